This is an optimization exercise on Yosys and OpenROAD, whose aim is small area, not a production implementation.
The RTL was checked by simulation tests, not by an equivalence proof against the original design.
The runs stand in the order in which they began. Some may have run side by side, so a run need not build on the results above it, and the first need not be the original design.
The series may have gaps, and a smaller design here may also do less where the tests do not look.
No activity file was given, so power comes from the tool's default toggle rates. The clock port is modelled as an ideal driver; clocking choices that lean on that would not hold on a real chip.

===== flow/run.sh =====
#!/bin/bash
# synth_recipe.tcl (not shown) runs the flow's synth.tcl, then flattens the netlist and writes it again
# the make line also repeats each setting of config.mk as NAME=value (left out here)
make -C /OpenROAD-flow-scripts/flow DESIGN_CONFIG=/design/flow/config.mk WORK_HOME=/design/flow/orfs CLKGATE_MAP_FILE= SYNTH_SCRIPT=/design/flow/synth_recipe.tcl finish

===== flow/config.mk =====
export PLATFORM = sky130hd
export DESIGN_NAME = regfile_scoreboard
export DESIGN_NICKNAME = regfile_scoreboard
export VERILOG_FILES = /design/flow/design.v
export SDC_FILE = /design/flow/constraint.sdc
export NUM_CORES = 4
export LEC_CHECK = 0
export CAP_MARGIN = 20
export CORE_MARGIN = 2
export CORE_UTILIZATION = 30
export SETUP_SLACK_MARGIN = 0.2
export SLEW_MARGIN = 20

===== flow/constraint.sdc =====
create_clock -name core_clock -period 8.0 [get_ports {clk}]
set_input_delay 1.6000 -clock core_clock [delete_from_list [all_inputs] [get_ports {clk}]]
set_output_delay 1.6000 -clock core_clock [all_outputs]
set_load 0.01 [all_outputs]

===== flow/design.v =====
module regfile_scoreboard #(
  parameter int REG_LEN      = 32,
  parameter int REG_ADDR_LEN = 5,
  parameter int CNT_W        = 2
) (
  input  logic                    clk,
  input  logic                    rst,
  input  logic [REG_LEN-1:0]      wb_rd_data,
  input  logic [REG_ADDR_LEN-1:0] wb_rd_addr,
  input  logic                    wb_rd_enable,
  input  logic                    id_rs1_read,
  input  logic [REG_ADDR_LEN-1:0] id_rs1_addr,
  input  logic                    id_rs2_read,
  input  logic [REG_ADDR_LEN-1:0] id_rs2_addr,
  input  logic                    issue_valid,
  input  logic [REG_ADDR_LEN-1:0] issue_rd_addr,
  output logic [REG_LEN-1:0]      rs1_data,
  output logic [REG_LEN-1:0]      rs2_data,
  output logic                    stall_req
);
  localparam int NUM_REGS = 1 << REG_ADDR_LEN;
  localparam logic [CNT_W-1:0] CNT_MAX = '1;
  logic [REG_LEN-1:0] r_regs [NUM_REGS];
  logic [CNT_W-1:0]   r_cnt  [NUM_REGS];
  logic [NUM_REGS-1:0] w_inc;
  logic [NUM_REGS-1:0] w_dec;
  logic                w_rs1_hazard;
  logic                w_rs2_hazard;
  logic                w_cap_hazard;
  logic                w_stall;
  genvar gi;
  generate
    for (gi = 0; gi < NUM_REGS; gi++) begin : g_decode
      if (gi == 0) begin : g_zero
        assign w_inc[gi] = 1'b0;
        assign w_dec[gi] = 1'b0;
      end else begin : g_reg
        assign w_inc[gi] = issue_valid && !w_stall &&
                           (issue_rd_addr == REG_ADDR_LEN'(gi));
        assign w_dec[gi] = wb_rd_enable && (r_cnt[gi] != '0) &&
                           (wb_rd_addr == REG_ADDR_LEN'(gi));
      end
    end
  endgenerate
  always_comb begin
    w_rs1_hazard = id_rs1_read && (id_rs1_addr != '0) &&
                   ((r_cnt[id_rs1_addr] - CNT_W'(w_dec[id_rs1_addr])) != '0);
    w_rs2_hazard = id_rs2_read && (id_rs2_addr != '0) &&
                   ((r_cnt[id_rs2_addr] - CNT_W'(w_dec[id_rs2_addr])) != '0);
    w_cap_hazard = issue_valid && (issue_rd_addr != '0) &&
                   (r_cnt[issue_rd_addr] == CNT_MAX) && !w_dec[issue_rd_addr];
    w_stall      = w_rs1_hazard || w_rs2_hazard || w_cap_hazard;
  end
  always_comb begin
    rs1_data = r_regs[id_rs1_addr];
    if (id_rs1_addr == '0)
      rs1_data = '0;
    else if (wb_rd_enable && (wb_rd_addr == id_rs1_addr))
      rs1_data = wb_rd_data;
    rs2_data = r_regs[id_rs2_addr];
    if (id_rs2_addr == '0)
      rs2_data = '0;
    else if (wb_rd_enable && (wb_rd_addr == id_rs2_addr))
      rs2_data = wb_rd_data;
    stall_req = w_stall;
  end
  always_ff @(posedge clk or negedge rst) begin
    if (!rst) begin
      for (int i = 0; i < NUM_REGS; i++) begin
        r_regs[i] <= '0;
        r_cnt[i]  <= '0;
      end
    end else begin
      if (wb_rd_enable && (wb_rd_addr != '0))
        r_regs[wb_rd_addr] <= wb_rd_data;
      for (int i = 1; i < NUM_REGS; i++) begin
        if (w_inc[i] && !w_dec[i])
          r_cnt[i] <= r_cnt[i] + 1'b1;
        else if (w_dec[i] && !w_inc[i])
          r_cnt[i] <= r_cnt[i] - 1'b1;
      end
    end
  end
endmodule

==> summary.txt, run 1 <==
Detailed routing
  • DR DRC count: 0
  • DRT Pass-1 Iters: 12
  • Routed WL: 286.7 mm
  • Detail Route Antenna Nets: 0
  • Via count: 51,870
  • Vias per cell: 6.839
  • DRC marker count from the first detailed-route iteration: 11,160
  • Wirelength per Cell: 37.80 um

Worst setup path
  • Crit start category: primary input
  • Arr. time, crit path: 5920 ps
  • Crit path required time: 6400 ps
  • CP startpoint: wb_rd_addr[1]
  • Critical Setup Path Class: primary input to primary output
  • Largest fanout on the critical path: 14
  • Reg2reg start: r_cnt[26][0]$_DFFE_PN0P_
  • CP Capture Type: primary output

Synth
  • Seq cells post-synth: 1,054
  • Area share of the largest cell type after synthesis: 0.4725
  • Dominant cell type by area after synthesis: dfrtp_1
  • Commonest cells in the netlist: dfrtp_1 (1,054), mux2_2 (1,000), a22oi_1 (842)
  • Top FF cell, synth: dfrtp_1
  • Post-Syn Instances: 4,997
  • Avg Synthesized Cell Area: 11.17 um^2
  • Seq/Total Area, Yosys: 0.4725
  • Ranking of synthesized cells by area: dfrtp_1 (47%), mux2_2 (20%), a22oi_1 (11%)
  • Distinct cells, synth: 81
  • EDFF count, synth: 0
  • Yosys warns: 3
  • Async SR Flop Fraction: 1.000
  • Most instantiated library cell after synthesis: dfrtp_1
  • Mapped cell area: 55,820 um^2

Pwr
  • Total power: 16.41 mW
  • P_leak: 27.11 nW
  • VDD IR max: 0.1937 mV
  • Power per Cell Area: 251.3 nW/um^2

STA
  • Slew @ Worst Pin: 1229 ps
  • Setup violations, final: 0
  • Final hold vios: 0
  • Tcrit/Tclk final: 0.9400
  • Final Hold Slack: 529.2 ps
  • TNS Setup: 0 ps
  • Final Max Tran Viols: 0
  • Fin crit period: 7520 ps
  • Slew margin rel.: 0.1785
  • Final Skew: 41.34 ps
  • RSZ-0062 raised after global routing: false
  • Fmax: 0.1330 GHz

Min path
  • Hold Crit Start: r_regs[1][26]$_DFFE_PN0P_
  • Hold Path Class: flop to flop

CTS
  • H-tree Lvls: 3
  • Post-cts resize count: 0
  • CTS Buf Count: 112
  • Postcts setup bufs: 0
  • Longest Clk Path Bufs: 3
  • Clk Latency, worst-skew pair: 760 ps
  • Clk slew on worst S/H paths: 60 ps
  • Root Buffer Master: clkbuf_16
  • CTS tree: built
  • Sink Count: 1,054
  • Hold-fix buffers at CTS: 0

Place
  • IO Port Bufs: 122
  • GPL Wtd Cong: 1.022
  • HPWL after DPL: 171.8 mm

Floorplanning
  • I/O Pins: 123
  • Initial core utilization: 0.3013
  • Chip width: 435.3 um
  • Die Ht: 435.3 um
  • Num rows: 158
  • Die area: 189,500 um^2
  • Area of the core: 185,200 um^2

Global route
  • Vias in the first global route: 49,830
  • Pin count of the biggest net entering global routing: 187
  • First-pass GRT wire length: 397.2 mm
  • Initial antenna violation count: 16
  • GR Util All Layers: 0.2910
  • Total gr overflow: 0

Layout
  • Final #Nets: 5,093
  • Layout area overhead: 16.97%
  • Share of layout cells above drive strength 1: 0.3170

Run
  • Max-cap violation count: 0

Outcome
  • Status: complete, no violations
==> area by class of cell <==
cell class                 instances  area (um^2)
fill                           18240       119900
inverter                          24        90.09
timing repair buffer             399         3819
tap                             2480         3103
antenna                            7        17.52
sequential                      1054        26380
multi-input combinational       3413        28060
clock inverter                    56        620.6
clock buffer                     151         3199
==> critical path, cell delays in order <==
cell,delay (ps)
clkdlybuf4s50_1,780
buf_4,390
nor2b_1,600
o21ai_0,330
mux4_2,570
nor4_1,200
o311ai_1,300
a31oi_2,360
nand4_1,230
clkdlybuf4s50_1,540
==> power by group <==
part | internal (mW) | switching [mW] | leakage, nW
Sequential | 6.46 | 1.60 | 13.4
Combinational | 1.40 | 1.43 | 11.8
Clock | 3.10 | 2.42 | 1.90
==> placed cells by master (no fill, tap or decap), types with 11 or more instances in the layout <==
cell	netlist	final
a21oi_1	104	104
inv_1	23	23
clkbuf_1	376	14
clkbuf_8	0	25
nor4_1	38	37
dfrtp_1	1054	1054
ha_1	31	31
o22ai_1	16	16
nor3_1	83	78
buf_12	0	42
nand2_1	223	213
mux2_2	1000	1000
nand3_1	80	74
xnor2_1	43	43
clkbuf_16	0	112
a221oi_1	35	35
a32oi_1	11	11
o211ai_1	39	39
a222oi_1	63	63
nand2b_1	16	16
a22o_1	17	17
nand3b_1	17	17
nor2_4	0	71
or3_1	24	24
nand4_1	148	148
a211oi_1	20	20
and4_1	26	26
clkinv_2	0	33
o21ai_0	60	60
buf_2	41	12
a22oi_1	842	842
nor2b_1	16	16
nor2_1	233	162
xor2_1	58	58
buf_4	2	232
clkdlybuf4s50_1	0	109
==> routing by layer <==
metal,routed length [um],track usage,vias to the layer above
met4,24300,0.1943,22
met1,104500,0.3693,25930
met5,136,0.001008,-
met3,43340,0.1192,1588
li1,-,-,19270
met2,114400,0.4021,5058
==> through the flow <==
stage                     std cells  area, um^2  worst slack [ps]    util
after floorplan                4997       55820              2563       -
after global placement         7365       61410             218.1  0.3315
after detailed placement       7367       61440             274.7  0.3317
after CTS                      7574       65260             270.8  0.3523
after global routing           7577       65270             336.6  0.3524
final                          7584       65290             480.3  0.3525
==> kinds of logic (layout without fill, tap and decap cells) <==
group	Yosys count	count (layout)	synth area share
multiplexers	1017	1017	0.2064
XOR/XNOR	101	101	0.01585
other	0	7	0
AO/OA/AOI/OAI	1277	1277	0.1696
AND/OR/NAND/NOR	987	987	0.09175
adder cells (fa/ha/maj)	31	31	0.006949
flip-flops	1054	1054	0.4725
buffers and inverters	530	630	0.03696
==> worst paths after layout <==
check | to | slack, ps | cells past startpoint
max in group asynchronous | r_regs[5][11]$_DFFE_PN0P_ | 5350 | 3
max | stall_req | 480 | 10
min reg2reg | r_regs[1][26]$_DFFE_PN0P_ | 530 | 1
min in group asynchronous | r_regs[18][9]$_DFFE_PN0P_ | 850 | 1
max reg2reg | r_cnt[23][1]$_DFFE_PN0P_ | 3770 | 13
min | r_regs[1][26]$_DFFE_PN0P_ | 530 | 1
==> flip-flops by register name (all words and copies together), names as in the netlist <==
name	count
r_regs	992
r_cnt	62
==> inputs of run 2 (changes only) <==
==> flow/design.v (replaced) <==
module rf_word #(
  parameter int W = 32
) (
  input  logic         clk,
  input  logic         we,
  input  logic         wen,
  input  logic [W-1:0] wd,
  output logic [W-1:0] q
);
  always_ff @(posedge clk)
    q <= (wd & {W{we}}) | (q & {W{wen}});
endmodule
module rf_aoi222 (
  input  logic [2:0] a,
  input  logic [2:0] b,
  output logic       y
);
  assign y = ~|(a & b);
endmodule
module rf_aoi22 (
  input  logic [1:0] a,
  input  logic [1:0] b,
  output logic       y
);
  assign y = ~|(a & b);
endmodule
module rf_nand4 (
  input  logic [3:0] a,
  output logic       y
);
  assign y = ~&a;
endmodule
module rf_nand3 (
  input  logic [2:0] a,
  output logic       y
);
  assign y = ~&a;
endmodule
module rf_or3 (
  input  logic [2:0] a,
  output logic       y
);
  assign y = |a;
endmodule
module rf_ao32 (
  input  logic [31:0] s,
  input  logic [31:0] d,
  output logic        y
);
  logic [10:0] n;
  logic [2:0]  g;
  genvar k;
  generate
    for (k = 0; k < 10; k++) begin : g_aoi
      rf_aoi222 u_aoi (.a(s[3*k+2:3*k]), .b(d[3*k+2:3*k]), .y(n[k]));
    end
  endgenerate
  rf_aoi22 u_aoi_last (.a(s[31:30]), .b(d[31:30]), .y(n[10]));
  rf_nand4 u_n0 (.a(n[3:0]),  .y(g[0]));
  rf_nand4 u_n1 (.a(n[7:4]),  .y(g[1]));
  rf_nand3 u_n2 (.a(n[10:8]), .y(g[2]));
  rf_or3   u_o  (.a(g), .y(y));
endmodule
module regfile_scoreboard #(
  parameter int REG_LEN      = 32,
  parameter int REG_ADDR_LEN = 5,
  parameter int CNT_W        = 2
) (
  input  logic                    clk,
  input  logic                    rst,
  input  logic [REG_LEN-1:0]      wb_rd_data,
  input  logic [REG_ADDR_LEN-1:0] wb_rd_addr,
  input  logic                    wb_rd_enable,
  input  logic                    id_rs1_read,
  input  logic [REG_ADDR_LEN-1:0] id_rs1_addr,
  input  logic                    id_rs2_read,
  input  logic [REG_ADDR_LEN-1:0] id_rs2_addr,
  input  logic                    issue_valid,
  input  logic [REG_ADDR_LEN-1:0] issue_rd_addr,
  output logic [REG_LEN-1:0]      rs1_data,
  output logic [REG_LEN-1:0]      rs2_data,
  output logic                    stall_req
);
  localparam int NUM_REGS = 1 << REG_ADDR_LEN;
  logic [NUM_REGS-1:0][REG_LEN-1:0] w_regs;
  logic [NUM_REGS-1:0]              w_valid;
  logic [NUM_REGS-1:0][CNT_W-1:0]   w_cnt;
  logic [NUM_REGS-1:0] w_we;      
  logic [NUM_REGS-1:0] w_sel1;    
  logic [NUM_REGS-1:0] w_sel2;
  logic [NUM_REGS-1:0] w_busy;    
  logic [NUM_REGS-1:0] w_full;    
  logic [NUM_REGS-1:0] w_hit1, w_hit2, w_hiti;
  logic [NUM_REGS-1:0] w_inc;
  logic [NUM_REGS-1:0] w_dec;
  logic                w_byp1, w_byp2;
  logic                w_haz1, w_haz2, w_hazi;
  logic                w_stall;
  assign w_byp1 = wb_rd_enable && (wb_rd_addr == id_rs1_addr) && (id_rs1_addr != '0);
  assign w_byp2 = wb_rd_enable && (wb_rd_addr == id_rs2_addr) && (id_rs2_addr != '0);
  assign w_regs[0]  = wb_rd_data;
  assign w_valid[0] = 1'b0;
  assign w_cnt[0]   = '0;
  assign w_we[0]    = 1'b0;
  assign w_sel1[0]  = w_byp1;
  assign w_sel2[0]  = w_byp2;
  assign w_busy[0]  = 1'b0;
  assign w_full[0]  = 1'b0;
  assign w_hit1[0]  = 1'b0;
  assign w_hit2[0]  = 1'b0;
  assign w_hiti[0]  = 1'b0;
  assign w_inc[0]   = 1'b0;
  assign w_dec[0]   = 1'b0;
  genvar gi;
  generate
    for (gi = 1; gi < NUM_REGS; gi++) begin : g_reg
      logic             r_valid;
      logic [CNT_W-1:0] r_cnt;
      assign w_valid[gi] = r_valid;
      assign w_cnt[gi]   = r_cnt;
      assign w_we[gi]   = wb_rd_enable && (wb_rd_addr == REG_ADDR_LEN'(gi));
      assign w_hit1[gi] = (id_rs1_addr == REG_ADDR_LEN'(gi));
      assign w_hit2[gi] = (id_rs2_addr == REG_ADDR_LEN'(gi));
      assign w_hiti[gi] = (issue_rd_addr == REG_ADDR_LEN'(gi));
      assign w_sel1[gi] = w_hit1[gi] && r_valid && !w_byp1;
      assign w_sel2[gi] = w_hit2[gi] && r_valid && !w_byp2;
      assign w_busy[gi] = (r_cnt != '0) && !(w_we[gi] && (r_cnt == CNT_W'(1)));
      assign w_full[gi] = (r_cnt == '1) && !w_we[gi];
      assign w_dec[gi]  = w_we[gi] && (r_cnt != '0);
      assign w_inc[gi]  = issue_valid && !w_stall && w_hiti[gi];
      rf_word #(.W(REG_LEN)) u_word (
        .clk(clk), .we(w_we[gi]), .wen(!w_we[gi]), .wd(wb_rd_data), .q(w_regs[gi])
      );
      always_ff @(posedge clk or negedge rst) begin
        if (!rst) begin
          r_valid <= 1'b0;
          r_cnt   <= '0;
        end else begin
          if (w_we[gi])
            r_valid <= 1'b1;
          if (w_inc[gi] && !w_dec[gi])
            r_cnt <= r_cnt + 1'b1;
          else if (w_dec[gi] && !w_inc[gi])
            r_cnt <= r_cnt - 1'b1;
        end
      end
    end
    for (gi = 0; gi < REG_LEN; gi++) begin : g_bit
      logic [NUM_REGS-1:0] col;
      for (genvar r = 0; r < NUM_REGS; r++) begin : g_col
        assign col[r] = w_regs[r][gi];
      end
      rf_ao32 u_rd1 (.s(w_sel1), .d(col), .y(rs1_data[gi]));
      rf_ao32 u_rd2 (.s(w_sel2), .d(col), .y(rs2_data[gi]));
    end
  endgenerate
  rf_ao32 u_haz1 (.s(w_hit1), .d(w_busy), .y(w_haz1));
  rf_ao32 u_haz2 (.s(w_hit2), .d(w_busy), .y(w_haz2));
  rf_ao32 u_hazi (.s(w_hiti), .d(w_full), .y(w_hazi));
  assign w_stall   = (id_rs1_read && w_haz1) || (id_rs2_read && w_haz2) ||
                     (issue_valid && w_hazi);
  assign stall_req = w_stall;
endmodule
--- a/flow/config.mk
+++ b/flow/config.mk
@@ -7,6 +7,7 @@
 export LEC_CHECK = 0
 export CAP_MARGIN = 20
 export CORE_MARGIN = 2
-export CORE_UTILIZATION = 30
-export SETUP_SLACK_MARGIN = 0.2
+export CORE_UTILIZATION = 55
 export SLEW_MARGIN = 20
+export SYNTH_HIERARCHICAL = 1
+export SYNTH_MINIMUM_KEEP_SIZE = 0
==> summary.txt, run 2 <==
Outcome
  • Status: complete, no violations

Detailed routing
  • Wire length on met2: 82.09 mm
  • Top layer in use: met4
  • Vias per cell: 7.939
  • Via count: 44,400
  • Metal3 WL: 30.41 mm
  • Routed WL: 203.6 mm
  • DRT Pass-1 Iters: 12
  • Wirelength per Cell: 36.41 um
  • Detail Route Antenna Nets: 0
  • Post-Route M1 WL: 74.63 mm
  • DRC marker count from the first detailed-route iteration: 9,882
  • DR DRC count: 0

Synth
  • Ranking of synthesized cells by area: dfxtp_1 (42%), a22o_1 (17%), a222oi_1 (14%)
  • Mapped cell area: 47,810 um^2
  • Distinct cells, synth: 49
  • Commonest cells in the netlist: dfxtp_1 (992), a22o_1 (930), a222oi_1 (671)
  • Dominant cell type by area after synthesis: dfxtp_1
  • Seq cells post-synth: 1,085
  • Seq/Total Area, Yosys: 0.4640
  • Post-Syn Instances: 4,153
  • Avg Synthesized Cell Area: 11.51 um^2
  • Yosys warns: 8
  • EDFF count, synth: 0
  • Most instantiated library cell after synthesis: dfxtp_1
  • Top FF cell, synth: dfxtp_1
  • Async SR Flop Fraction: 0.08571
  • Area share of the largest cell type after synthesis: 0.4153

STA
  • Slew @ Worst Pin: 1250 ps
  • Final hold vios: 0
  • Setup violations, final: 0
  • Fmax: 0.1306 GHz
  • Tcrit/Tclk final: 0.9569
  • Final Max Tran Viols: 0
  • RSZ-0062 raised after global routing: false
  • Fin crit period: 7655 ps
  • TNS Setup: 0 ps
  • Slew margin rel.: 0.1650
  • Final Hold Slack: 485.5 ps
  • Final Skew: 10.97 ps

Layout
  • Final #Nets: 4,522
  • Largest regs: g.u_word.q: 992 flops, g.r_cnt: 62 flops, g.r_valid: 31 flops
  • Commonest non-fill, non-tap cell in the layout: dfxtp_1
  • Largest reg by FF count: g.u_word.q
  • Most frequent cells in the layout: dfxtp_1 (992), a22o_1 (930), a222oi_1 (671), buf_4 (164), nand4_1 (136)
  • Largest register FFs: 992
  • Share of layout cells above drive strength 1: 0.1372
  • Layout area overhead: 13.37%

Floorplanning
  • Die area: 89,310 um^2
  • Chip width: 298.9 um
  • I/O Pins: 123
  • Num rows: 108
  • Die Ht: 298.9 um
  • Area of the core: 86,480 um^2
  • Initial core utilization: 0.5529

Worst setup path
  • CP Buf/Inv Count: 2
  • Largest fanout on the critical path: 32
  • Critical Setup Path Class: primary input to primary output
  • CP Capture Type: primary output
  • Arr. time, crit path: 6060 ps
  • CP Cell Sequence: clkdlybuf4s50_1 > xor2_1 > nor3_2 > nand3_1 > and4_2 > a222oi_1 > nand4_1 > or3_1 > clkdlybuf4s50_1
  • Worst path max stage delay: 840 ps
  • Crit start category: primary input
  • Crit path required time: 6400 ps
  • Critical path's slowest cell: and4_2
  • CP top delay family: simple AND/OR/NAND/NOR gates
  • Most frequent CP cell: clkdlybuf4s50_1

Global route
  • Vias in the first global route: 41,530
  • Pin count of the biggest net entering global routing: 53
  • GR Util All Layers: 0.4327
  • First-pass GRT wire length: 287.5 mm
  • Initial antenna violation count: 4
  • Total gr overflow: 0

CTS
  • Root Buffer Master: clkbuf_16
  • CTS Buf Count: 114
  • Longest Clk Path Bufs: 3
  • Hold-fix buffers at CTS: 0
  • Clk Latency, worst-skew pair: 710 ps
  • Postcts setup bufs: 0
  • Sink Count: 1,085
  • Clk slew on worst S/H paths: 60 ps
  • CTS tree: built
  • H-tree Lvls: 3
  • Post-cts resize count: 0

Place
  • HPWL after DPL: 118.5 mm
  • GPL Wtd Cong: 0.9739
  • IO Port Bufs: 122

Pwr
  • P_leak: 22.07 nW
  • Power per Cell Area: 293.1 nW/um^2
  • VDD IR max: 0.2571 mV

Min path
  • Hold Path Class: flop to flop

Run
  • Max-cap violation count: 0
## run 2: final timing paths
path                                           startpoint                        endpoint  slack (ps)  depth (start not counted)
max                                         wb_rd_addr[1]                    rs1_data[28]         340                          9
min                         g_reg[14].r_valid$_DFFE_PN0P_   g_reg[14].r_valid$_DFFE_PN0P_         490                          1
max reg2reg                g_reg[21].r_cnt[0]$_DFFE_PN0P_  g_reg[10].r_cnt[1]$_DFFE_PN0P_        3780                         12
min reg2reg                 g_reg[14].r_valid$_DFFE_PN0P_   g_reg[14].r_valid$_DFFE_PN0P_         490                          1
max in group asynchronous                             rst  g_reg[22].r_cnt[1]$_DFFE_PN0P_        5890                          2
min in group asynchronous                             rst  g_reg[10].r_cnt[0]$_DFFE_PN0P_         890                          1
## run 2: layout make-up
class	instances	area (um^2)
inverter	94	352.8
tap	1155	1445
sequential	1085	22190
fill	7064	32280
clock inverter	46	671.9
timing repair buffer	296	2695
antenna	5	12.51
clock buffer	163	3436
multi-input combinational	2749	23410
## run 2: metal layers
metal | global-route usage | vias up
li1 | - | 18250
met1 | 0.5762 | 21330
met2 | 0.6073 | 4081
met3 | 0.1241 | 751
met4 | 0.2906 | 0
met5 | 0 | -
## run 2: kinds of logic after synthesis
kind of cell	synth area share
flops	0.4640
buf+inv	0.05616
xor+xnor	0.01282
compound gates	0.3487
fa+ha+maj	0.03245
other cells	0.00007843
simple gates	0.08583
## run 2: per-stage QoR
stage | cell area [um^2] | total power [mW] | instances | setup slack [ps] | utilization
CTS | 54030 | 15.82 | 5581 | 598.1 | 0.6247
finish | 54210 | 15.89 | 5593 | 344.8 | 0.6268
global placement | 49890 | 10.01 | 5371 | 637.8 | 0.5769
detailed placement | 49920 | 10.09 | 5372 | 599.9 | 0.5772
floorplan | 47840 | 9.056 | 4158 | 514.8 | -
global route | 54190 | 16.47 | 5588 | 335.2 | 0.6266
## run 2: where the power goes
| part | switching [mW] | total [mW] | internal (mW) |
|---|---|---|---|
| Sequential | 0.998 | 7.58 | 6.59 |
| Combinational | 1.25 | 2.52 | 1.27 |
| Clock | 2.32 | 5.78 | 3.46 |
## run 2: per-module statistics from Yosys (local to each module, per instance), excerpt
module	area, um^2	flip-flops and latches
regfile_scoreboard	7958	93
rf_aoi22	12.51	0
rf_aoi222	10.01	0
rf_nand3	5.005	0
rf_nand4	6.256	0
rf_or3	6.256	0
==> inputs of run 3 (changes only) <==
--- a/flow/design.v
+++ b/flow/design.v
@@ -61,6 +61,26 @@
   rf_nand3 u_n2 (.a(n[10:8]), .y(g[2]));
   rf_or3   u_o  (.a(g), .y(y));
 endmodule
+module rf_cnt (
+  input  logic clk,
+  input  logic rst,
+  input  logic we,
+  input  logic inc,
+  output logic busy,    
+  output logic full     
+);
+  logic [1:0] r_cnt;
+  logic       x;
+  assign x    = we ? (r_cnt[1] & ~r_cnt[0]) : r_cnt[0];
+  assign busy = r_cnt[1] | (r_cnt[0] & ~we);
+  assign full = r_cnt[1] & r_cnt[0] & ~we;
+  always_ff @(posedge clk or negedge rst) begin
+    if (!rst)
+      r_cnt <= 2'b00;
+    else
+      r_cnt <= {(r_cnt[1] & (~we | inc | r_cnt[0])) | (~we & inc & r_cnt[0]), inc ^ x};
+  end
+endmodule
 module regfile_scoreboard #(
   parameter int REG_LEN      = 32,
   parameter int REG_ADDR_LEN = 5,
@@ -84,7 +104,6 @@
   localparam int NUM_REGS = 1 << REG_ADDR_LEN;
   logic [NUM_REGS-1:0][REG_LEN-1:0] w_regs;
   logic [NUM_REGS-1:0]              w_valid;
-  logic [NUM_REGS-1:0][CNT_W-1:0]   w_cnt;
   logic [NUM_REGS-1:0] w_we;      
   logic [NUM_REGS-1:0] w_sel1;    
   logic [NUM_REGS-1:0] w_sel2;
@@ -92,7 +111,6 @@
   logic [NUM_REGS-1:0] w_full;    
   logic [NUM_REGS-1:0] w_hit1, w_hit2, w_hiti;
   logic [NUM_REGS-1:0] w_inc;
-  logic [NUM_REGS-1:0] w_dec;
   logic                w_byp1, w_byp2;
   logic                w_haz1, w_haz2, w_hazi;
   logic                w_stall;
@@ -100,7 +118,6 @@
   assign w_byp2 = wb_rd_enable && (wb_rd_addr == id_rs2_addr) && (id_rs2_addr != '0);
   assign w_regs[0]  = wb_rd_data;
   assign w_valid[0] = 1'b0;
-  assign w_cnt[0]   = '0;
   assign w_we[0]    = 1'b0;
   assign w_sel1[0]  = w_byp1;
   assign w_sel2[0]  = w_byp2;
@@ -110,39 +127,30 @@
   assign w_hit2[0]  = 1'b0;
   assign w_hiti[0]  = 1'b0;
   assign w_inc[0]   = 1'b0;
-  assign w_dec[0]   = 1'b0;
   genvar gi;
   generate
     for (gi = 1; gi < NUM_REGS; gi++) begin : g_reg
-      logic             r_valid;
-      logic [CNT_W-1:0] r_cnt;
+      logic r_valid;
       assign w_valid[gi] = r_valid;
-      assign w_cnt[gi]   = r_cnt;
       assign w_we[gi]   = wb_rd_enable && (wb_rd_addr == REG_ADDR_LEN'(gi));
       assign w_hit1[gi] = (id_rs1_addr == REG_ADDR_LEN'(gi));
       assign w_hit2[gi] = (id_rs2_addr == REG_ADDR_LEN'(gi));
       assign w_hiti[gi] = (issue_rd_addr == REG_ADDR_LEN'(gi));
       assign w_sel1[gi] = w_hit1[gi] && r_valid && !w_byp1;
       assign w_sel2[gi] = w_hit2[gi] && r_valid && !w_byp2;
-      assign w_busy[gi] = (r_cnt != '0) && !(w_we[gi] && (r_cnt == CNT_W'(1)));
-      assign w_full[gi] = (r_cnt == '1) && !w_we[gi];
-      assign w_dec[gi]  = w_we[gi] && (r_cnt != '0);
       assign w_inc[gi]  = issue_valid && !w_stall && w_hiti[gi];
+      rf_cnt u_cnt (
+        .clk(clk), .rst(rst), .we(w_we[gi]), .inc(w_inc[gi]),
+        .busy(w_busy[gi]), .full(w_full[gi])
+      );
       rf_word #(.W(REG_LEN)) u_word (
         .clk(clk), .we(w_we[gi]), .wen(!w_we[gi]), .wd(wb_rd_data), .q(w_regs[gi])
       );
       always_ff @(posedge clk or negedge rst) begin
-        if (!rst) begin
+        if (!rst)
           r_valid <= 1'b0;
-          r_cnt   <= '0;
-        end else begin
-          if (w_we[gi])
-            r_valid <= 1'b1;
-          if (w_inc[gi] && !w_dec[gi])
-            r_cnt <= r_cnt + 1'b1;
-          else if (w_dec[gi] && !w_inc[gi])
-            r_cnt <= r_cnt - 1'b1;
-        end
+        else if (w_we[gi])
+          r_valid <= 1'b1;
       end
     end
     for (gi = 0; gi < REG_LEN; gi++) begin : g_bit
==> flow/flow/run.sh (new file) <==
#!/bin/bash
# The standard ORFS layout (standard.sh, unchanged synthesis), with two changes:
# - clock tree: larger sink clusters and no dummy loads, so fewer clock buffers;
# - port buffers: the smallest buffer, sky130_fd_sc_hd__buf_1, on every input and output.
# make's output goes to standard.log; ORFS keeps each step's log under orfs/logs/.
set -euo pipefail
export CTS_ARGS="-sink_clustering_enable -repair_clock_nets -dont_use_dummy_load -sink_clustering_size 25 -sink_clustering_max_diameter 100"
export BUFFER_PORTS_ARGS="-buffer_cell sky130_fd_sc_hd__buf_1"
bash standard.sh finish > standard.log 2>&1
==> flow/standard.sh (new file) <==
#!/bin/bash
# synth_recipe.tcl (not shown) runs the flow's synth.tcl, then flattens the netlist and writes it again
# the make line also repeats each setting of config.mk as NAME=value (left out here)
make -C /OpenROAD-flow-scripts/flow DESIGN_CONFIG=/design/flow/config.mk WORK_HOME=/design/flow/orfs CLKGATE_MAP_FILE= SYNTH_SCRIPT=/design/flow/synth_recipe.tcl "${@:-finish}"
removed: flow/run.sh
==> summary.txt, run 3 <==
CTS
  • Postcts setup bufs: 0
  • H-tree Lvls: 2
  • Hold-fix buffers at CTS: 0
  • Clk Latency, worst-skew pair: 660 ps
  • Sink Count: 1,085
  • CTS Buf Count: 50
  • CTS tree: built
  • Clk slew on worst S/H paths: 70 ps
  • Longest Clk Path Bufs: 3
  • Post-cts resize count: 0
  • Root Buffer Master: clkbuf_16

Detailed routing
  • Wirelength per Cell: 38.19 um
  • Detail Route Antenna Nets: 0
  • DRT Pass-1 Iters: 14
  • Via count: 44,330
  • Routed WL: 202.4 mm
  • Vias per cell: 8.365
  • DRC marker count from the first detailed-route iteration: 9,918
  • DR DRC count: 0

STA
  • Final Skew: 63.79 ps
  • Fin crit period: 7097 ps
  • Slew margin rel.: 0.1510
  • Final Max Tran Viols: 0
  • Fmax: 0.1409 GHz
  • Tcrit/Tclk final: 0.8871
  • TNS Setup: 0 ps
  • Setup violations, final: 0
  • Final hold vios: 0
  • Final setup margin: 903.4 ps
  • Slew @ Worst Pin: 1270 ps
  • RSZ-0062 raised after global routing: false

Floorplanning
  • Num rows: 106
  • Initial core utilization: 0.5563
  • Die Ht: 295.2 um
  • Chip width: 295.2 um
  • Area of the core: 83,820 um^2
  • Die area: 87,130 um^2
  • I/O Pins: 123

Worst setup path
  • CP Capture Type: primary output
  • Reg2reg start: g_reg[3].u_cnt.r_cnt[1]$_DFF_PN0_
  • Arr. time, crit path: 5500 ps
  • Critical path's slowest cell: nor3b_4
  • Crit start category: primary input
  • Critical Setup Path Class: primary input to primary output
  • Worst path max stage delay: 820 ps
  • Crit path required time: 6400 ps
  • Largest fanout on the critical path: 32
  • CP startpoint: id_rs2_addr[0]
  • CP Cell Sequence: buf_1 > nor2_2 > a21oi_1 > nor3b_4 > buf_4 > nor4b_2 > buf_4 > a222oi_1 > nand4_1 > or3_1 > buf_1

Min path
  • Hold Crit Start: g_reg[26].r_valid$_DFFE_PN0P_
  • Hold Path Class: flop to flop

Layout
  • N_diodes: 0
  • Final Cell Area: 49,180 um^2
  • Fin util: 0.5867
  • Most frequent cells in the layout: dfxtp_1 (992), a22o_1 (930), a222oi_1 (671), buf_4 (155), nand4_1 (134)
  • Largest regs: g.u_word.q: 992 flops, g.u_cnt.r_cnt: 62 flops, g.r_valid: 31 flops
  • Final #Nets: 4,226
  • Non-Filler Instances: 5,300
  • Largest reg by FF count: g.u_word.q
  • Largest register FFs: 992
  • Fill cells: 6,983
  • Commonest non-fill, non-tap cell in the layout: dfxtp_1
  • Layout area overhead: 5.463%
  • Share of layout cells above drive strength 1: 0.1246

Synth
  • Most instantiated library cell after synthesis: dfxtp_1
  • EDFF count, synth: 0
  • Mapped cell area: 46,630 um^2
  • Yosys warns: 9
  • Area share of the largest cell type after synthesis: 0.4259
  • Async SR Flop Fraction: 0.08571
  • Top FF cell, synth: dfxtp_1
  • Commonest cells in the netlist: dfxtp_1 (992), a22o_1 (930), a222oi_1 (671)
  • Seq/Total Area, Yosys: 0.4758
  • Avg Synthesized Cell Area: 11.49 um^2
  • Ranking of synthesized cells by area: dfxtp_1 (43%), a22o_1 (17%), a222oi_1 (14%)
  • Seq cells post-synth: 1,085
  • Post-Syn Instances: 4,057
  • Distinct cells, synth: 47
  • Dominant cell type by area after synthesis: dfxtp_1

Place
  • DP Area: 47,870 um^2
  • Worst setup slack after placement: 1072 ps
  • GPL Wtd Cong: 1.094
  • IO Port Bufs: 122
  • Cells after DPL: 5,248
  • HPWL after DPL: 116.5 mm

Global route
  • Pin count of the biggest net entering global routing: 52
  • Initial antenna violation count: 2
  • GR Util All Layers: 0.4435
  • Vias in the first global route: 42,550
  • First-pass GRT wire length: 287.7 mm
  • Total gr overflow: 0

Pwr
  • VDD IR max: 0.1930 mV
  • P_leak: 19.58 nW
  • Power per Cell Area: 257.5 nW/um^2

Run
  • Max-cap violation count: 0

Outcome
  • Status: complete, no violations
run 3: final timing paths:
| check | slack, ps | cells past startpoint | to |
|---|---|---|---|
| hold reg to reg | 490 | 1 | g_reg[26].r_valid$_DFFE_PN0P_ |
| min in group asynchronous | 990 | 1 | g_reg[22].u_cnt.r_cnt[0]$_DFF_PN0_ |
| hold / removal | 490 | 1 | g_reg[26].r_valid$_DFFE_PN0P_ |
| setup reg to reg | 4470 | 10 | g_reg[7].u_cnt.r_cnt[1]$_DFF_PN0_ |
| max in group asynchronous | 5780 | 2 | g_reg[31].u_cnt.r_cnt[0]$_DFF_PN0_ |
| setup / recovery | 900 | 11 | rs2_data[0] |
run 3: where the power goes:
part / switching, mW / leakage, nW / internal (mW)
sequential: 1.02 / 9.30 / 6.57
combinational: 1.12 / 9.66 / 1.08
clock: 1.74 / 0.616 / 1.12
total: 3.89 / 19.6 / 8.78
run 3: final cells by class:
cell class	count	area, um^2	area share
Clock buffer	50	1251	0.02544
Inverter	94	352.8	0.007175
Multi-Input combinational cell	2658	22260	0.4526
Sequential cell	1085	22190	0.4511
Tap cell	1134	1419	0.02885
Timing Repair Buffer	279	1713	0.03483
run 3: critical path, delay by kind of cell:
kind / cells / cell delay [ps]
buffers and inverters: 4 / 1370
AO/OA/AOI/OAI: 2 / 670
AND/OR/NAND/NOR: 5 / 1830
run 3: per-module statistics from Yosys (local to each module, per instance), a selection:
| module | cells | copies in the design | area [um^2] |
|---|---|---|---|
| rf_nand3 | 1 | 67 | 5.005 |
| rf_aoi222 | 1 | 670 | 10.01 |
| rf_aoi22 | 1 | 67 | 12.51 |
| rf_cnt | 13 | 31 | 113.9 |
| rf_nand4 | 1 | 134 | 6.256 |
| rf_or3 | 1 | 67 | 6.256 |
| regfile_scoreboard | 479 | 1 | 3244 |
run 3: stage by stage:
step                total power, mW  hold WS [ps]
floorplan                     8.883         438.9
CTS                           12.58         481.1
global placement              9.612         457.3
global route                  13.12         509.0
detailed placement            9.794         463.9
finish                        12.66         486.9
run 3: cell families (layout without fill, tap and decap cells):
family                 count (synthesis)  count (layout)  share of synthesized area
AND/OR/NAND/NOR                      754             754                    0.09252
AO/OA/AOI/OAI                       1859            1859                     0.3667
flip-flops                          1085            1085                     0.4758
other                                  1               6                 0.00008042
buffers and inverters                319             423                    0.05691
XOR/XNOR                              39              39                   0.007969
run 3: per-layer routing:
layer	vias to the layer above	share of wire	global-route usage	wire length [um]
met5	-	0	0	0
met3	900	0.15	0.1213	30740
met4	0	0.088	0.3238	17820
met1	21510	0.35	0.5707	70800
li1	17690	-	-	-
met2	4228	0.41	0.6387	83030
==> inputs of run 4 (changes only) <==
--- a/flow/design.v
+++ b/flow/design.v
@@ -7,8 +7,22 @@
   input  logic [W-1:0] wd,
   output logic [W-1:0] q
 );
+  logic [W-1:0] d;
+  genvar k;
+  generate
+    for (k = 0; k < W; k++) begin : g_bit
+      rf_ao22 u_mux (.a({we, wen}), .b({wd[k], q[k]}), .y(d[k]));
+    end
+  endgenerate
   always_ff @(posedge clk)
-    q <= (wd & {W{we}}) | (q & {W{wen}});
+    q <= d;
+endmodule
+module rf_ao22 (
+  input  logic [1:0] a,
+  input  logic [1:0] b,
+  output logic       y
+);
+  assign y = |(a & b);
 endmodule
 module rf_aoi222 (
   input  logic [2:0] a,
@@ -17,21 +31,14 @@
 );
   assign y = ~|(a & b);
 endmodule
-module rf_aoi22 (
+module rf_nand2 (
   input  logic [1:0] a,
-  input  logic [1:0] b,
-  output logic       y
-);
-  assign y = ~|(a & b);
-endmodule
-module rf_nand4 (
-  input  logic [3:0] a,
   output logic       y
 );
   assign y = ~&a;
 endmodule
-module rf_nand3 (
-  input  logic [2:0] a,
+module rf_nand4 (
+  input  logic [3:0] a,
   output logic       y
 );
   assign y = ~&a;
@@ -47,7 +54,7 @@
   input  logic [31:0] d,
   output logic        y
 );
-  logic [10:0] n;
+  logic [11:0] n;
   logic [2:0]  g;
   genvar k;
   generate
@@ -55,10 +62,11 @@
       rf_aoi222 u_aoi (.a(s[3*k+2:3*k]), .b(d[3*k+2:3*k]), .y(n[k]));
     end
   endgenerate
-  rf_aoi22 u_aoi_last (.a(s[31:30]), .b(d[31:30]), .y(n[10]));
+  rf_nand2 u_t30 (.a({s[30], d[30]}), .y(n[10]));
+  rf_nand2 u_t31 (.a({s[31], d[31]}), .y(n[11]));
   rf_nand4 u_n0 (.a(n[3:0]),  .y(g[0]));
   rf_nand4 u_n1 (.a(n[7:4]),  .y(g[1]));
-  rf_nand3 u_n2 (.a(n[10:8]), .y(g[2]));
+  rf_nand4 u_n2 (.a(n[11:8]), .y(g[2]));
   rf_or3   u_o  (.a(g), .y(y));
 endmodule
 module rf_cnt (
--- a/flow/config.mk
+++ b/flow/config.mk
@@ -7,7 +7,7 @@
 export LEC_CHECK = 0
 export CAP_MARGIN = 20
 export CORE_MARGIN = 2
-export CORE_UTILIZATION = 55
+export CORE_UTILIZATION = 65
 export SLEW_MARGIN = 20
 export SYNTH_HIERARCHICAL = 1
 export SYNTH_MINIMUM_KEEP_SIZE = 0
==> summary.txt, run 4 <==
Outcome
  • Status: complete, no violations

Floorplanning
  • Initial core utilization: 0.6571
  • I/O Pins: 123
  • Die Ht: 264.8 um
  • Chip width: 264.8 um
  • Num rows: 95
  • Area of the core: 67,280 um^2
  • Die area: 70,110 um^2

Worst setup path
  • CP Cell Sequence: buf_1 > nor2_2 > a21oi_1 > nor3b_4 > buf_4 > nor3_2 > buf_4 > a222oi_1 > nand4_1 > or3_1 > buf_1
  • Critical Setup Path Class: primary input to primary output
  • Critical path depth in cells: 11
  • CP Capture Type: primary output
  • Crit path required time: 6400 ps
  • Crit start category: primary input
  • Arr. time, crit path: 5660 ps
  • Critical path's slowest cell: nand4_1
  • Worst path max stage delay: 730 ps
  • Largest fanout on the critical path: 32
  • Reg2Reg Depth: 10
  • CP Buf/Inv Count: 4
  • CP top delay family: simple AND/OR/NAND/NOR gates
  • R2r setup slk: 4590 ps

STA
  • RSZ-0062 raised after global routing: false
  • Setup violations, final: 0
  • Final Hold Slack: 495.7 ps
  • Fmax: 0.1377 GHz
  • Final setup margin: 736.2 ps
  • Final hold vios: 0
  • Slew @ Worst Pin: 1377 ps
  • Final Skew: 38.83 ps
  • Fin crit period: 7264 ps
  • Slew margin rel.: 0.07988
  • Tcrit/Tclk final: 0.9080
  • Final Max Tran Viols: 0
  • TNS Setup: 0 ps

Detailed routing
  • DRC marker count from the first detailed-route iteration: 11,470
  • Vias per cell: 8.759
  • Wirelength per Cell: 37.39 um
  • Detail Route Antenna Nets: 0
  • Routed WL: 191.4 mm
  • DR DRC count: 0
  • Via count: 44,830
  • DRT Pass-1 Iters: 15

CTS
  • Longest Clk Path Bufs: 3
  • Hold-fix buffers at CTS: 0
  • H-tree Lvls: 2
  • Clk Latency, worst-skew pair: 670 ps
  • CTS Buf Count: 49
  • Post-cts resize count: 0
  • Root Buffer Master: clkbuf_16
  • Sink Count: 1,085
  • Clk slew on worst S/H paths: 60 ps
  • Postcts setup bufs: 0
  • CTS tree: built

Global route
  • Total gr overflow: 0
  • Met2 usage: 0.7129
  • Grt peak-use layer: met2
  • Pin count of the biggest net entering global routing: 78
  • Initial antenna violation count: 13
  • Vias in the first global route: 42,040
  • First-pass GRT wire length: 274.1 mm
  • Met3 GRT Util: 0.2204
  • GR Util All Layers: 0.5222
  • GR Util met1: 0.6566

Layout
  • Fin util: 0.7213
  • Layout area overhead: 9.764%
  • Non-Filler Instances: 5,118
  • Largest regs: g.u_word.q: 992 flops, g.u_cnt.r_cnt: 62 flops, g.r_valid: 31 flops
  • Final #Nets: 4,298
  • Most frequent cells in the layout: a22o_1 (992), dfxtp_1 (992), a222oi_1 (671), nand2_1 (212), nand4_1 (201)
  • Fill cells: 4,994
  • Final Cell Area: 48,520 um^2
  • Largest reg by FF count: g.u_word.q
  • Largest register FFs: 992
  • Share of layout cells above drive strength 1: 0.09084

Synth
  • Yosys warns: 9
  • Mapped cell area: 44,210 um^2
  • Async SR Flop Fraction: 0.08571
  • EDFF count, synth: 0
  • Avg Synthesized Cell Area: 11.23 um^2
  • Distinct cells, synth: 45
  • Top FF cell, synth: dfxtp_1
  • Post-Syn Instances: 3,938
  • Dominant cell type by area after synthesis: dfxtp_1
  • Area share of the largest cell type after synthesis: 0.4492
  • Ranking of synthesized cells by area: dfxtp_1 (45%), a22o_1 (20%), a222oi_1 (15%)
  • Seq cells post-synth: 1,085
  • Seq/Total Area, Yosys: 0.5019
  • Commonest cells in the netlist: a22o_1 (992), dfxtp_1 (992), a222oi_1 (671)

Place
  • IO Port Bufs: 122
  • GPL Wtd Cong: 0.9606
  • DP Area: 47,220 um^2
  • Worst setup slack after placement: 1276 ps
  • HPWL after DPL: 105.7 mm
  • Cells after DPL: 5,059

Pwr
  • VDD IR max: 0.1758 mV
  • Power per Cell Area: 259.9 nW/um^2
  • P_leak: 18.22 nW
  • Total power: 12.61 mW

Min path
  • Worst hold stages: 1
  • Hold Path Class: flop to flop

Run
  • Max-cap violation count: 0
run 4: cell count changes in the layout (fill, tap and decap cells not counted), moves of 11 or more:
cell and delta:
nand3_1 -67, clkbuf_2 -21, nand2_2 +11, nand2_1 +123, a22oi_2 -67, a22o_1 +62
buf_1 +21, nand4_1 +67, a22o_2 -62
run 4: per-layer routing:
layer | vias to the layer above | routed length, um
met5 | - | 39
met4 | 6 | 18360
met3 | 1146 | 35240
met2 | 4730 | 73840
met1 | 21110 | 63890
li1 | 17830 | -
run 4: worst register-to-register path: stages (launching register included):
cell	delay (ps)
dfrtp_1	440
and3_2	190
a222oi_1	480
nand4_1	130
or3_1	400
nand2b_1	170
a221oi_2	330
nand3_1	510
nor2_1	420
a21oi_1	110
o21ai_0	140
run 4: power by group:
group	internal, mW	switching (mW)
clock network	1.10	1.73
registers	6.57	0.985
logic	1.17	1.05
total	8.84	3.76
run 4: cell type report:
class | count | area (um^2) | share of cell area
diodes | 7 | 17.52 | 0.0003610
well taps | 873 | 1092 | 0.02251
repair buffers | 285 | 1734 | 0.03574
flip-flops and latches | 1085 | 22190 | 0.4572
inverters | 94 | 352.8 | 0.007271
multi-input cells | 2725 | 21910 | 0.4516
clock buffers | 49 | 1226 | 0.02527
run 4: final timing paths:
kind	startpoint	end
setup / recovery	id_rs2_addr[0]	rs2_data[18]
hold / removal	g_reg[8].r_valid$_DFFE_PN0P_	g_reg[8].r_valid$_DFFE_PN0P_
setup reg to reg	g_reg[21].u_cnt.r_cnt[0]$_DFF_PN0_	g_reg[28].u_cnt.r_cnt[1]$_DFF_PN0_
hold reg to reg	g_reg[8].r_valid$_DFFE_PN0P_	g_reg[8].r_valid$_DFFE_PN0P_
max in group asynchronous	rst	g_reg[23].u_cnt.r_cnt[1]$_DFF_PN0_
min in group asynchronous	rst	g_reg[7].u_cnt.r_cnt[1]$_DFF_PN0_
run 4: cells by family (layout without fill, tap and decap cells):
logic type | after synthesis | in the layout | synth area share
buf+inv | 133 | 428 | 0.01265
xor+xnor | 39 | 39 | 0.008406
flops | 1085 | 1085 | 0.5019
simple gates | 888 | 888 | 0.1109
compound gates | 1792 | 1792 | 0.3661
other cells | 1 | 13 | 0.00008483
run 4: modules after synthesis, one instance, submodules excluded, a selection:
module,times used,flops+latches
regfile_scoreboard,1,31
rf_cnt,31,2
rf_aoi222,670,0
rf_ao22,992,0
rf_nand4,201,0
rf_or3,67,0
rf_nand2,134,0
==> inputs of run 5 (changes only) <==
--- a/flow/design.v
+++ b/flow/design.v
@@ -30,6 +30,18 @@
   output logic       y
 );
   assign y = ~|(a & b);
+endmodule
+module rf_and2 (
+  input  logic [1:0] a,
+  output logic       y
+);
+  assign y = &a;
+endmodule
+module rf_and3 (
+  input  logic [2:0] a,
+  output logic       y
+);
+  assign y = &a;
 endmodule
 module rf_nand2 (
   input  logic [1:0] a,
@@ -124,6 +136,22 @@
   logic                w_stall;
   assign w_byp1 = wb_rd_enable && (wb_rd_addr == id_rs1_addr) && (id_rs1_addr != '0);
   assign w_byp2 = wb_rd_enable && (wb_rd_addr == id_rs2_addr) && (id_rs2_addr != '0);
+  logic [7:0] w_r1_hi, w_r2_hi, w_r1_hs, w_r2_hs, w_wb_hi;
+  logic [3:0] w_r1_lo, w_r2_lo, w_wb_lo;
+  always_comb begin
+    for (int j = 0; j < 8; j++) begin
+      w_r1_hi[j] = (id_rs1_addr[4:2] == 3'(j));
+      w_r2_hi[j] = (id_rs2_addr[4:2] == 3'(j));
+      w_r1_hs[j] = w_r1_hi[j] && !w_byp1;
+      w_r2_hs[j] = w_r2_hi[j] && !w_byp2;
+      w_wb_hi[j] = wb_rd_enable && (wb_rd_addr[4:2] == 3'(j));
+    end
+    for (int k = 0; k < 4; k++) begin
+      w_r1_lo[k] = (id_rs1_addr[1:0] == 2'(k));
+      w_r2_lo[k] = (id_rs2_addr[1:0] == 2'(k));
+      w_wb_lo[k] = (wb_rd_addr[1:0] == 2'(k));
+    end
+  end
   assign w_regs[0]  = wb_rd_data;
   assign w_valid[0] = 1'b0;
   assign w_we[0]    = 1'b0;
@@ -138,21 +166,25 @@
   genvar gi;
   generate
     for (gi = 1; gi < NUM_REGS; gi++) begin : g_reg
+      localparam int HI = gi / 4;
+      localparam int LO = gi % 4;
       logic r_valid;
+      logic w_wen;
       assign w_valid[gi] = r_valid;
-      assign w_we[gi]   = wb_rd_enable && (wb_rd_addr == REG_ADDR_LEN'(gi));
-      assign w_hit1[gi] = (id_rs1_addr == REG_ADDR_LEN'(gi));
-      assign w_hit2[gi] = (id_rs2_addr == REG_ADDR_LEN'(gi));
+      rf_and2  u_we   (.a({w_wb_hi[HI], w_wb_lo[LO]}), .y(w_we[gi]));
+      rf_nand2 u_wen  (.a({w_wb_hi[HI], w_wb_lo[LO]}), .y(w_wen));
+      rf_and3  u_sel1 (.a({w_r1_hs[HI], w_r1_lo[LO], r_valid}), .y(w_sel1[gi]));
+      rf_and3  u_sel2 (.a({w_r2_hs[HI], w_r2_lo[LO], r_valid}), .y(w_sel2[gi]));
+      assign w_hit1[gi] = w_r1_hi[HI] && w_r1_lo[LO];
+      assign w_hit2[gi] = w_r2_hi[HI] && w_r2_lo[LO];
       assign w_hiti[gi] = (issue_rd_addr == REG_ADDR_LEN'(gi));
-      assign w_sel1[gi] = w_hit1[gi] && r_valid && !w_byp1;
-      assign w_sel2[gi] = w_hit2[gi] && r_valid && !w_byp2;
       assign w_inc[gi]  = issue_valid && !w_stall && w_hiti[gi];
       rf_cnt u_cnt (
         .clk(clk), .rst(rst), .we(w_we[gi]), .inc(w_inc[gi]),
         .busy(w_busy[gi]), .full(w_full[gi])
       );
       rf_word #(.W(REG_LEN)) u_word (
-        .clk(clk), .we(w_we[gi]), .wen(!w_we[gi]), .wd(wb_rd_data), .q(w_regs[gi])
+        .clk(clk), .we(w_we[gi]), .wen(w_wen), .wd(wb_rd_data), .q(w_regs[gi])
       );
       always_ff @(posedge clk or negedge rst) begin
         if (!rst)
==> flow/flow/run.sh (replaced) <==
#!/bin/bash
# The standard ORFS layout (standard.sh, unchanged synthesis), with three changes:
# - port buffers: the smallest buffer, sky130_fd_sc_hd__buf_1, on every input and output;
# - resize step: internal placer buffers removed and high-fanout drivers upsized one step
#   before repair_design (flow/resize_pre.tcl);
# - clock tree: larger sink clusters and no dummy loads, so fewer clock buffers.
# make's output goes to standard.log; ORFS keeps each step's log under orfs/logs/.
set -euo pipefail
here=$(pwd)
export BUFFER_PORTS_ARGS="-buffer_cell sky130_fd_sc_hd__buf_1"
export PRE_RESIZE_TCL="$here/flow/resize_pre.tcl"
export CTS_ARGS="-sink_clustering_enable -repair_clock_nets -dont_use_dummy_load -sink_clustering_size 25 -sink_clustering_max_diameter 100"
bash standard.sh finish > standard.log 2>&1
==> flow/flow/resize_pre.tcl (new file) <==
# Sourced by ORFS's resize step (PRE_RESIZE_TCL) before its repair_design.
# Timing-driven global placement buffers every high-fanout net (decoded selects and write
# enables that each reach a whole register, and the write-data bits). A driver one size up
# can carry those loads alone, which is smaller than driver plus buffer. So: take out the
# buffers that the placer's repair added on internal nets (port buffers stay), upsize the
# drivers of high-fanout nets by one step, and let repair_design fix whatever is left.
set block [ord::get_db_block]
set db [ord::get_db]

proc net_has_port {net} {
  if {$net eq "NULL"} { return 0 }
  return [expr {[llength [$net getBTerms]] > 0}]
}

set rm {}
foreach inst [$block getInsts] {
  set m [[$inst getMaster] getName]
  if {![regexp {^sky130_fd_sc_hd__(buf|clkbuf)_[0-9]+$} $m]} { continue }
  set touches_port 0
  foreach it [$inst getITerms] {
    if {[$it isInputSignal] || [$it isOutputSignal]} {
      if {[net_has_port [$it getNet]]} { set touches_port 1 }
    }
  }
  if {!$touches_port} { lappend rm [$inst getName] }
}
puts "bench-flow: removing [llength $rm] internal buffers"
if {[llength $rm] > 0} {
  set objs {}
  foreach n $rm { lappend objs [sta::find_instance $n] }
  remove_buffers {*}$objs
}

set up 0
foreach net [$block getNets] {
  set sig [$net getSigType]
  if {$sig eq "POWER" || $sig eq "GROUND" || $sig eq "CLOCK"} { continue }
  set drv ""
  set fo 0
  foreach it [$net getITerms] {
    if {[$it isOutputSignal]} { set drv $it } elseif {[$it isInputSignal]} { incr fo }
  }
  if {$drv eq "" || $fo < 16} { continue }
  set inst [$drv getInst]
  set m [[$inst getMaster] getName]
  if {[regexp {^(sky130_fd_sc_hd__[a-z0-9]+)_[01]$} $m -> base]} {
    set new ${base}_2
    if {[$db findMaster $new] ne "NULL"} {
      replace_cell [get_cells [$inst getName]] [lindex [get_lib_cells */$new] 0]
      incr up
    }
  }
}
puts "bench-flow: upsized $up high-fanout drivers"
==> summary.txt, run 5 <==
Min path
  • Hold Path Class: flop to flop
  • Worst hold stages: 1

Floorplanning
  • Die Ht: 262.8 um
  • Die area: 69,040 um^2
  • Initial core utilization: 0.6596
  • Num rows: 94
  • I/O Pins: 123
  • Chip width: 262.8 um
  • Area of the core: 65,980 um^2

Synth
  • Top FF cell, synth: dfxtp_1
  • Commonest cells in the netlist: a22o_1 (992), dfxtp_1 (992), a222oi_1 (670)
  • EDFF count, synth: 0
  • Yosys warns: 9
  • Ranking of synthesized cells by area: dfxtp_1 (46%), a22o_1 (20%), a222oi_1 (15%)
  • Distinct cells, synth: 30
  • Avg Synthesized Cell Area: 11.25 um^2
  • Seq cells post-synth: 1,085
  • Seq/Total Area, Yosys: 0.5098
  • Post-Syn Instances: 3,867
  • Async SR Flop Fraction: 0.08571
  • Area share of the largest cell type after synthesis: 0.4563
  • Mapped cell area: 43,520 um^2
  • Dominant cell type by area after synthesis: dfxtp_1

Detailed routing
  • Via count: 45,640
  • Detail Route Antenna Nets: 0
  • DRC marker count from the first detailed-route iteration: 13,470
  • DR DRC count: 0
  • Routed WL: 197.6 mm
  • Wirelength per Cell: 40.39 um
  • Vias per cell: 9.330
  • DRT Pass-1 Iters: 22

Global route
  • Initial antenna violation count: 11
  • Total gr overflow: 0
  • Vias in the first global route: 43,870
  • First-pass GRT wire length: 282.1 mm
  • Pin count of the biggest net entering global routing: 94
  • GR Util All Layers: 0.5406

Pwr
  • VDD IR max: 0.2008 mV
  • P_leak: 17.78 nW
  • Power per Cell Area: 272.0 nW/um^2

Layout
  • Fin util: 0.7062
  • Share of layout cells above drive strength 1: 0.06488
  • Most frequent cells in the layout: a22o_1 (992), dfxtp_1 (992), a222oi_1 (670), nand2_1 (205), nand4_1 (202)
  • Largest reg by FF count: g.u_word.q
  • Final #Nets: 4,083
  • Fill cells: 4,720
  • Largest regs: g.u_word.q: 992 flops, g.u_cnt.r_cnt: 62 flops, g.r_valid: 31 flops
  • Largest register FFs: 992
  • Final Cell Area: 46,600 um^2
  • Layout area overhead: 7.066%

Run
  • Max-cap violation count: 0

Worst setup path
  • Arr. time, crit path: 5970 ps
  • Critical path's slowest cell: and2_2
  • Reg2Reg Depth: 10
  • Crit path required time: 6400 ps
  • CP Cell Sequence: buf_1 > nor2b_2 > and2_2 > nand2b_1 > nand2_1 > a222oi_1 > nand4_1 > or3_1 > a22oi_1 > nand2_1 > buf_1
  • CP Buf/Inv Count: 2
  • CP top delay family: simple AND/OR/NAND/NOR gates
  • Critical Setup Path Class: primary input to primary output
  • Worst path max stage delay: 1060 ps
  • Crit start category: primary input
  • Largest fanout on the critical path: 36
  • CP Capture Type: primary output
  • Critical path depth in cells: 11

Place
  • GPL Wtd Cong: 1.002
  • IO Port Bufs: 122
  • DP Area: 45,230 um^2
  • HPWL after DPL: 108.7 mm

CTS
  • Sink Count: 1,085
  • CTS tree: built
  • H-tree Lvls: 2
  • Post-cts resize count: 0
  • Hold-fix buffers at CTS: 0
  • Clk slew on worst S/H paths: 100 ps
  • Postcts setup bufs: 0
  • Root Buffer Master: clkbuf_16
  • CTS Buf Count: 50
  • Longest Clk Path Bufs: 3
  • Clk Latency, worst-skew pair: 660 ps

STA
  • Slew @ Worst Pin: 1327 ps
  • Final Max Tran Viols: 0
  • Slew margin rel.: 0.1155
  • Fin crit period: 7572 ps
  • RSZ-0062 raised after global routing: false
  • Setup violations, final: 0
  • Tcrit/Tclk final: 0.9465
  • TNS Setup: 0 ps
  • Fmax: 0.1321 GHz
  • Final hold vios: 0
  • Final Skew: 62.41 ps

Outcome
  • Status: complete, no violations
-- run 5: modules after synthesis (local to each module, per instance), excerpt --
module              cells  flip-flops and latches
regfile_scoreboard    315                      31
rf_and2                 1                       0
rf_and3                 1                       0
rf_ao22                 1                       0
rf_aoi222               1                       0
rf_cnt                 12                       2
rf_nand2                1                       0
rf_nand4                1                       0
rf_or3                  1                       0
-- run 5: cell type report --
| class | instances | area, um^2 | share of cell area |
|---|---|---|---|
| sequential | 1085 | 22190 | 0.4761 |
| multi-input combinational | 2723 | 21320 | 0.4576 |
| clock buffer | 50 | 1251 | 0.02685 |
| tap | 864 | 1081 | 0.02320 |
| timing repair buffer | 126 | 598.1 | 0.01283 |
| inverter | 39 | 146.4 | 0.003142 |
| antenna | 5 | 12.51 | 0.0002685 |
-- run 5: metal layers --
layer | vias to the layer above | track usage | wire [um]
li1 | 17340 | - | -
met1 | 21270 | 0.6444 | 61500
met2 | 5397 | 0.7477 | 77070
met3 | 1620 | 0.2434 | 37580
met4 | 10 | 0.4402 | 21360
met5 | - | 0.003465 | 102
-- run 5: kinds of logic after synthesis --
kind of cell / count (synthesis) / share of synthesized area
other: 1 / 0.00008616
AOI/OAI and AO/OA: 1774 / 0.3670
xor gates and xnor gates: 41 / 0.008251
buffers and inverters: 64 / 0.006095
DFF: 1085 / 0.5098
and+or+nand+nor: 902 / 0.1088
-- run 5: worst paths after layout --
kind,end,from,slack (ps)
setup / recovery,stall_req,wb_rd_addr[1],430
max in group asynchronous,g_reg[18].r_valid$_DFFE_PN0P_,rst,6380
hold reg to reg,g_reg[30].r_valid$_DFFE_PN0P_,g_reg[30].r_valid$_DFFE_PN0P_,490
hold / removal,g_reg[30].r_valid$_DFFE_PN0P_,g_reg[30].r_valid$_DFFE_PN0P_,490
setup reg to reg,g_reg[13].u_cnt.r_cnt[1]$_DFF_PN0_,g_reg[3].u_cnt.r_cnt[0]$_DFF_PN0_,4460
min in group asynchronous,g_reg[10].u_cnt.r_cnt[0]$_DFF_PN0_,rst,990
-- run 5: stage by stage --
step / worst slack (ps) / power [mW] / hold slack, ps / std cells
finish: 428.1 / 12.67 / 492.1 / 4892
global route: 306.6 / 13.02 / 500.8 / 4887
CTS: 596.2 / 12.44 / 487.7 / 4884
detailed placement: 623.4 / 9.742 / 464.2 / 4834
global placement: 1311 / 9.558 / 459.9 / 4998
floorplan: 1955 / 8.867 / 446.5 / 3872
-- run 5: power breakdown --
group          switching [mW]  leakage [nW]  internal, mW  total (mW)
Combinational            1.13          7.84          1.09        2.23
Clock                    1.73         0.616          1.12        2.85
Sequential               1.01          9.32          6.58        7.59
==> inputs of run 6 (changes only) <==
--- a/flow/config.mk
+++ b/flow/config.mk
@@ -7,7 +7,7 @@
 export LEC_CHECK = 0
 export CAP_MARGIN = 20
 export CORE_MARGIN = 2
-export CORE_UTILIZATION = 65
+export CORE_UTILIZATION = 55
 export SLEW_MARGIN = 20
 export SYNTH_HIERARCHICAL = 1
 export SYNTH_MINIMUM_KEEP_SIZE = 0
==> summary.txt, run 6 <==
Outcome
  • Status: complete, no violations

Synth
  • Seq/Total Area, Yosys: 0.5098
  • Avg Synthesized Cell Area: 11.25 um^2
  • Top FF cell, synth: dfxtp_1
  • Post-synthesis adder-cell area fraction: 0
  • Simple-gate share of the synthesized area: 0.1088
  • Post-synthesis mux area share: 0
  • Seq cells post-synth: 1,085
  • Area share of the largest cell type after synthesis: 0.4563
  • Yosys warns: 9
  • Post-Syn Instances: 3,867
  • Commonest cells in the netlist: a22o_1 (992), dfxtp_1 (992), a222oi_1 (670)
  • Xor/xnor share of the synthesized area: 0.008251
  • Largest family of logic cells by synthesized area: compound AO/OA/AOI/OAI gates
  • Dominant cell type by area after synthesis: dfxtp_1
  • Distinct cells, synth: 30
  • EDFF count, synth: 0
  • Post-synthesis compound-gate area fraction: 0.3670
  • Mapped cell area: 43,520 um^2
  • Ranking of synthesized cells by area: dfxtp_1 (46%), a22o_1 (20%), a222oi_1 (15%)
  • Async SR Flop Fraction: 0.08571

STA
  • Final Max Tran Viols: 0
  • Tcrit/Tclk final: 0.9607
  • Final Skew: 45.24 ps
  • Final hold vios: 0
  • RSZ-0062 raised after global routing: false
  • Setup violations, final: 0
  • Slew @ Worst Pin: 1319 ps
  • Final Hold Slack: 483.3 ps
  • TNS Setup: 0 ps
  • Final setup margin: 314.1 ps
  • Fin crit period: 7686 ps
  • Fmax: 0.1301 GHz
  • Slew margin rel.: 0.1210

CTS
  • Hold-fix buffers at CTS: 0
  • Postcts setup bufs: 0
  • Clk slew on worst S/H paths: 60 ps
  • CTS Buf Count: 50
  • Longest Clk Path Bufs: 3
  • Post-cts resize count: 0
  • H-tree Lvls: 2
  • Root Buffer Master: clkbuf_16
  • Sink Count: 1,085
  • Clk Latency, worst-skew pair: 660 ps
  • CTS tree: built

Pwr
  • P_leak: 17.84 nW
  • Total power: 12.68 mW
  • VDD IR max: 0.1991 mV
  • Power per Cell Area: 270.1 nW/um^2

Worst setup path
  • CP top delay family: simple AND/OR/NAND/NOR gates
  • Crit start category: primary input
  • CP Buf/Inv Count: 2
  • Critical Setup Path Class: primary input to primary output
  • Largest fanout on the critical path: 36
  • Arr. time, crit path: 6090 ps
  • Critical path's slowest cell: and2_2
  • Critical path depth in cells: 12
  • CP Capture Type: primary output
  • Worst path max stage delay: 1180 ps
  • Reg2Reg Depth: 10
  • Most frequent CP cell: nand2_1
  • CP Cell Sequence: buf_1 > nand2_1 > nor2_1 > and2_2 > nand2b_1 > nand2_1 > a222oi_1 > nand4_1 > or3_1 > a22oi_1 > nand2_1 > buf_1
  • Crit path required time: 6400 ps

Detailed routing
  • DRT Pass-1 Iters: 15
  • DRC marker count from the first detailed-route iteration: 11,090
  • Wirelength per Cell: 41.16 um
  • Vias per cell: 8.839
  • Routed WL: 209.3 mm
  • Via count: 44,940
  • DR DRC count: 0
  • Detail Route Antenna Nets: 0

Global route
  • Met3 GRT Util: 0.1759
  • Pin count of the biggest net entering global routing: 94
  • Met2 usage: 0.6812
  • Initial antenna violation count: 20
  • GR Util met1: 0.6012
  • Vias in the first global route: 43,420
  • First-pass GRT wire length: 293.5 mm
  • GR Util All Layers: 0.4851
  • Grt peak-use layer: met2
  • Total gr overflow: 0

Layout
  • Share of layout cells above drive strength 1: 0.06559
  • Non-Filler Instances: 5,084
  • Fill cells: 6,591
  • Fin util: 0.5970
  • Storage cell area: 22,190 um^2
  • Layout area overhead: 7.837%
  • Final Cell Area: 46,930 um^2
  • Final #Nets: 4,085
  • Most frequent cells in the layout: a22o_1 (992), dfxtp_1 (992), a222oi_1 (670), nand2_1 (205), nand4_1 (202)
  • Area of the multi-input gates: 21,380 um^2
  • Largest reg by FF count: g.u_word.q
  • Largest regs: g.u_word.q: 992 flops, g.u_cnt.r_cnt: 62 flops, g.r_valid: 31 flops
  • Largest register FFs: 992

Floorplanning
  • Die Ht: 285.3 um
  • Area of the core: 78,610 um^2
  • Num rows: 103
  • Chip width: 285.3 um
  • Die area: 81,400 um^2
  • Initial core utilization: 0.5536
  • I/O Pins: 123

Place
  • Cells after DPL: 5,022
  • Worst setup slack after placement: 431.5 ps
  • IO Port Bufs: 122
  • GPL Wtd Cong: 1.005
  • HPWL after DPL: 115.1 mm
  • DP Area: 45,530 um^2

Run
  • Max-cap violation count: 0

Min path
  • Worst hold stages: 1
  • Hold Path Class: flop to flop
run 6: layout make-up:
type / count / share of cell area
sequential: 1085 / 0.4727
timing repair buffer: 128 / 0.01354
inverter: 39 / 0.003119
multi-input combinational: 2723 / 0.4555
tap: 1050 / 0.02799
clock buffer: 50 / 0.02666
antenna: 9 / 0.0004799
run 6: worst paths after layout:
check	from	end	slack, ps
worst max-delay path	wb_rd_addr[2]	stall_req	310
worst min-delay path	g_reg[6].r_valid$_DFFE_PN0P_	g_reg[6].r_valid$_DFFE_PN0P_	480
worst max register to register	g_reg[11].u_cnt.r_cnt[0]$_DFF_PN0_	g_reg[12].u_cnt.r_cnt[1]$_DFF_PN0_	4550
worst min register to register	g_reg[6].r_valid$_DFFE_PN0P_	g_reg[6].r_valid$_DFFE_PN0P_	480
max in group asynchronous	rst	g_reg[26].u_cnt.r_cnt[0]$_DFF_PN0_	6310
min in group asynchronous	rst	g_reg[8].u_cnt.r_cnt[0]$_DFF_PN0_	1000
run 6: modules after synthesis, one instance, submodules excluded, excerpt:
module	times used	flip-flops and latches	cells inside	cell area, um^2
regfile_scoreboard	1	31	315	2210
rf_and2	31	0	1	6.256
rf_and3	62	0	1	6.256
rf_ao22	992	0	1	8.758
rf_aoi222	670	0	1	10.01
rf_cnt	31	2	12	102.6
rf_nand2	165	0	1	3.754
rf_nand4	201	0	1	6.256
rf_or3	67	0	1	6.256
run 6: power by group:
part / switching [mW] / total [mW] / leakage [nW] / internal, mW
logic: 1.13 / 2.22 / 7.90 / 1.09
clock network: 1.77 / 2.89 / 0.616 / 1.12
registers: 0.985 / 7.57 / 9.32 / 6.58
run 6: routing by layer:
layer	up-vias	routed length (um)
li1	17330	-
met1	21610	70650
met2	4804	84650
met3	1175	34740
met4	18	19050
met5	-	168
run 6: cell families after synthesis:
kind of cell	Yosys count
AOI/OAI and AO/OA	1774
DFF	1085
and+or+nand+nor	902
buffers and inverters	64
xor gates and xnor gates	41
other	1
==> inputs of run 7 (changes only) <==
--- a/flow/flow/run.sh
+++ b/flow/flow/run.sh
@@ -9,5 +9,5 @@
 here=$(pwd)
 export BUFFER_PORTS_ARGS="-buffer_cell sky130_fd_sc_hd__buf_1"
 export PRE_RESIZE_TCL="$here/flow/resize_pre.tcl"
-export CTS_ARGS="-sink_clustering_enable -repair_clock_nets -dont_use_dummy_load -sink_clustering_size 25 -sink_clustering_max_diameter 100"
+export CTS_ARGS="-sink_clustering_enable -repair_clock_nets -dont_use_dummy_load -sink_clustering_size 30 -sink_clustering_max_diameter 100"
 bash standard.sh finish > standard.log 2>&1
==> summary.txt, run 7 <==
Floorplanning
  • Initial core utilization: 0.5536
  • Area of the core: 78,610 um^2
  • Chip width: 285.3 um
  • Num rows: 103
  • Die area: 81,400 um^2
  • Die Ht: 285.3 um
  • I/O Pins: 123

Layout
  • Largest reg by FF count: g.u_word.q
  • Final #Nets: 4,077
  • Layout area overhead: 7.363%
  • Share of layout cells above drive strength 1: 0.06373
  • Non-Filler Instances: 5,070
  • Largest register FFs: 992
  • Largest regs: g.u_word.q: 992 flops, g.u_cnt.r_cnt: 62 flops, g.r_valid: 31 flops
  • Most frequent cells in the layout: a22o_1 (992), dfxtp_1 (992), a222oi_1 (670), nand2_1 (205), nand4_1 (202)

Outcome
  • Status: complete, no violations

Run
  • Max-cap violation count: 0

CTS
  • Longest Clk Path Bufs: 3
  • Hold-fix buffers at CTS: 0
  • CTS Buf Count: 43
  • Clk Latency, worst-skew pair: 650 ps
  • Clk slew on worst S/H paths: 60 ps
  • H-tree Lvls: 2
  • Sink Count: 1,085
  • CTS tree: built
  • Postcts setup bufs: 0
  • Root Buffer Master: clkbuf_16
  • Post-cts resize count: 0

Min path
  • Hold Path Class: flop to flop

Place
  • IO Port Bufs: 122
  • Cells after DPL: 5,022
  • GPL Wtd Cong: 1.005
  • HPWL after DPL: 115.1 mm
  • Worst setup slack after placement: 431.5 ps

Pwr
  • P_leak: 17.75 nW
  • VDD IR max: 0.1987 mV
  • Power per Cell Area: 267.0 nW/um^2

Detailed routing
  • DRC marker count from the first detailed-route iteration: 11,310
  • DRT Pass-1 Iters: 12
  • Via count: 44,710
  • Routed WL: 208.3 mm
  • Vias per cell: 8.819
  • Detail Route Antenna Nets: 0
  • Wirelength per Cell: 41.08 um
  • DR DRC count: 0

STA
  • TNS Setup: 0 ps
  • Slew margin rel.: 0.1006
  • Fmax: 0.1294 GHz
  • Fin crit period: 7730 ps
  • Final Skew: 64.30 ps
  • Final setup margin: 269.7 ps
  • Setup violations, final: 0
  • Final hold vios: 0
  • Final Max Tran Viols: 0
  • Tcrit/Tclk final: 0.9663
  • RSZ-0062 raised after global routing: false
  • Slew @ Worst Pin: 1349 ps

Worst setup path
  • Arr. time, crit path: 6130 ps
  • Critical path's slowest cell: and2_2
  • CP Capture Type: primary output
  • Crit path required time: 6400 ps
  • CP Cell Sequence: buf_1 > nand2b_1 > nor2_1 > and2_2 > nand2b_1 > nand2_1 > a222oi_1 > nand4_1 > or3_1 > a22oi_1 > nand2_1 > buf_1
  • Largest fanout on the critical path: 36
  • Crit start category: primary input
  • Worst path max stage delay: 1170 ps
  • Critical Setup Path Class: primary input to primary output

Synth
  • Yosys warns: 9
  • Dominant cell type by area after synthesis: dfxtp_1
  • Ranking of synthesized cells by area: dfxtp_1 (46%), a22o_1 (20%), a222oi_1 (15%)
  • Top FF cell, synth: dfxtp_1
  • Post-Syn Instances: 3,867
  • Area share of the largest cell type after synthesis: 0.4563
  • Avg Synthesized Cell Area: 11.25 um^2
  • Distinct cells, synth: 30
  • Seq cells post-synth: 1,085
  • Mapped cell area: 43,520 um^2
  • EDFF count, synth: 0
  • Commonest cells in the netlist: a22o_1 (992), dfxtp_1 (992), a222oi_1 (670)
  • Seq/Total Area, Yosys: 0.5098
  • Async SR Flop Fraction: 0.08571

Global route
  • GR Util All Layers: 0.4833
  • Pin count of the biggest net entering global routing: 94
  • Total gr overflow: 0
  • Vias in the first global route: 43,370
  • First-pass GRT wire length: 292.6 mm
  • Initial antenna violation count: 15
[run 7: cell counts after synthesis]
No cell type changed its count.
[run 7: stage by stage]
step                      area [um^2]    util  hold WS (ps)  total power [mW]
after floorplan                 43540       -         446.5             8.867
after CTS                       46600  0.5928         485.5             12.31
after detailed placement        45530  0.5792         464.2             9.746
final                           46730  0.5944         487.0             12.48
after global routing            46720  0.5943         508.7             12.87
after global placement          46550  0.5921         460.6             9.581
[run 7: kinds of logic (layout without fill, tap and decap cells)]
family                 count (synthesis)  after routing  share of synthesized area
buffers and inverters                 64            209                   0.006095
flip-flops                          1085           1085                     0.5098
AO/OA/AOI/OAI                       1774           1774                     0.3670
XOR/XNOR                              41             41                   0.008251
AND/OR/NAND/NOR                      902            902                     0.1088
other                                  1              9                 0.00008616
[run 7: worst paths after layout]
kind / from / endpoint / slack (ps) / cells past startpoint
min: g_reg[6].r_valid$_DFFE_PN0P_ / g_reg[6].r_valid$_DFFE_PN0P_ / 490 / 1
min in group asynchronous: rst / g_reg[4].u_cnt.r_cnt[1]$_DFF_PN0_ / 1030 / 1
max: wb_rd_addr[2] / stall_req / 270 / 12
max reg2reg: g_reg[18].u_cnt.r_cnt[0]$_DFF_PN0_ / g_reg[9].u_cnt.r_cnt[1]$_DFF_PN0_ / 4530 / 10
min reg2reg: g_reg[6].r_valid$_DFFE_PN0P_ / g_reg[6].r_valid$_DFFE_PN0P_ / 490 / 1
max in group asynchronous: rst / g_reg[26].u_cnt.r_cnt[0]$_DFF_PN0_ / 6280 / 1
[run 7: cell type report]
cell class	instances	area [um^2]
Sequential cell	1085	22190
Tap cell	1050	1314
Antenna cell	3	7.507
Timing Repair Buffer	127	615.6
Inverter	39	146.4
Multi-Input combinational cell	2723	21380
Fill cell	6589	31890
Clock buffer	43	1076
[run 7: per-layer routing]
metal	wire length, um	up-vias	global-route usage
met1	69780	21440	0.6000
met2	83580	4780	0.6804
met3	35070	1171	0.1692
met4	19710	20	0.3830
li1	-	17300	-
met5	140	-	0.002907
[run 7: modules after synthesis (local to each module, per instance), a selection]
| module | flops+latches | cells | times used |
|---|---|---|---|
| regfile_scoreboard | 31 | 315 | 1 |
| rf_or3 | 0 | 1 | 67 |
| rf_nand4 | 0 | 1 | 201 |
| rf_cnt | 2 | 12 | 31 |
| rf_and3 | 0 | 1 | 62 |
| rf_ao22 | 0 | 1 | 992 |
| rf_nand2 | 0 | 1 | 165 |
| rf_aoi222 | 0 | 1 | 670 |
| rf_and2 | 0 | 1 | 31 |
[run 7: critical path, delay by kind of cell]
kind            cells  cell delay, ps
compound gates      2             770
buf+inv             2             460
simple gates        8            3280
[run 7: report_power, final]
group	internal, mW	leakage [nW]	switching (mW)
Combinational	1.09	7.90	1.13
Clock	0.975	0.530	1.72
Sequential	6.58	9.32	0.982
Total	8.65	17.7	3.83
==> inputs of run 8 (changes only) <==
==> flow/design.v (replaced) <==
module rf_word #(
  parameter int W = 32
) (
  input  logic         clk,
  input  logic         we,
  input  logic         wen,
  input  logic [W-1:0] wd,
  output logic [W-1:0] d
);
  logic [W-1:0] q;
  genvar k;
  generate
    for (k = 0; k < W; k++) begin : g_bit
      rf_ao22 u_mux (.a({we, wen}), .b({wd[k], q[k]}), .y(d[k]));
    end
  endgenerate
  always_ff @(posedge clk)
    q <= d;
endmodule
module rf_ao22 (
  input  logic [1:0] a,
  input  logic [1:0] b,
  output logic       y
);
  assign y = |(a & b);
endmodule
module rf_aoi222 (
  input  logic [2:0] a,
  input  logic [2:0] b,
  output logic       y
);
  assign y = ~|(a & b);
endmodule
module rf_and2 (
  input  logic [1:0] a,
  output logic       y
);
  assign y = &a;
endmodule
module rf_and3 (
  input  logic [2:0] a,
  output logic       y
);
  assign y = &a;
endmodule
module rf_ao21 (
  input  logic [1:0] a,
  input  logic       b,
  output logic       y
);
  assign y = (&a) | b;
endmodule
module rf_nand2 (
  input  logic [1:0] a,
  output logic       y
);
  assign y = ~&a;
endmodule
module rf_nand3 (
  input  logic [2:0] a,
  output logic       y
);
  assign y = ~&a;
endmodule
module rf_nand4 (
  input  logic [3:0] a,
  output logic       y
);
  assign y = ~&a;
endmodule
module rf_or3 (
  input  logic [2:0] a,
  output logic       y
);
  assign y = |a;
endmodule
module rf_ao31 (
  input  logic [30:0] s,
  input  logic [30:0] d,
  output logic        y
);
  logic [10:0] n;
  logic [2:0]  g;
  genvar k;
  generate
    for (k = 0; k < 10; k++) begin : g_aoi
      rf_aoi222 u_aoi (.a(s[3*k+2:3*k]), .b(d[3*k+2:3*k]), .y(n[k]));
    end
  endgenerate
  rf_nand2 u_t30 (.a({s[30], d[30]}), .y(n[10]));
  rf_nand4 u_n0 (.a(n[3:0]),  .y(g[0]));
  rf_nand4 u_n1 (.a(n[7:4]),  .y(g[1]));
  rf_nand3 u_n2 (.a(n[10:8]), .y(g[2]));
  rf_or3   u_o  (.a(g), .y(y));
endmodule
module rf_cnt (
  input  logic clk,
  input  logic rst,
  input  logic [1:0] wsel,   
  input  logic       inc,
  output logic       busy,   
  output logic       full    
);
  logic [1:0] r_cnt;
  logic [1:0] w_nxt;
  rf_cnt_busy u_busy (.c(r_cnt), .wsel(wsel), .y(busy));
  rf_cnt_full u_full (.c(r_cnt), .wsel(wsel), .y(full));
  rf_cnt_next u_next (.c(r_cnt), .wsel(wsel), .inc(inc), .n(w_nxt));
  always_ff @(posedge clk or negedge rst) begin
    if (!rst)
      r_cnt <= 2'b00;
    else
      r_cnt <= w_nxt;
  end
endmodule
module rf_cnt_busy (
  input  logic [1:0] c,
  input  logic [1:0] wsel,
  output logic       y
);
  assign y = c[1] | (c[0] & ~&wsel);
endmodule
module rf_cnt_full (
  input  logic [1:0] c,
  input  logic [1:0] wsel,
  output logic       y
);
  assign y = c[1] & c[0] & ~&wsel;
endmodule
module rf_cnt_next (
  input  logic [1:0] c,
  input  logic [1:0] wsel,
  input  logic       inc,
  output logic [1:0] n
);
  logic we, wen, x;
  assign we  = &wsel;
  assign wen = ~we;
  assign x   = we ? (c[1] & ~c[0]) : c[0];
  assign n = {(c[1] & (wen | inc | c[0])) | (wen & inc & c[0]), inc ^ x};
endmodule
module regfile_scoreboard #(
  parameter int REG_LEN      = 32,
  parameter int REG_ADDR_LEN = 5,
  parameter int CNT_W        = 2
) (
  input  logic                    clk,
  input  logic                    rst,
  input  logic [REG_LEN-1:0]      wb_rd_data,
  input  logic [REG_ADDR_LEN-1:0] wb_rd_addr,
  input  logic                    wb_rd_enable,
  input  logic                    id_rs1_read,
  input  logic [REG_ADDR_LEN-1:0] id_rs1_addr,
  input  logic                    id_rs2_read,
  input  logic [REG_ADDR_LEN-1:0] id_rs2_addr,
  input  logic                    issue_valid,
  input  logic [REG_ADDR_LEN-1:0] issue_rd_addr,
  output logic [REG_LEN-1:0]      rs1_data,
  output logic [REG_LEN-1:0]      rs2_data,
  output logic                    stall_req
);
  localparam int NREG = (1 << REG_ADDR_LEN) - 1;    
  logic [NREG-1:0][REG_LEN-1:0] w_next;    
  logic [NREG-1:0]              w_vnext;   
  logic [NREG-1:0]              w_we;      
  logic [NREG-1:0]              w_sel1;    
  logic [NREG-1:0]              w_sel2;
  logic [NREG-1:0]              w_busy;    
  logic [NREG-1:0]              w_full;    
  logic [NREG-1:0]              w_hit1, w_hit2, w_hiti;
  logic [NREG-1:0]              w_inc;
  logic                         w_haz1, w_haz2, w_hazi;
  logic                         w_stall;
  logic [7:0] w_r1_hi, w_r2_hi, w_wb_hi;
  logic [3:0] w_r1_lo, w_r2_lo, w_wb_lo;
  always_comb begin
    for (int j = 0; j < 8; j++) begin
      w_r1_hi[j] = (id_rs1_addr[4:2] == 3'(j));
      w_r2_hi[j] = (id_rs2_addr[4:2] == 3'(j));
      w_wb_hi[j] = wb_rd_enable && (wb_rd_addr[4:2] == 3'(j));
    end
    for (int k = 0; k < 4; k++) begin
      w_r1_lo[k] = (id_rs1_addr[1:0] == 2'(k));
      w_r2_lo[k] = (id_rs2_addr[1:0] == 2'(k));
      w_wb_lo[k] = (wb_rd_addr[1:0] == 2'(k));
    end
  end
  genvar gi;
  generate
    for (gi = 0; gi < NREG; gi++) begin : g_reg
      localparam int A  = gi + 1;    
      localparam int HI = A / 4;
      localparam int LO = A % 4;
      logic r_valid;
      logic w_wen;
      rf_and2  u_we   (.a({w_wb_hi[HI], w_wb_lo[LO]}), .y(w_we[gi]));
      rf_nand2 u_wen  (.a({w_wb_hi[HI], w_wb_lo[LO]}), .y(w_wen));
      rf_and3  u_sel1 (.a({w_r1_hi[HI], w_r1_lo[LO], w_vnext[gi]}), .y(w_sel1[gi]));
      rf_and3  u_sel2 (.a({w_r2_hi[HI], w_r2_lo[LO], w_vnext[gi]}), .y(w_sel2[gi]));
      assign w_hit1[gi]  = w_r1_hi[HI] && w_r1_lo[LO];
      assign w_hit2[gi]  = w_r2_hi[HI] && w_r2_lo[LO];
      assign w_hiti[gi]  = (issue_rd_addr == REG_ADDR_LEN'(A));
      assign w_inc[gi]   = issue_valid && !w_stall && w_hiti[gi];
      rf_ao21 u_vnext (.a({w_wb_hi[HI], w_wb_lo[LO]}), .b(r_valid), .y(w_vnext[gi]));
      rf_cnt u_cnt (
        .clk(clk), .rst(rst), .wsel({w_wb_hi[HI], w_wb_lo[LO]}), .inc(w_inc[gi]),
        .busy(w_busy[gi]), .full(w_full[gi])
      );
      rf_word #(.W(REG_LEN)) u_word (
        .clk(clk), .we(w_we[gi]), .wen(w_wen), .wd(wb_rd_data), .d(w_next[gi])
      );
      always_ff @(posedge clk or negedge rst) begin
        if (!rst)
          r_valid <= 1'b0;
        else
          r_valid <= w_vnext[gi];
      end
    end
    for (gi = 0; gi < REG_LEN; gi++) begin : g_bit
      logic [NREG-1:0] col;
      for (genvar r = 0; r < NREG; r++) begin : g_col
        assign col[r] = w_next[r][gi];
      end
      rf_ao31 u_rd1 (.s(w_sel1), .d(col), .y(rs1_data[gi]));
      rf_ao31 u_rd2 (.s(w_sel2), .d(col), .y(rs2_data[gi]));
    end
  endgenerate
  rf_ao31 u_haz1 (.s(w_hit1), .d(w_busy), .y(w_haz1));
  rf_ao31 u_haz2 (.s(w_hit2), .d(w_busy), .y(w_haz2));
  rf_ao31 u_hazi (.s(w_hiti), .d(w_full), .y(w_hazi));
  assign w_stall   = (id_rs1_read && w_haz1) || (id_rs2_read && w_haz2) ||
                     (issue_valid && w_hazi);
  assign stall_req = w_stall;
endmodule
--- a/flow/flow/run.sh
+++ b/flow/flow/run.sh
@@ -9,5 +9,5 @@
 here=$(pwd)
 export BUFFER_PORTS_ARGS="-buffer_cell sky130_fd_sc_hd__buf_1"
 export PRE_RESIZE_TCL="$here/flow/resize_pre.tcl"
-export CTS_ARGS="-sink_clustering_enable -repair_clock_nets -dont_use_dummy_load -sink_clustering_size 30 -sink_clustering_max_diameter 100"
+export CTS_ARGS="-sink_clustering_enable -repair_clock_nets -dont_use_dummy_load -sink_clustering_size 25 -sink_clustering_max_diameter 100"
 bash standard.sh finish > standard.log 2>&1
--- a/flow/config.mk
+++ b/flow/config.mk
@@ -8,6 +8,7 @@
 export CAP_MARGIN = 20
 export CORE_MARGIN = 2
 export CORE_UTILIZATION = 55
+export SETUP_SLACK_MARGIN = 0.2
 export SLEW_MARGIN = 20
 export SYNTH_HIERARCHICAL = 1
 export SYNTH_MINIMUM_KEEP_SIZE = 0
==> summary.txt, run 8 <==
CTS
  • Post-cts resize count: 0
  • CTS tree: built
  • Sink Count: 1,085
  • Longest Clk Path Bufs: 3
  • Root Buffer Master: clkbuf_16
  • Clk Latency, worst-skew pair: 660 ps
  • Clk slew on worst S/H paths: 70 ps
  • Hold-fix buffers at CTS: 0
  • Postcts setup bufs: 0
  • CTS Buf Count: 50
  • H-tree Lvls: 2

Place
  • HPWL after DPL: 114.1 mm
  • Cells after DPL: 4,967
  • GPL Wtd Cong: 0.9490
  • Worst setup slack after placement: 585.1 ps
  • DP Area: 45,870 um^2
  • IO Port Bufs: 122

Pwr
  • Total power: 12.62 mW
  • P_leak: 17.85 nW
  • P_sw: 3.823 mW
  • VDD IR max: 0.2052 mV
  • Clock power frac: 0.229
  • Power per Cell Area: 267.3 nW/um^2
  • Logic pwr share: 0.219
  • Switching fraction of total power: 0.3030
  • Cell internal pwr: 8.797 mW
  • Sequential cell fraction of total power: 0.552

Min path
  • Hold Path Class: flop to flop

Global route
  • Total gr overflow: 0
  • Pin count of the biggest net entering global routing: 94
  • Initial antenna violation count: 10
  • Vias in the first global route: 42,890
  • First-pass GRT wire length: 292.6 mm
  • GR Util All Layers: 0.4772

Synth
  • Yosys warns: 9
  • Post-Syn Instances: 3,807
  • Commonest cells in the netlist: a22o_1 (993), dfxtp_1 (992), a222oi_1 (670)
  • Avg Synthesized Cell Area: 11.45 um^2
  • Top FF cell, synth: dfxtp_1
  • Async SR Flop Fraction: 0.08571
  • Seq cells post-synth: 1,085
  • Seq/Total Area, Yosys: 0.5089
  • EDFF count, synth: 0
  • Ranking of synthesized cells by area: dfxtp_1 (46%), a22o_1 (20%), a222oi_1 (15%)
  • Distinct cells, synth: 35
  • Dominant cell type by area after synthesis: dfxtp_1
  • Mapped cell area: 43,600 um^2
  • Most instantiated library cell after synthesis: a22o_1
  • Area share of the largest cell type after synthesis: 0.4555

Floorplanning
  • I/O Pins: 123
  • Initial core utilization: 0.5537
  • Num rows: 103
  • Area of the core: 78,740 um^2
  • Chip width: 285.5 um
  • Die area: 81,540 um^2
  • Die Ht: 285.5 um

STA
  • Setup violations, final: 0
  • Fmax: 0.1286 GHz
  • Tcrit/Tclk final: 0.9719
  • Final Hold Slack: 469.8 ps
  • TNS Setup: 0 ps
  • Slew margin rel.: 0.09374
  • Final Skew: 63.54 ps
  • Final setup margin: 225.2 ps
  • RSZ-0062 raised after global routing: false
  • Final hold vios: 0
  • Fin crit period: 7775 ps
  • Final Max Tran Viols: 0
  • Slew @ Worst Pin: 1359 ps

Layout
  • Final Cell Area: 47,210 um^2
  • Most frequent cells in the layout: a22o_1 (992), dfxtp_1 (992), a222oi_1 (670), nand2_1 (165), nand4_1 (134)
  • Largest regs: g.u_word.q: 992 flops, g.u_cnt.r_cnt: 62 flops, g.r_valid: 31 flops
  • Largest register FFs: 992
  • Fin util: 0.5995
  • Share of layout cells above drive strength 1: 0.07157
  • Largest reg by FF count: g.u_word.q
  • Non-Filler Instances: 5,026
  • Layout area overhead: 8.274%
  • Final #Nets: 4,028

Outcome
  • Status: complete, no violations

Worst setup path
  • Arr. time, crit path: 6170 ps
  • CP Capture Type: primary output
  • Crit start category: primary input
  • R2r setup slk: 4380 ps
  • CP Cell Sequence: buf_1 > nand2b_1 > nor2_4 > nand2_2 > a22o_1 > a222oi_1 > nand4_1 > or3_1 > buf_1
  • Most frequent CP cell: buf_1
  • Worst path max stage delay: 1030 ps
  • Critical Setup Path Class: primary input to primary output
  • Largest fanout on the critical path: 32
  • Critical path's slowest cell: nand2_2
  • Crit path required time: 6400 ps

Detailed routing
  • DRT Pass-1 Iters: 14
  • DR DRC count: 0
  • Via count: 44,630
  • Wirelength per Cell: 40.74 um
  • DRC marker count from the first detailed-route iteration: 10,930
  • Routed WL: 204.7 mm
  • Detail Route Antenna Nets: 0
  • Vias per cell: 8.880

Run
  • Max-cap violation count: 0
[run 8: layer usage]
layer,wire [um],vias up,track usage
li1,-,17320,-
met1,70090,21580,0.5949
met2,83230,4593,0.6818
met3,34260,1127,0.1879
met4,16940,13,0.3158
met5,227,-,0.008721
[run 8: critical path: cells and delay by family]
| family | cells | cell delay (ps) |
|---|---|---|
| AO/OA/AOI/OAI | 2 | 1030 |
| buffers and inverters | 2 | 450 |
| AND/OR/NAND/NOR | 5 | 3060 |
[run 8: modules after synthesis, one instance, submodules excluded, excerpt]
module       copies in the design  area (um^2)
rf_ao21                        31        7.507
rf_and2                        31        6.256
rf_cnt_next                    31        43.79
rf_aoi222                     670        10.01
rf_nand4                      134        6.256
rf_nand3                       67        5.005
rf_or3                         67        6.256
rf_nand2                       98        3.754
[run 8: area by class of cell]
class,instances,area [um^2]
Fill cell,6498,31540
Sequential cell,1085,22190
Multi-Input combinational cell,2676,21580
Tap cell,1050,1314
Clock buffer,50,1251
Timing Repair Buffer,133,763.2
Inverter,24,90.09
Antenna cell,8,20.02
[run 8: path summary, 6_finish.rpt]
| kind | endpoint | start | depth (start not counted) |
|---|---|---|---|
| min in group asynchronous | g_reg[5].u_cnt.r_cnt[1]$_DFF_PN0_ | rst | 1 |
| max reg2reg | g_reg[6].u_cnt.r_cnt[1]$_DFF_PN0_ | g_reg[3].u_cnt.r_cnt[0]$_DFF_PN0_ | 9 |
| max in group asynchronous | g_reg[2].u_cnt.r_cnt[0]$_DFF_PN0_ | rst | 1 |
| max | rs2_data[9] | wb_rd_addr[3] | 9 |
| min reg2reg | g_reg[23].r_valid$_DFF_PN0_ | g_reg[23].r_valid$_DFF_PN0_ | 1 |
| min | g_reg[23].r_valid$_DFF_PN0_ | g_reg[23].r_valid$_DFF_PN0_ | 1 |
[run 8: logic make-up after synthesis]
logic type / synth area share
AND/OR/NAND/NOR: 0.09499
AO/OA/AOI/OAI: 0.3855
buffers and inverters: 0.004391
XOR/XNOR: 0.006228
flip-flops: 0.5089
[run 8: power groups by stage]
stage | clock network, mW | logic [mW] | registers (mW)
finish | 2.89 | 2.77 | 6.96
global route | 3.06 | 2.88 | 7.06
CTS | 2.87 | 2.66 | 6.94
detailed placement | 0 | 2.64 | 7.05
global placement | 0 | 2.53 | 7.01
floorplan | 0 | 1.87 | 6.93
==> inputs of run 9 (changes only) <==
--- a/flow/config.mk
+++ b/flow/config.mk
@@ -8,7 +8,7 @@
 export CAP_MARGIN = 20
 export CORE_MARGIN = 2
 export CORE_UTILIZATION = 55
-export SETUP_SLACK_MARGIN = 0.2
+export SETUP_SLACK_MARGIN = 0.5
 export SLEW_MARGIN = 20
 export SYNTH_HIERARCHICAL = 1
 export SYNTH_MINIMUM_KEEP_SIZE = 0
==> summary.txt, run 9 <==
CTS
  • CTS Buf Count: 50
  • Longest Clk Path Bufs: 3
  • Hold-fix buffers at CTS: 0
  • Post-cts resize count: 0
  • CTS tree: built
  • Sink Count: 1,085
  • Clk Latency, worst-skew pair: 650 ps
  • Root Buffer Master: clkbuf_16
  • Postcts setup bufs: 0
  • H-tree Lvls: 2
  • Clk slew on worst S/H paths: 70 ps

STA
  • Final Max Tran Viols: 0
  • Final setup margin: 426.4 ps
  • Final Skew: 59.36 ps
  • Tcrit/Tclk final: 0.9467
  • Final Hold Slack: 467.0 ps
  • TNS Setup: 0 ps
  • Slew @ Worst Pin: 1359 ps
  • RSZ-0062 raised after global routing: true
  • Final hold vios: 0
  • Fmax: 0.1320 GHz
  • Fin crit period: 7574 ps
  • Slew margin rel.: 0.09397
  • Setup violations, final: 0

Global route
  • Vias in the first global route: 42,890
  • First-pass GRT wire length: 292.6 mm
  • Pin count of the biggest net entering global routing: 94
  • Total gr overflow: 0
  • GR Util All Layers: 0.4772
  • Initial antenna violation count: 10

Detailed routing
  • DR DRC count: 0
  • DRC marker count from the first detailed-route iteration: 10,780
  • Detail Route Antenna Nets: 0
  • Via count: 44,720
  • Vias per cell: 8.899
  • DRT Pass-1 Iters: 15
  • Wirelength per Cell: 40.73 um
  • Routed WL: 204.7 mm

Run
  • Max-cap violation count: 0

Place
  • HPWL after DPL: 114.1 mm
  • GPL Wtd Cong: 0.9490
  • IO Port Bufs: 122
  • Worst setup slack after placement: 585.1 ps

Layout
  • Storage cell area: 22,190 um^2
  • Area of the multi-input gates: 21,610 um^2
  • Share of layout cells above drive strength 1: 0.07157
  • Final #Nets: 4,028
  • Largest register FFs: 992
  • Largest reg by FF count: g.u_word.q
  • Layout area overhead: 8.337%
  • Most frequent cells in the layout: a22o_1 (992), dfxtp_1 (992), a222oi_1 (670), nand2_1 (165), nand4_1 (134)
  • Fill cells: 6,500
  • Largest regs: g.u_word.q: 992 flops, g.u_cnt.r_cnt: 62 flops, g.r_valid: 31 flops

Worst setup path
  • R2r setup slk: 4320 ps
  • Largest fanout on the critical path: 32
  • Crit start category: primary input
  • Critical Setup Path Class: primary input to primary output
  • Crit path required time: 6400 ps
  • Arr. time, crit path: 5970 ps
  • CP Capture Type: primary output

Synth
  • Area share of the largest cell type after synthesis: 0.4555
  • Ranking of synthesized cells by area: dfxtp_1 (46%), a22o_1 (20%), a222oi_1 (15%)
  • Seq cells post-synth: 1,085
  • Most instantiated library cell after synthesis: a22o_1
  • Top FF cell, synth: dfxtp_1
  • Async SR Flop Fraction: 0.08571
  • Post-Syn Instances: 3,807
  • Avg Synthesized Cell Area: 11.45 um^2
  • Distinct cells, synth: 35
  • Seq/Total Area, Yosys: 0.5089
  • Dominant cell type by area after synthesis: dfxtp_1
  • EDFF count, synth: 0
  • Mapped cell area: 43,600 um^2
  • Yosys warns: 9
  • Commonest cells in the netlist: a22o_1 (993), dfxtp_1 (992), a222oi_1 (670)

Pwr
  • VDD IR max: 0.2055 mV
  • Power per Cell Area: 267.2 nW/um^2
  • P_leak: 17.92 nW

Floorplanning
  • Chip width: 285.5 um
  • I/O Pins: 123
  • Num rows: 103
  • Die Ht: 285.5 um
  • Initial core utilization: 0.5537
  • Die area: 81,540 um^2
  • Area of the core: 78,740 um^2

Min path
  • Hold Path Class: flop to flop

Outcome
  • Status: complete, no violations
run 9: cell type report:
cell class	count	area share
flip-flops and latches	1085	0.4697
multi-input cells	2676	0.4575
well taps	1050	0.02781
clock buffers	50	0.02649
repair buffers	133	0.01616
inverters	24	0.001907
diodes	7	0.0003709
run 9: routing by layer:
layer / track usage / vias to the layer above / share of wire
met1: 0.5949 / 21700 / 0.35
met2: 0.6818 / 4594 / 0.41
li1: - / 17340 / -
met3: 0.1879 / 1072 / 0.16
met5: 0.008721 / - / 0.0010
met4: 0.3158 / 13 / 0.081
run 9: worst max-delay path: stages:
cell and delay, ps:
buf_1 300, nand2b_1 210, nor2_4 820, nand2_4 740
a22o_1 480, a222oi_1 590, nand4_1 510, or3_1 530
buf_1 150
run 9: final timing paths:
check,startpoint,end,cells after the start
setup / recovery,wb_rd_addr[3],rs2_data[9],9
hold / removal,g_reg[23].r_valid$_DFF_PN0_,g_reg[23].r_valid$_DFF_PN0_,1
setup reg to reg,g_reg[9].u_cnt.r_cnt[0]$_DFF_PN0_,g_reg[6].u_cnt.r_cnt[1]$_DFF_PN0_,9
hold reg to reg,g_reg[23].r_valid$_DFF_PN0_,g_reg[23].r_valid$_DFF_PN0_,1
max in group asynchronous,rst,g_reg[2].u_cnt.r_cnt[0]$_DFF_PN0_,1
min in group asynchronous,rst,g_reg[5].u_cnt.r_cnt[1]$_DFF_PN0_,1
run 9: logic make-up after synthesis:
kind of cell	Yosys count	share of synthesized area
AOI/OAI and AO/OA	1881	0.3855
xor gates and xnor gates	31	0.006228
buffers and inverters	46	0.004391
DFF	1085	0.5089
and+or+nand+nor	764	0.09499
run 9: power by group:
part | switching [mW] | leakage, nW | internal, mW
combinational | 1.61 | 7.88 | 1.16
sequential | 0.439 | 9.43 | 6.52
clock | 1.77 | 0.616 | 1.12
total | 3.82 | 17.9 | 8.80
run 9: through the flow:
| stage | cells | total power, mW | instance area, um^2 | utilization |
|---|---|---|---|---|
| after detailed placement | 4967 | 9.689 | 45870 | 0.5825 |
| after floorplan | 3807 | 8.801 | 43600 | - |
| after global routing | 5019 | 13.00 | 47220 | 0.5997 |
| after global placement | 5193 | 9.539 | 47210 | 0.5996 |
| after CTS | 5017 | 12.46 | 47120 | 0.5984 |
| final | 5025 | 12.62 | 47230 | 0.5998 |
run 9: per-module statistics from Yosys, one instance, submodules excluded, excerpt:
module,flops+latches,cells,area [um^2],times used
regfile_scoreboard,31,260,1923,1
rf_aoi222,0,1,10.01,670
rf_cnt,2,2,50.05,31
rf_cnt_full,0,2,12.51,31
rf_nand2,0,1,3.754,98
rf_nand3,0,1,5.005,67
rf_or3,0,1,6.256,67

[port drivers added, routing unchanged]
The results above use ideal ports. As a check the final layouts listed here were re-extracted and re-timed, cells and wires unchanged. Step 1 assumes that a clkbuf_16 drives the clock port and a buf_2 every other input. Step 2 adds t to the input delays and takes it off the output delays; t is the mean of the earliest and latest rising clock arrival at the registers after step 1. Input paths then give back, and output paths get back, about the clock's delay inside the block. Three values: ideal, step 1, step 2; two values: the first two.
run | t (ns) | setup slack, ns | hold slack, ns | worst register clock-pin slew, ns
run 1 | 0.825 | 0.480 / 0.388 / 0.388 | 0.529 / 0.529 / 0.529 | 0.07 / 0.07
run 2 | 0.778 | 0.345 / 0.324 / 0.324 | 0.486 / 0.486 / 0.486 | 0.07 / 0.07
run 3 | 0.706 | 0.903 / 0.871 / 0.871 | 0.487 / 0.487 / 0.487 | 0.10 / 0.10
run 4 | 0.730 | 0.736 / 0.708 / 0.708 | 0.496 / 0.496 / 0.496 | 0.11 / 0.11
run 5 | 0.719 | 0.428 / 0.398 / 0.398 | 0.492 / 0.492 / 0.492 | 0.10 / 0.10
run 6 | 0.713 | 0.314 / 0.286 / 0.286 | 0.483 / 0.483 / 0.483 | 0.11 / 0.11
run 7 | 0.701 | 0.270 / 0.242 / 0.242 | 0.487 / 0.487 / 0.487 | 0.12 / 0.12
run 8 | 0.706 | 0.225 / 0.190 / 0.190 | 0.470 / 0.470 / 0.470 | 0.11 / 0.11
run 9 | 0.702 | 0.426 / 0.392 / 0.392 | 0.467 / 0.467 / 0.467 | 0.11 / 0.11
After both steps setup and hold are still met in every run listed. The setup slack of run 1, which loses most, moves by -0.092 ns with the drivers and by -0.092 ns with both steps.
